Source: an optimization exercise on an open RTL-to-GDS flow (aim: a short achievable clock period and few clock cycles). Production flows keep margins and buffers that such runs may drop. Function was checked by simulation only, so behaviour that the tests miss may differ from the original. The runs stand in the order in which they began. Some may have run side by side, so a run need not build on the results above it, and the first need not be the original design. Some runs may be left out. An edit can pass the tests and still lose a function that they never use. Power and IR drop assume default switching activity.

`design/flow/config.mk`:
```
export PLATFORM = sky130hd
export DESIGN_NAME = chip8_top
export DESIGN_NICKNAME = chip8_top
export VERILOG_FILES = /design/flow/design.v
export SDC_FILE = /design/flow/constraint.sdc
export NUM_CORES = 4
export LEC_CHECK = 0
export CAP_MARGIN = 20
export CORE_MARGIN = 2
export CORE_UTILIZATION = 40
export SLEW_MARGIN = 20
```
`design/flow/constraint.sdc`:
```
create_clock -name core_clock -period 10.0 [get_ports {clk}]
set_input_delay 2.0000 -clock core_clock [delete_from_list [all_inputs] [get_ports {clk}]]
set_output_delay 2.0000 -clock core_clock [all_outputs]
set_load 0.01 [all_outputs]
```
`design/flow/design.v`:
```
package chip8_pkg;
  typedef logic [12-1:0] addr_t;
  typedef logic [7:0] byte_t;
  typedef logic [15:0] opcode_t;
  typedef logic [$clog2(16)-1:0] reg_idx_t;
  typedef enum logic [2:0] {
    FETCH_HI,
    FETCH_LO,
    CAPTURE_LO,
    EXECUTE,
    STORE_BURST
  } cpu_state_t;
  typedef enum logic [3:0] {
    ALU_NONE,
    ALU_LD_IMM,
    ALU_ADD_IMM,
    ALU_MOV,
    ALU_OR,
    ALU_AND,
    ALU_XOR,
    ALU_ADD,
    ALU_SUB,
    ALU_SHR,
    ALU_SUBN,
    ALU_SHL,
    ALU_SE_IMM,
    ALU_SNE_IMM,
    ALU_SE_REG,
    ALU_SNE_REG
  } alu_op_t;
  typedef enum logic [2:0] {
    PC_NEXT,
    PC_SKIP,
    PC_JUMP,
    PC_JUMP_V0,
    PC_CALL,
    PC_RET,
    PC_HOLD
  } pc_op_t;
  typedef enum logic [1:0] {
    ADDR_PC,
    ADDR_PC_PLUS1,
    ADDR_I_COUNT
  } addr_sel_t;
  typedef struct packed {
    alu_op_t  alu_op;
    pc_op_t   pc_op;
    reg_idx_t vx;
    reg_idx_t vy;
    byte_t    nn;
    addr_t    nnn;
    logic     i_load;
    logic     i_add;
    logic     bcd_mode;
    logic     strobe;
  } exec_ctl_t;
  typedef struct packed {
    logic  read;
    logic  write;
    addr_t addr;
    byte_t wdata;
  } mem_req_t;
endpackage
`timescale 1ns/1ps
module chip8_burst_counter (
  input  logic                clk,
  input  logic                reset,
  input  logic                start,
  input  chip8_pkg::reg_idx_t limit,
  input  logic                advance,
  output chip8_pkg::reg_idx_t count,
  output logic                last
);
  chip8_pkg::reg_idx_t limit_q;
  always_ff @(posedge clk or posedge reset) begin
    if (reset) begin
      count   <= '0;
      limit_q <= '0;
    end else if (start) begin
      count   <= '0;
      limit_q <= limit;
    end else if (advance) begin
      count <= count + 1'b1;
    end
  end
  assign last = (count == limit_q);
endmodule
`timescale 1ns/1ps
module chip8_regfile_alu (
  input  logic                 clk,
  input  logic                 reset,
  input  chip8_pkg::exec_ctl_t exec_ctl,
  input  chip8_pkg::reg_idx_t  count,
  output logic                 skip_taken,
  output chip8_pkg::byte_t     v0,
  output chip8_pkg::byte_t     vx_value,
  output chip8_pkg::byte_t     wdata
);
  chip8_pkg::byte_t      v_regs [16];
  chip8_pkg::byte_t      vx_val;
  chip8_pkg::byte_t      vy_val;
  chip8_pkg::byte_t      result;
  chip8_pkg::byte_t      hundreds;
  chip8_pkg::byte_t      tens;
  chip8_pkg::byte_t      units;
  logic [8:0] sum;
  logic       flag;
  logic       write_x;
  logic       write_f;
  assign vx_val = v_regs[exec_ctl.vx];
  assign vy_val = v_regs[exec_ctl.vy];
  assign sum    = {1'b0, vx_val} + {1'b0, vy_val};
  always_comb begin
    result  = vx_val;
    flag    = 1'b0;
    write_x = 1'b0;
    write_f = 1'b0;
    case (exec_ctl.alu_op)
      chip8_pkg::ALU_LD_IMM: begin
        result  = exec_ctl.nn;
        write_x = 1'b1;
      end
      chip8_pkg::ALU_ADD_IMM: begin
        result  = vx_val + exec_ctl.nn;
        write_x = 1'b1;
      end
      chip8_pkg::ALU_MOV: begin
        result  = vy_val;
        write_x = 1'b1;
      end
      chip8_pkg::ALU_OR: begin
        result  = vx_val | vy_val;
        write_x = 1'b1;
      end
      chip8_pkg::ALU_AND: begin
        result  = vx_val & vy_val;
        write_x = 1'b1;
      end
      chip8_pkg::ALU_XOR: begin
        result  = vx_val ^ vy_val;
        write_x = 1'b1;
      end
      chip8_pkg::ALU_ADD: begin
        result  = sum[7:0];
        flag    = sum[8];
        write_x = 1'b1;
        write_f = 1'b1;
      end
      chip8_pkg::ALU_SUB: begin
        result  = vx_val - vy_val;
        flag    = (vx_val >= vy_val);
        write_x = 1'b1;
        write_f = 1'b1;
      end
      chip8_pkg::ALU_SHR: begin
        result  = vx_val >> 1;
        flag    = vx_val[0];
        write_x = 1'b1;
        write_f = 1'b1;
      end
      chip8_pkg::ALU_SUBN: begin
        result  = vy_val - vx_val;
        flag    = (vy_val > vx_val);
        write_x = 1'b1;
        write_f = 1'b1;
      end
      chip8_pkg::ALU_SHL: begin
        result  = vx_val << 1;
        flag    = vx_val[7];
        write_x = 1'b1;
        write_f = 1'b1;
      end
      default: write_x = 1'b0;
    endcase
  end
  always_comb begin
    case (exec_ctl.alu_op)
      chip8_pkg::ALU_SE_IMM:  skip_taken = (vx_val == exec_ctl.nn);
      chip8_pkg::ALU_SNE_IMM: skip_taken = (vx_val != exec_ctl.nn);
      chip8_pkg::ALU_SE_REG:  skip_taken = (vx_val == vy_val);
      chip8_pkg::ALU_SNE_REG: skip_taken = (vx_val != vy_val);
      default:     skip_taken = 1'b0;
    endcase
  end
  always_ff @(posedge clk or posedge reset) begin
    if (reset) begin
      for (int i = 0; i < 16; i++)
        v_regs[i] <= '0;
    end else if (exec_ctl.strobe) begin
      if (write_x)
        v_regs[exec_ctl.vx] <= result;
      if (write_f)
        v_regs[15] <= {7'd0, flag};
    end
  end
  assign hundreds = vx_val / 8'd100;
  assign tens     = (vx_val / 8'd10) % 8'd10;
  assign units    = vx_val % 8'd10;
  always_comb begin
    if (exec_ctl.bcd_mode) begin
      case (count)
        4'd0:    wdata = hundreds;
        4'd1:    wdata = tens;
        default: wdata = units;
      endcase
    end else begin
      wdata = v_regs[count];
    end
  end
  assign v0       = v_regs[0];
  assign vx_value = vx_val;
endmodule
`timescale 1ns/1ps
module chip8_addr_unit (
  input  logic                 clk,
  input  logic                 reset,
  input  chip8_pkg::exec_ctl_t exec_ctl,
  input  chip8_pkg::addr_sel_t addr_sel,
  input  logic                 skip_taken,
  input  chip8_pkg::byte_t     v0,
  input  chip8_pkg::byte_t     vx_value,
  input  chip8_pkg::reg_idx_t  count,
  output chip8_pkg::addr_t     mem_addr
);
  chip8_pkg::addr_t    pc;
  chip8_pkg::addr_t    i_reg;
  chip8_pkg::addr_t    pc_next2;
  chip8_pkg::addr_t    stack [16];
  chip8_pkg::reg_idx_t sp;
  chip8_pkg::reg_idx_t sp_top;
  assign pc_next2 = pc + chip8_pkg::addr_t'(2);
  assign sp_top   = sp - 1'b1;
  always_ff @(posedge clk or posedge reset) begin
    if (reset) begin
      pc    <= 12'h200;
      i_reg <= '0;
      sp    <= '0;
      for (int i = 0; i < 16; i++)
        stack[i] <= '0;
    end else begin
      case (exec_ctl.pc_op)
        chip8_pkg::PC_NEXT:    pc <= pc_next2;
        chip8_pkg::PC_SKIP:    pc <= skip_taken ? pc + chip8_pkg::addr_t'(4) : pc_next2;
        chip8_pkg::PC_JUMP:    pc <= exec_ctl.nnn;
        chip8_pkg::PC_JUMP_V0: pc <= exec_ctl.nnn + chip8_pkg::addr_t'(v0);
        chip8_pkg::PC_CALL: begin
          stack[sp] <= pc_next2;
          sp        <= sp + 1'b1;
          pc        <= exec_ctl.nnn;
        end
        chip8_pkg::PC_RET: begin
          sp <= sp_top;
          pc <= stack[sp_top];
        end
        default: pc <= pc;
      endcase
      if (exec_ctl.strobe) begin
        if (exec_ctl.i_load)
          i_reg <= exec_ctl.nnn;
        else if (exec_ctl.i_add)
          i_reg <= i_reg + chip8_pkg::addr_t'(vx_value);
      end
    end
  end
  always_comb begin
    case (addr_sel)
      chip8_pkg::ADDR_PC_PLUS1: mem_addr = pc + chip8_pkg::addr_t'(1);
      chip8_pkg::ADDR_I_COUNT:  mem_addr = i_reg + chip8_pkg::addr_t'(count);
      default:       mem_addr = pc;
    endcase
  end
endmodule
`timescale 1ns/1ps
module chip8_control (
  input  logic                 clk,
  input  logic                 reset,
  input  chip8_pkg::byte_t     mem_rdata,
  input  logic                 last,
  output chip8_pkg::exec_ctl_t exec_ctl,
  output chip8_pkg::addr_sel_t addr_sel,
  output logic                 mem_read,
  output logic                 mem_write,
  output logic                 start,
  output chip8_pkg::reg_idx_t  limit,
  output logic                 advance
);
  chip8_pkg::cpu_state_t state;
  chip8_pkg::opcode_t    opcode;
  chip8_pkg::exec_ctl_t  dec;
  logic       run;
  logic       is_store;
  always_ff @(posedge clk or posedge reset) begin
    if (reset) begin
      state <= chip8_pkg::FETCH_HI;
      run   <= 1'b0;
    end else begin
      run <= 1'b1;
      case (state)
        chip8_pkg::FETCH_HI: begin
          if (run)
            state <= chip8_pkg::FETCH_LO;
        end
        chip8_pkg::FETCH_LO:   state <= chip8_pkg::CAPTURE_LO;
        chip8_pkg::CAPTURE_LO: state <= chip8_pkg::EXECUTE;
        chip8_pkg::EXECUTE:    state <= is_store ? chip8_pkg::STORE_BURST : chip8_pkg::FETCH_HI;
        chip8_pkg::STORE_BURST: begin
          if (last)
            state <= chip8_pkg::FETCH_HI;
        end
        default:    state <= chip8_pkg::FETCH_HI;
      endcase
    end
  end
  always_ff @(posedge clk) begin
    if (state == chip8_pkg::FETCH_LO)
      opcode[15:8] <= mem_rdata;
    if (state == chip8_pkg::CAPTURE_LO)
      opcode[7:0] <= mem_rdata;
  end
  always_comb begin
    dec.alu_op   = chip8_pkg::ALU_NONE;
    dec.pc_op    = chip8_pkg::PC_NEXT;
    dec.vx       = opcode[11:8];
    dec.vy       = opcode[7:4];
    dec.nn       = opcode[7:0];
    dec.nnn      = opcode[11:0];
    dec.i_load   = 1'b0;
    dec.i_add    = 1'b0;
    dec.bcd_mode = 1'b0;
    dec.strobe   = 1'b0;
    is_store     = 1'b0;
    case (opcode[15:12])
      4'h0: begin
        if (opcode == 16'h00EE)
          dec.pc_op = chip8_pkg::PC_RET;
      end
      4'h1: dec.pc_op = chip8_pkg::PC_JUMP;
      4'h2: dec.pc_op = chip8_pkg::PC_CALL;
      4'h3: begin
        dec.alu_op = chip8_pkg::ALU_SE_IMM;
        dec.pc_op  = chip8_pkg::PC_SKIP;
      end
      4'h4: begin
        dec.alu_op = chip8_pkg::ALU_SNE_IMM;
        dec.pc_op  = chip8_pkg::PC_SKIP;
      end
      4'h5: begin
        if (opcode[3:0] == 4'h0) begin
          dec.alu_op = chip8_pkg::ALU_SE_REG;
          dec.pc_op  = chip8_pkg::PC_SKIP;
        end
      end
      4'h6: dec.alu_op = chip8_pkg::ALU_LD_IMM;
      4'h7: dec.alu_op = chip8_pkg::ALU_ADD_IMM;
      4'h8: begin
        case (opcode[3:0])
          4'h0:    dec.alu_op = chip8_pkg::ALU_MOV;
          4'h1:    dec.alu_op = chip8_pkg::ALU_OR;
          4'h2:    dec.alu_op = chip8_pkg::ALU_AND;
          4'h3:    dec.alu_op = chip8_pkg::ALU_XOR;
          4'h4:    dec.alu_op = chip8_pkg::ALU_ADD;
          4'h5:    dec.alu_op = chip8_pkg::ALU_SUB;
          4'h6:    dec.alu_op = chip8_pkg::ALU_SHR;
          4'h7:    dec.alu_op = chip8_pkg::ALU_SUBN;
          4'hE:    dec.alu_op = chip8_pkg::ALU_SHL;
          default: dec.alu_op = chip8_pkg::ALU_NONE;
        endcase
      end
      4'h9: begin
        if (opcode[3:0] == 4'h0) begin
          dec.alu_op = chip8_pkg::ALU_SNE_REG;
          dec.pc_op  = chip8_pkg::PC_SKIP;
        end
      end
      4'hA: dec.i_load = 1'b1;
      4'hB: dec.pc_op = chip8_pkg::PC_JUMP_V0;
      4'hF: begin
        case (opcode[7:0])
          8'h1E: dec.i_add = 1'b1;
          8'h33: begin
            dec.bcd_mode = 1'b1;
            dec.pc_op    = chip8_pkg::PC_HOLD;
            is_store     = 1'b1;
          end
          8'h55: begin
            dec.pc_op = chip8_pkg::PC_HOLD;
            is_store  = 1'b1;
          end
          default: dec.pc_op = chip8_pkg::PC_NEXT;
        endcase
      end
      default: dec.pc_op = chip8_pkg::PC_NEXT;
    endcase
  end
  always_comb begin
    exec_ctl        = dec;
    exec_ctl.strobe = (state == chip8_pkg::EXECUTE);
    if (state == chip8_pkg::STORE_BURST)
      exec_ctl.pc_op = last ? chip8_pkg::PC_NEXT : chip8_pkg::PC_HOLD;
    else if (state != chip8_pkg::EXECUTE)
      exec_ctl.pc_op = chip8_pkg::PC_HOLD;
  end
  always_comb begin
    case (state)
      chip8_pkg::FETCH_LO:    addr_sel = chip8_pkg::ADDR_PC_PLUS1;
      chip8_pkg::STORE_BURST: addr_sel = chip8_pkg::ADDR_I_COUNT;
      default:     addr_sel = chip8_pkg::ADDR_PC;
    endcase
  end
  assign mem_read  = run && (state == chip8_pkg::FETCH_HI || state == chip8_pkg::FETCH_LO);
  assign mem_write = (state == chip8_pkg::STORE_BURST);
  assign start     = (state == chip8_pkg::EXECUTE) && is_store;
  assign limit     = dec.bcd_mode ? chip8_pkg::reg_idx_t'(2) : dec.vx;
  assign advance   = (state == chip8_pkg::STORE_BURST);
endmodule
`timescale 1ns/1ps
module chip8_cpu (
  input  logic                clk,
  input  logic                reset,
  input  chip8_pkg::byte_t    mem_rdata,
  output chip8_pkg::mem_req_t mem_req
);
  chip8_pkg::exec_ctl_t exec_ctl;
  chip8_pkg::addr_sel_t addr_sel;
  logic      mem_read;
  logic      mem_write;
  logic      start;
  logic      advance;
  logic      last;
  logic      skip_taken;
  chip8_pkg::reg_idx_t  limit;
  chip8_pkg::reg_idx_t  count;
  chip8_pkg::byte_t     v0;
  chip8_pkg::byte_t     vx_value;
  chip8_pkg::byte_t     wdata;
  chip8_pkg::addr_t     mem_addr;
  chip8_control u_control (
    .clk       (clk),
    .reset     (reset),
    .mem_rdata (mem_rdata),
    .last      (last),
    .exec_ctl  (exec_ctl),
    .addr_sel  (addr_sel),
    .mem_read  (mem_read),
    .mem_write (mem_write),
    .start     (start),
    .limit     (limit),
    .advance   (advance)
  );
  chip8_burst_counter u_burst_counter (
    .clk     (clk),
    .reset   (reset),
    .start   (start),
    .limit   (limit),
    .advance (advance),
    .count   (count),
    .last    (last)
  );
  chip8_regfile_alu u_regfile_alu (
    .clk        (clk),
    .reset      (reset),
    .exec_ctl   (exec_ctl),
    .count      (count),
    .skip_taken (skip_taken),
    .v0         (v0),
    .vx_value   (vx_value),
    .wdata      (wdata)
  );
  chip8_addr_unit u_addr_unit (
    .clk        (clk),
    .reset      (reset),
    .exec_ctl   (exec_ctl),
    .addr_sel   (addr_sel),
    .skip_taken (skip_taken),
    .v0         (v0),
    .vx_value   (vx_value),
    .count      (count),
    .mem_addr   (mem_addr)
  );
  assign mem_req = {mem_read, mem_write, mem_addr, wdata};
endmodule
`timescale 1ns/1ps
module chip8_top (
  input  logic        clk,
  input  logic        reset,
  input  logic [7:0]  mem_rdata,
  output logic        mem_read,
  output logic        mem_write,
  output logic [11:0] mem_addr,
  output logic [7:0]  mem_wdata
);
  logic [21:0] mem_req;
  chip8_cpu u_cpu (
    .clk       (clk),
    .reset     (reset),
    .mem_rdata (mem_rdata),
    .mem_req   (mem_req)
  );
  assign mem_read  = mem_req[21];
  assign mem_write = mem_req[20];
  assign mem_addr  = mem_req[19:8];
  assign mem_wdata = mem_req[7:0];
endmodule
```
`design/flow/run.sh`:
```
#!/bin/bash
# synth_recipe.tcl (not shown) runs the flow's synth.tcl, then flattens the netlist and writes it again
# the make line also repeats each setting of config.mk as NAME=value (left out here)
make -C /OpenROAD-flow-scripts/flow DESIGN_CONFIG=/design/flow/config.mk WORK_HOME=/design/flow/orfs CLKGATE_MAP_FILE= SYNTH_SCRIPT=/design/flow/synth_recipe.tcl finish
```
==> results.cfg, run 1 <==
[synthesis]
synth_area_leaders = dfrtp_1, nand2_1, mux2_2, o21ai_0, ha_1
synth-simple-area-share_pct = 16.26
synth_cell_types = 111
synth_enable_flop_cells = 16
synth_top_flop_cell = dfrtp_1
synth_adder_area_share_pct = 4.511
syn_avg_cell_area_um2 = 8.862
async_flop_share_pct = 94.74
muxShareOfSynthArea_pct = 8.316
ys_seq_elements = 380
synth_compound_area_share_pct = 24.56
synth_top_area_share_pct = 36.23
synth_comb_area_leader = compound AO/OA/AOI/OAI gates
syn_area_um2 = 24800
synth_top_cell_by_area = dfrtp_1
syn_inst = 2798
synth_warnings = 6
ys_seq_area_share_pct = 38.60
syn_nets = 2894
synth-xor-area-share_pct = 2.684

[global_routing]
grt_pass1_vias = 21820
grt_start_max_net_pins = 140
grt-ovfl-total = 0
antenna_found_initial = 4
grt_pass1_wl_mm = 145.2
grtUsageTotal_pct = 30.30

[setup_path]
critPathRequiredTime_ns = 8.00
cp_max_fo = 23
critical_path_depth = 23
crit_path_cell_trace = buf_4 -> nor2_2 -> a22o_1 -> a222oi_1 -> a31o_4 -> ha_1 -> nand2b_1 -> o221ai_1 -> mux2_1 -> o22ai_1 -> o31a_1 -> a21boi_1 -> or2_0 -> inv_1 -> ha_1 -> a21o_1 -> a21o_1 -> xnor2_1 -> o32ai_4 -> and4b_1 -> o31ai_1 -> nand2_1 -> clkdlybuf4s50_1
cpPeakStageDelay_ns = 0.71
critPathBufInv = 3
r2r_cells = 24
startpoint_type = flop
criticalPathCategory = reg2out
crit_family = compound AO/OA/AOI/OAI gates
crit_slowest_cell = edfxtp_1
cp.arrival_ns = 7.54
end_kind = output port

[cells_and_area]
drive_above_1_share_pct = 12.38
nets = 2817
top_regs = u_cpu.u_addr_unit.stack (192), u_cpu.u_regfile_alu.v_regs (128), u_cpu.u_control.opcode (16)
largest_reg_flops = 192
syn_to_final_growth_pct = 10.10
top_register = u_cpu.u_addr_unit.stack
fillerInstances = 6018
postLayoutCoreUtil_pct = 44.40

[power_and_ir_drop]
p_leak_nw = 11.55
power_density_nw_per_um2 = 309.1
vdd_drop_max_v = 0.0001715

[flow_run]
maxCapViolations = 0

[timing]
tns_ns = 0
hold_violations = 0
fin_crit_sh_pct = 95.38
maxSlewViolCount = 0
slew_headroom_pct = 17.61
clock_skew_ns = 0.06773
worst_pin_slew_ns = 1.236
setup_viol = 0
grt_setup_unrepaired = no
period_minus_slack_ns = 9.538
timing.fmax_mhz = 104.8

[drt]
drt-total-wl_mm = 97.81
drtIter0Drc = 2694
vias = 22840
wl_per_cell_um = 27.64
viasPerCell = 6.455
drc = 0
dr.pass1.iters = 6
ant_nets = 0

[cts]
h-tree-depth = 2
cts_sinks = 380
insertion_delay_ns = 0.64
cts_inserted_buffers = 46
clockBufferDepth = 3
root_buffer = clkbuf_16
clk_pin_slew_ns = 0.06
cts_tree = built

[floorplan]
pin_count = 32
die_x_um = 253.0
die_area_um2 = 64000
core-area_um2 = 61480
fp.dieH_um = 253.0
initial_core_util_pct = 40.33
rows = 91

[placed_design]
hpwl_mm = 68.94
gp_congestion = 0.9703
portBuffers = 31

[status]
status = no timing/DRC/antenna violations

[worst_hold_path]
hold_path_depth = 2
hp-class = reg2reg
[worst register-to-register path: cells and delay by family, from the launching register on]
kind                     cells  cell delay, ns
adder cells (fa/ha/maj)      1            0.46
AO/OA/AOI/OAI               10            2.31
flip-flops                   1            0.96
multiplexers                 1            0.14
buffers and inverters        4            1.27
AND/OR/NAND/NOR              8            1.46
[cells in the mapped netlist, types with 25 or more instances]
library cell    n
nand2_1       408
dfrtp_1       359
o21ai_0       280
nor2_1        167
clkbuf_1      166
a21oi_1       149
mux2_2        127
ha_1           83
nand3_1        71
a22oi_1        65
inv_1          61
a221oi_1       58
xnor2_1        53
a22o_1         52
mux2i_1        41
a31oi_1        40
nand4_1        30
and2_1         29
buf_2          26
and3_1         25
[routing by layer]
layer  global-route usage [%]  vias up  wire [um]
met5                        0        -         14
met4                    12.70        2       4370
met3                    5.726      243       8106
met2                    46.81     1104      43430
met1                    41.58    11360      41880
li1                         -    10140          -
[where the power goes]
group / total [mW] / internal [mW] / leakage (nW) / switching (mW)
Sequential: 2.71 / 2.07 / 5.05 / 0.642
Combinational: 4.00 / 1.44 / 5.76 / 2.57
Clock: 1.72 / 1.03 / 0.743 / 0.697
Total: 8.44 / 4.53 / 11.5 / 3.91
[path summary, 6_finish.rpt]
| kind | startpoint | to | slack [ns] |
|---|---|---|---|
| max in group asynchronous | reset | u_cpu.u_regfile_alu.v_regs[8][0]$_DFFE_PP0P_ | 6.46 |
| worst max-delay path | u_cpu.u_control.opcode[10]$_DFFE_PN_ | mem_wdata[1] | 0.46 |
| min in group asynchronous | reset | u_cpu.u_control.state[1]$_DFFE_PP0P_ | 1.71 |
| worst max register to register | u_cpu.u_control.opcode[6]$_DFFE_PN_ | u_cpu.u_addr_unit.pc[11]$_DFFE_PP0P_ | 3.27 |
| worst min-delay path | u_cpu.u_addr_unit.stack[7][4]$_DFFE_PP0P_ | u_cpu.u_addr_unit.stack[7][4]$_DFFE_PP0P_ | 0.48 |
| worst min register to register | u_cpu.u_addr_unit.stack[7][4]$_DFFE_PP0P_ | u_cpu.u_addr_unit.stack[7][4]$_DFFE_PP0P_ | 0.48 |
[area by class of cell]
| type | instances | area (um2) | share of cell area [%] |
|---|---|---|---|
| antenna | 2 | 5.005 | 0.01833 |
| clock buffer | 58 | 1226 | 4.492 |
| inverter | 69 | 267.8 | 0.9808 |
| sequential | 380 | 9570 | 35.06 |
| clock inverter | 16 | 315.3 | 1.155 |
| tap | 790 | 988.4 | 3.621 |
| multi-input combinational | 2124 | 14050 | 51.45 |
| timing repair buffer | 100 | 880.8 | 3.227 |
[cell families after synthesis]
group                    count (synthesis)
AND/OR/NAND/NOR                        873
XOR/XNOR                                76
other                                    1
adder cells (fa/ha/maj)                 88
AO/OA/AOI/OAI                          907
buffers and inverters                  294
flip-flops                             380
multiplexers                           179
[layout by cell type (no fill, tap or decap), types with 14 or more instances in the layout]
cell type	n
mux2_2	127
o21ai_1	14
a222oi_1	17
nor2_1	167
clkbuf_16	46
a21o_1	22
mux2i_1	41
a22oi_1	65
ha_1	83
a221oi_1	58
o211ai_1	22
o221ai_1	19
a31oi_1	40
and2_1	29
nand4_1	30
dfrtp_1	359
nor3_1	21
and3_1	25
buf_4	63
nand3b_1	17
edfxtp_1	16
nand2_1	407
o22ai_1	23
o21bai_1	14
a21oi_1	142
a22o_1	52
inv_1	60
clkdlybuf4s50_1	31
nor2b_1	20
xnor2_1	53
o21ai_0	279
xor2_1	21
nand3_1	71
[through the flow]
step	setup slack (ns)	total power, mW	hold WS (ns)	instance area [um2]	instances
6_report	0.4617	8.439	0.4794	27300	3539
5_1_grt	0.1003	8.932	0.5021	27300	3539
4_1_cts	0.3117	8.347	0.4833	27210	3532
3_5_place_dp	0.9520	6.599	0.4704	25670	3458
3_3_place_gp	1.147	6.528	0.4544	25650	3457
2_1_floorplan	2.739	5.211	0.4429	24800	2798
[timing repair]
item                       CTS  global route
resized for setup            0             3
hold endpoints to repair     0             0
setup buffers                0             4
setup endpoints to repair    0             7
hold buffers                 0             0
Testbench counts, summed over its fixed seeds: cycles 60,965.
==> run 2: changes to the inputs <==
==> design/flow/design.v (replaced) <==
`timescale 1ns/1ps
module chip8_bcd (
  input  logic [7:0] v,
  output logic [3:0] tens,
  output logic [3:0] units
);
  always_comb begin
    case (v)
      8'd0: begin tens = 4'd0; units = 4'd0; end
      8'd1: begin tens = 4'd0; units = 4'd1; end
      8'd2: begin tens = 4'd0; units = 4'd2; end
      8'd3: begin tens = 4'd0; units = 4'd3; end
      8'd4: begin tens = 4'd0; units = 4'd4; end
      8'd5: begin tens = 4'd0; units = 4'd5; end
      8'd6: begin tens = 4'd0; units = 4'd6; end
      8'd7: begin tens = 4'd0; units = 4'd7; end
      8'd8: begin tens = 4'd0; units = 4'd8; end
      8'd9: begin tens = 4'd0; units = 4'd9; end
      8'd10: begin tens = 4'd1; units = 4'd0; end
      8'd11: begin tens = 4'd1; units = 4'd1; end
      8'd12: begin tens = 4'd1; units = 4'd2; end
      8'd13: begin tens = 4'd1; units = 4'd3; end
      8'd14: begin tens = 4'd1; units = 4'd4; end
      8'd15: begin tens = 4'd1; units = 4'd5; end
      8'd16: begin tens = 4'd1; units = 4'd6; end
      8'd17: begin tens = 4'd1; units = 4'd7; end
      8'd18: begin tens = 4'd1; units = 4'd8; end
      8'd19: begin tens = 4'd1; units = 4'd9; end
      8'd20: begin tens = 4'd2; units = 4'd0; end
      8'd21: begin tens = 4'd2; units = 4'd1; end
      8'd22: begin tens = 4'd2; units = 4'd2; end
      8'd23: begin tens = 4'd2; units = 4'd3; end
      8'd24: begin tens = 4'd2; units = 4'd4; end
      8'd25: begin tens = 4'd2; units = 4'd5; end
      8'd26: begin tens = 4'd2; units = 4'd6; end
      8'd27: begin tens = 4'd2; units = 4'd7; end
      8'd28: begin tens = 4'd2; units = 4'd8; end
      8'd29: begin tens = 4'd2; units = 4'd9; end
      8'd30: begin tens = 4'd3; units = 4'd0; end
      8'd31: begin tens = 4'd3; units = 4'd1; end
      8'd32: begin tens = 4'd3; units = 4'd2; end
      8'd33: begin tens = 4'd3; units = 4'd3; end
      8'd34: begin tens = 4'd3; units = 4'd4; end
      8'd35: begin tens = 4'd3; units = 4'd5; end
      8'd36: begin tens = 4'd3; units = 4'd6; end
      8'd37: begin tens = 4'd3; units = 4'd7; end
      8'd38: begin tens = 4'd3; units = 4'd8; end
      8'd39: begin tens = 4'd3; units = 4'd9; end
      8'd40: begin tens = 4'd4; units = 4'd0; end
      8'd41: begin tens = 4'd4; units = 4'd1; end
      8'd42: begin tens = 4'd4; units = 4'd2; end
      8'd43: begin tens = 4'd4; units = 4'd3; end
      8'd44: begin tens = 4'd4; units = 4'd4; end
      8'd45: begin tens = 4'd4; units = 4'd5; end
      8'd46: begin tens = 4'd4; units = 4'd6; end
      8'd47: begin tens = 4'd4; units = 4'd7; end
      8'd48: begin tens = 4'd4; units = 4'd8; end
      8'd49: begin tens = 4'd4; units = 4'd9; end
      8'd50: begin tens = 4'd5; units = 4'd0; end
      8'd51: begin tens = 4'd5; units = 4'd1; end
      8'd52: begin tens = 4'd5; units = 4'd2; end
      8'd53: begin tens = 4'd5; units = 4'd3; end
      8'd54: begin tens = 4'd5; units = 4'd4; end
      8'd55: begin tens = 4'd5; units = 4'd5; end
      8'd56: begin tens = 4'd5; units = 4'd6; end
      8'd57: begin tens = 4'd5; units = 4'd7; end
      8'd58: begin tens = 4'd5; units = 4'd8; end
      8'd59: begin tens = 4'd5; units = 4'd9; end
      8'd60: begin tens = 4'd6; units = 4'd0; end
      8'd61: begin tens = 4'd6; units = 4'd1; end
      8'd62: begin tens = 4'd6; units = 4'd2; end
      8'd63: begin tens = 4'd6; units = 4'd3; end
      8'd64: begin tens = 4'd6; units = 4'd4; end
      8'd65: begin tens = 4'd6; units = 4'd5; end
      8'd66: begin tens = 4'd6; units = 4'd6; end
      8'd67: begin tens = 4'd6; units = 4'd7; end
      8'd68: begin tens = 4'd6; units = 4'd8; end
      8'd69: begin tens = 4'd6; units = 4'd9; end
      8'd70: begin tens = 4'd7; units = 4'd0; end
      8'd71: begin tens = 4'd7; units = 4'd1; end
      8'd72: begin tens = 4'd7; units = 4'd2; end
      8'd73: begin tens = 4'd7; units = 4'd3; end
      8'd74: begin tens = 4'd7; units = 4'd4; end
      8'd75: begin tens = 4'd7; units = 4'd5; end
      8'd76: begin tens = 4'd7; units = 4'd6; end
      8'd77: begin tens = 4'd7; units = 4'd7; end
      8'd78: begin tens = 4'd7; units = 4'd8; end
      8'd79: begin tens = 4'd7; units = 4'd9; end
      8'd80: begin tens = 4'd8; units = 4'd0; end
      8'd81: begin tens = 4'd8; units = 4'd1; end
      8'd82: begin tens = 4'd8; units = 4'd2; end
      8'd83: begin tens = 4'd8; units = 4'd3; end
      8'd84: begin tens = 4'd8; units = 4'd4; end
      8'd85: begin tens = 4'd8; units = 4'd5; end
      8'd86: begin tens = 4'd8; units = 4'd6; end
      8'd87: begin tens = 4'd8; units = 4'd7; end
      8'd88: begin tens = 4'd8; units = 4'd8; end
      8'd89: begin tens = 4'd8; units = 4'd9; end
      8'd90: begin tens = 4'd9; units = 4'd0; end
      8'd91: begin tens = 4'd9; units = 4'd1; end
      8'd92: begin tens = 4'd9; units = 4'd2; end
      8'd93: begin tens = 4'd9; units = 4'd3; end
      8'd94: begin tens = 4'd9; units = 4'd4; end
      8'd95: begin tens = 4'd9; units = 4'd5; end
      8'd96: begin tens = 4'd9; units = 4'd6; end
      8'd97: begin tens = 4'd9; units = 4'd7; end
      8'd98: begin tens = 4'd9; units = 4'd8; end
      8'd99: begin tens = 4'd9; units = 4'd9; end
      8'd100: begin tens = 4'd0; units = 4'd0; end
      8'd101: begin tens = 4'd0; units = 4'd1; end
      8'd102: begin tens = 4'd0; units = 4'd2; end
      8'd103: begin tens = 4'd0; units = 4'd3; end
      8'd104: begin tens = 4'd0; units = 4'd4; end
      8'd105: begin tens = 4'd0; units = 4'd5; end
      8'd106: begin tens = 4'd0; units = 4'd6; end
      8'd107: begin tens = 4'd0; units = 4'd7; end
      8'd108: begin tens = 4'd0; units = 4'd8; end
      8'd109: begin tens = 4'd0; units = 4'd9; end
      8'd110: begin tens = 4'd1; units = 4'd0; end
      8'd111: begin tens = 4'd1; units = 4'd1; end
      8'd112: begin tens = 4'd1; units = 4'd2; end
      8'd113: begin tens = 4'd1; units = 4'd3; end
      8'd114: begin tens = 4'd1; units = 4'd4; end
      8'd115: begin tens = 4'd1; units = 4'd5; end
      8'd116: begin tens = 4'd1; units = 4'd6; end
      8'd117: begin tens = 4'd1; units = 4'd7; end
      8'd118: begin tens = 4'd1; units = 4'd8; end
      8'd119: begin tens = 4'd1; units = 4'd9; end
      8'd120: begin tens = 4'd2; units = 4'd0; end
      8'd121: begin tens = 4'd2; units = 4'd1; end
      8'd122: begin tens = 4'd2; units = 4'd2; end
      8'd123: begin tens = 4'd2; units = 4'd3; end
      8'd124: begin tens = 4'd2; units = 4'd4; end
      8'd125: begin tens = 4'd2; units = 4'd5; end
      8'd126: begin tens = 4'd2; units = 4'd6; end
      8'd127: begin tens = 4'd2; units = 4'd7; end
      8'd128: begin tens = 4'd2; units = 4'd8; end
      8'd129: begin tens = 4'd2; units = 4'd9; end
      8'd130: begin tens = 4'd3; units = 4'd0; end
      8'd131: begin tens = 4'd3; units = 4'd1; end
      8'd132: begin tens = 4'd3; units = 4'd2; end
      8'd133: begin tens = 4'd3; units = 4'd3; end
      8'd134: begin tens = 4'd3; units = 4'd4; end
      8'd135: begin tens = 4'd3; units = 4'd5; end
      8'd136: begin tens = 4'd3; units = 4'd6; end
      8'd137: begin tens = 4'd3; units = 4'd7; end
      8'd138: begin tens = 4'd3; units = 4'd8; end
      8'd139: begin tens = 4'd3; units = 4'd9; end
      8'd140: begin tens = 4'd4; units = 4'd0; end
      8'd141: begin tens = 4'd4; units = 4'd1; end
      8'd142: begin tens = 4'd4; units = 4'd2; end
      8'd143: begin tens = 4'd4; units = 4'd3; end
      8'd144: begin tens = 4'd4; units = 4'd4; end
      8'd145: begin tens = 4'd4; units = 4'd5; end
      8'd146: begin tens = 4'd4; units = 4'd6; end
      8'd147: begin tens = 4'd4; units = 4'd7; end
      8'd148: begin tens = 4'd4; units = 4'd8; end
      8'd149: begin tens = 4'd4; units = 4'd9; end
      8'd150: begin tens = 4'd5; units = 4'd0; end
      8'd151: begin tens = 4'd5; units = 4'd1; end
      8'd152: begin tens = 4'd5; units = 4'd2; end
      8'd153: begin tens = 4'd5; units = 4'd3; end
      8'd154: begin tens = 4'd5; units = 4'd4; end
      8'd155: begin tens = 4'd5; units = 4'd5; end
      8'd156: begin tens = 4'd5; units = 4'd6; end
      8'd157: begin tens = 4'd5; units = 4'd7; end
      8'd158: begin tens = 4'd5; units = 4'd8; end
      8'd159: begin tens = 4'd5; units = 4'd9; end
      8'd160: begin tens = 4'd6; units = 4'd0; end
      8'd161: begin tens = 4'd6; units = 4'd1; end
      8'd162: begin tens = 4'd6; units = 4'd2; end
      8'd163: begin tens = 4'd6; units = 4'd3; end
      8'd164: begin tens = 4'd6; units = 4'd4; end
      8'd165: begin tens = 4'd6; units = 4'd5; end
      8'd166: begin tens = 4'd6; units = 4'd6; end
      8'd167: begin tens = 4'd6; units = 4'd7; end
      8'd168: begin tens = 4'd6; units = 4'd8; end
      8'd169: begin tens = 4'd6; units = 4'd9; end
      8'd170: begin tens = 4'd7; units = 4'd0; end
      8'd171: begin tens = 4'd7; units = 4'd1; end
      8'd172: begin tens = 4'd7; units = 4'd2; end
      8'd173: begin tens = 4'd7; units = 4'd3; end
      8'd174: begin tens = 4'd7; units = 4'd4; end
      8'd175: begin tens = 4'd7; units = 4'd5; end
      8'd176: begin tens = 4'd7; units = 4'd6; end
      8'd177: begin tens = 4'd7; units = 4'd7; end
      8'd178: begin tens = 4'd7; units = 4'd8; end
      8'd179: begin tens = 4'd7; units = 4'd9; end
      8'd180: begin tens = 4'd8; units = 4'd0; end
      8'd181: begin tens = 4'd8; units = 4'd1; end
      8'd182: begin tens = 4'd8; units = 4'd2; end
      8'd183: begin tens = 4'd8; units = 4'd3; end
      8'd184: begin tens = 4'd8; units = 4'd4; end
      8'd185: begin tens = 4'd8; units = 4'd5; end
      8'd186: begin tens = 4'd8; units = 4'd6; end
      8'd187: begin tens = 4'd8; units = 4'd7; end
      8'd188: begin tens = 4'd8; units = 4'd8; end
      8'd189: begin tens = 4'd8; units = 4'd9; end
      8'd190: begin tens = 4'd9; units = 4'd0; end
      8'd191: begin tens = 4'd9; units = 4'd1; end
      8'd192: begin tens = 4'd9; units = 4'd2; end
      8'd193: begin tens = 4'd9; units = 4'd3; end
      8'd194: begin tens = 4'd9; units = 4'd4; end
      8'd195: begin tens = 4'd9; units = 4'd5; end
      8'd196: begin tens = 4'd9; units = 4'd6; end
      8'd197: begin tens = 4'd9; units = 4'd7; end
      8'd198: begin tens = 4'd9; units = 4'd8; end
      8'd199: begin tens = 4'd9; units = 4'd9; end
      8'd200: begin tens = 4'd0; units = 4'd0; end
      8'd201: begin tens = 4'd0; units = 4'd1; end
      8'd202: begin tens = 4'd0; units = 4'd2; end
      8'd203: begin tens = 4'd0; units = 4'd3; end
      8'd204: begin tens = 4'd0; units = 4'd4; end
      8'd205: begin tens = 4'd0; units = 4'd5; end
      8'd206: begin tens = 4'd0; units = 4'd6; end
      8'd207: begin tens = 4'd0; units = 4'd7; end
      8'd208: begin tens = 4'd0; units = 4'd8; end
      8'd209: begin tens = 4'd0; units = 4'd9; end
      8'd210: begin tens = 4'd1; units = 4'd0; end
      8'd211: begin tens = 4'd1; units = 4'd1; end
      8'd212: begin tens = 4'd1; units = 4'd2; end
      8'd213: begin tens = 4'd1; units = 4'd3; end
      8'd214: begin tens = 4'd1; units = 4'd4; end
      8'd215: begin tens = 4'd1; units = 4'd5; end
      8'd216: begin tens = 4'd1; units = 4'd6; end
      8'd217: begin tens = 4'd1; units = 4'd7; end
      8'd218: begin tens = 4'd1; units = 4'd8; end
      8'd219: begin tens = 4'd1; units = 4'd9; end
      8'd220: begin tens = 4'd2; units = 4'd0; end
      8'd221: begin tens = 4'd2; units = 4'd1; end
      8'd222: begin tens = 4'd2; units = 4'd2; end
      8'd223: begin tens = 4'd2; units = 4'd3; end
      8'd224: begin tens = 4'd2; units = 4'd4; end
      8'd225: begin tens = 4'd2; units = 4'd5; end
      8'd226: begin tens = 4'd2; units = 4'd6; end
      8'd227: begin tens = 4'd2; units = 4'd7; end
      8'd228: begin tens = 4'd2; units = 4'd8; end
      8'd229: begin tens = 4'd2; units = 4'd9; end
      8'd230: begin tens = 4'd3; units = 4'd0; end
      8'd231: begin tens = 4'd3; units = 4'd1; end
      8'd232: begin tens = 4'd3; units = 4'd2; end
      8'd233: begin tens = 4'd3; units = 4'd3; end
      8'd234: begin tens = 4'd3; units = 4'd4; end
      8'd235: begin tens = 4'd3; units = 4'd5; end
      8'd236: begin tens = 4'd3; units = 4'd6; end
      8'd237: begin tens = 4'd3; units = 4'd7; end
      8'd238: begin tens = 4'd3; units = 4'd8; end
      8'd239: begin tens = 4'd3; units = 4'd9; end
      8'd240: begin tens = 4'd4; units = 4'd0; end
      8'd241: begin tens = 4'd4; units = 4'd1; end
      8'd242: begin tens = 4'd4; units = 4'd2; end
      8'd243: begin tens = 4'd4; units = 4'd3; end
      8'd244: begin tens = 4'd4; units = 4'd4; end
      8'd245: begin tens = 4'd4; units = 4'd5; end
      8'd246: begin tens = 4'd4; units = 4'd6; end
      8'd247: begin tens = 4'd4; units = 4'd7; end
      8'd248: begin tens = 4'd4; units = 4'd8; end
      8'd249: begin tens = 4'd4; units = 4'd9; end
      8'd250: begin tens = 4'd5; units = 4'd0; end
      8'd251: begin tens = 4'd5; units = 4'd1; end
      8'd252: begin tens = 4'd5; units = 4'd2; end
      8'd253: begin tens = 4'd5; units = 4'd3; end
      8'd254: begin tens = 4'd5; units = 4'd4; end
      8'd255: begin tens = 4'd5; units = 4'd5; end
      default: begin tens = 4'd0; units = 4'd0; end
    endcase
  end
endmodule
`timescale 1ns/1ps
module chip8_cpu (
  input  logic        clk,
  input  logic        reset,
  input  logic [7:0]  mem_rdata,
  output logic        mem_read,
  output logic        mem_write,
  output logic [11:0] mem_addr,
  output logic [7:0]  mem_wdata
);
  logic [11:0] a_q;
  logic        rd_q;
  logic        wr_q;
  logic [7:0]  wd_q;
  logic ph_idle, ph_bub, ph_hi, ph_lo, ph_st, ph_wl;
  logic [11:0] pc_q;
  logic [7:0]  hi_q;
  logic        pr_ret_q;    
  logic        pr_skip_q;   
  logic [7:0]  v_q [16];
  logic [11:0] i_q;
  logic [11:0] stack_q [16];
  logic [3:0]  sp_q;
  logic        ex_q;
  logic [15:0] op_q;
  logic        st_first_q;
  logic        st_bcd_q;
  logic [3:0]  st_cnt_q;
  logic [3:0]  st_lim_q;
  logic [7:0]  st_v_q;
  assign mem_read  = rd_q;
  assign mem_write = wr_q;
  assign mem_addr  = a_q;
  assign mem_wdata = wd_q;
  wire [7:0] d = mem_rdata;
  wire [3:0]  hx    = hi_q[3:0];
  wire [3:0]  hn    = hi_q[7:4];
  wire [7:0]  vx    = v_q[hx];
  wire [7:0]  v0    = v_q[0];
  wire [11:0] pc1   = pc_q + 12'd1;
  wire [11:0] pc2   = pc_q + 12'd2;
  wire [11:0] pc4   = pc_q + 12'd4;
  wire [11:0] a1    = a_q + 12'd1;
  wire [11:0] top   = stack_q[sp_q - 4'd1];
  logic [15:0] eqv;
  always_comb
    for (int j = 0; j < 16; j++)
      eqv[j] = (vx == v_q[j]);
  wire [7:0] hundreds = (vx >= 8'd200) ? 8'd2 : (vx >= 8'd100) ? 8'd1 : 8'd0;
  wire lo_ret   = (hi_q == 8'h00) && (d == 8'hEE);
  wire lo_jmp   = (hn == 4'h1) || (hn == 4'h2);
  wire lo_call  = (hn == 4'h2);
  wire lo_bnnn  = (hn == 4'hB);
  wire lo_st33  = (hn == 4'hF) && (d == 8'h33);
  wire lo_st55  = (hn == 4'hF) && (d == 8'h55);
  wire lo_store = lo_st33 || lo_st55;
  wire eq_imm   = (vx == d);
  wire eq_reg   = (d[3:0] == 4'h0) && eqv[d[7:4]];
  wire ne_reg   = (d[3:0] == 4'h0) && !eqv[d[7:4]];
  logic skip_c;
  always_comb begin
    case (hn)
      4'h3:    skip_c = eq_imm;
      4'h4:    skip_c = !eq_imm;
      4'h5:    skip_c = eq_reg;
      4'h9:    skip_c = ne_reg;
      default: skip_c = 1'b0;
    endcase
  end
  wire [11:0] tgt_j = {hx, d};
  wire [11:0] tgt_b = {hx, d} + {4'd0, v0};
  wire miss_ret  = (hi_q == 8'h00) && (d != 8'hEE);
  wire miss_skip = pr_skip_q ? !skip_c : skip_c;
  function automatic logic pred_ret(input logic [7:0] h);
    pred_ret = (h == 8'h00);
  endfunction
  function automatic logic pred_skip(input logic [7:0] h);
    pred_skip = (h[7:4] == 4'h4) || (h[7:4] == 4'h9);
  endfunction
  logic [3:0] bcd_t, bcd_u;
  chip8_bcd u_bcd (.v(st_v_q), .tens(bcd_t), .units(bcd_u));
  always_ff @(posedge clk or posedge reset) begin
    if (reset) begin
      ph_idle    <= 1'b1;
      ph_bub     <= 1'b0;
      ph_hi      <= 1'b0;
      ph_lo      <= 1'b0;
      ph_st      <= 1'b0;
      ph_wl      <= 1'b0;
      rd_q       <= 1'b0;
      wr_q       <= 1'b0;
      a_q        <= 12'h200;
      sp_q       <= 4'd0;
      ex_q       <= 1'b0;
    end else begin
      ph_idle <= 1'b0;
      ph_bub  <= 1'b0;
      ph_hi   <= 1'b0;
      ph_lo   <= 1'b0;
      ph_st   <= 1'b0;
      ph_wl   <= 1'b0;
      ex_q    <= ph_lo;
      rd_q    <= 1'b1;
      wr_q    <= 1'b0;
      if (ph_idle) begin
        a_q    <= 12'h200;
        ph_bub <= 1'b1;
      end
      if (ph_bub) begin
        a_q   <= a1;
        ph_hi <= 1'b1;
      end
      if (ph_hi) begin
        if (pred_ret(d))
          a_q <= top;
        else if (pred_skip(d))
          a_q <= pc4;
        else
          a_q <= pc2;
        ph_lo <= 1'b1;
      end
      if (ph_wl) begin
        if (pred_ret(hi_q))
          a_q <= top;
        else if (pred_skip(hi_q))
          a_q <= pc4;
        else
          a_q <= pc2;
        ph_lo <= 1'b1;
      end
      if (ph_lo) begin
        if (lo_call)
          sp_q <= sp_q + 4'd1;
        if (lo_ret)
          sp_q <= sp_q - 4'd1;
        if (lo_store) begin
          a_q   <= i_q;
          rd_q  <= 1'b0;
          wr_q  <= 1'b1;
          ph_st <= 1'b1;
        end else if (lo_jmp) begin
          a_q    <= tgt_j;
          ph_bub <= 1'b1;
        end else if (lo_bnnn) begin
          a_q    <= tgt_b;
          ph_bub <= 1'b1;
        end else if (miss_ret) begin
          a_q    <= pc2;
          ph_bub <= 1'b1;
        end else if (miss_skip) begin
          a_q    <= skip_c ? pc4 : pc2;
          ph_bub <= 1'b1;
        end else begin
          a_q   <= a1;
          ph_hi <= 1'b1;
        end
      end
      if (ph_st) begin
        if (st_cnt_q == st_lim_q) begin
          a_q   <= pc1;
          ph_wl <= 1'b1;
        end else begin
          a_q   <= a1;
          rd_q  <= 1'b0;
          wr_q  <= 1'b1;
          ph_st <= 1'b1;
        end
      end
    end
  end
  always_ff @(posedge clk) begin
    st_first_q <= 1'b0;
    if (ph_bub)
      pc_q <= a_q;
    if (ph_hi) begin
      hi_q      <= d;
      pr_ret_q  <= pred_ret(d);
      pr_skip_q <= pred_skip(d);
    end
    if (ph_wl) begin
      pr_ret_q  <= pred_ret(hi_q);
      pr_skip_q <= pred_skip(hi_q);
    end
    if (ph_lo) begin
      op_q <= {hi_q, d};
      if (lo_call)
        stack_q[sp_q] <= pc2;
      if (!lo_store && !lo_jmp && !lo_bnnn && !miss_ret && !miss_skip)
        pc_q <= a_q;
      if (lo_store) begin
        pc_q       <= pc2;
        st_first_q <= 1'b1;
        st_bcd_q   <= lo_st33;
        st_cnt_q   <= 4'd0;
        st_lim_q   <= lo_st33 ? 4'd2 : hx;
        st_v_q     <= vx;
        wd_q       <= lo_st33 ? hundreds : v0;
      end
    end
    if (ph_st) begin
      if (a_q == pc_q)
        hi_q <= wd_q;
      else if (st_first_q)
        hi_q <= d;
      st_cnt_q <= st_cnt_q + 4'd1;
      if (st_bcd_q)
        wd_q <= {4'd0, (st_cnt_q == 4'd0) ? bcd_t : bcd_u};
      else
        wd_q <= v_q[st_cnt_q + 4'd1];
    end
  end
  wire [3:0] ex_n = op_q[15:12];
  wire [3:0] ex_x = op_q[11:8];
  wire [3:0] ex_y = op_q[7:4];
  wire [3:0] ex_f = op_q[3:0];
  wire [7:0] ex_nn = op_q[7:0];
  wire [7:0] exv = v_q[ex_x];
  wire [7:0] eyv = v_q[ex_y];
  logic [7:0] res;
  logic       flag;
  logic       wx, wf;
  logic [8:0] sum;
  always_comb begin
    res  = exv;
    flag = 1'b0;
    wx   = 1'b0;
    wf   = 1'b0;
    sum  = {1'b0, exv} + {1'b0, eyv};
    case (ex_n)
      4'h6: begin res = ex_nn; wx = 1'b1; end
      4'h7: begin res = exv + ex_nn; wx = 1'b1; end
      4'h8: begin
        case (ex_f)
          4'h0: begin res = eyv; wx = 1'b1; end
          4'h1: begin res = exv | eyv; wx = 1'b1; end
          4'h2: begin res = exv & eyv; wx = 1'b1; end
          4'h3: begin res = exv ^ eyv; wx = 1'b1; end
          4'h4: begin res = sum[7:0]; flag = sum[8]; wx = 1'b1; wf = 1'b1; end
          4'h5: begin res = exv - eyv; flag = (exv >= eyv); wx = 1'b1; wf = 1'b1; end
          4'h6: begin res = exv >> 1; flag = exv[0]; wx = 1'b1; wf = 1'b1; end
          4'h7: begin res = eyv - exv; flag = (eyv > exv); wx = 1'b1; wf = 1'b1; end
          4'hE: begin res = exv << 1; flag = exv[7]; wx = 1'b1; wf = 1'b1; end
          default: ;
        endcase
      end
      default: ;
    endcase
  end
  always_ff @(posedge clk or posedge reset) begin
    if (reset) begin
      for (int i = 0; i < 16; i++)
        v_q[i] <= 8'd0;
      i_q <= 12'd0;
    end else if (ex_q) begin
      if (wx)
        v_q[ex_x] <= res;
      if (wf)
        v_q[15] <= {7'd0, flag};
      if (ex_n == 4'hA)
        i_q <= op_q[11:0];
      if (ex_n == 4'hF && ex_nn == 8'h1E)
        i_q <= i_q + {4'd0, exv};
    end
  end
endmodule
`timescale 1ns/1ps
module chip8_top (
  input  logic        clk,
  input  logic        reset,
  input  logic [7:0]  mem_rdata,
  output logic        mem_read,
  output logic        mem_write,
  output logic [11:0] mem_addr,
  output logic [7:0]  mem_wdata
);
  chip8_cpu u_cpu (
    .clk       (clk),
    .reset     (reset),
    .mem_rdata (mem_rdata),
    .mem_read  (mem_read),
    .mem_write (mem_write),
    .mem_addr  (mem_addr),
    .mem_wdata (mem_wdata)
  );
endmodule
==> run 2 against run 1 <==
- non-clock buffer count increased by 94
- clock-buffer cell count fell by 1
- core utilization shrank 0.28 points
- power is 34% higher
- largest cell class unchanged
- sequential share of layout area is essentially flat
- hold slack got worse by 0.0078 ns
- global-route usage grew 2.8 points
- register-to-register slack better by 0.08 ns
- routed wire length grew 37%
- largest power group unchanged
- sequential cell count is 47 higher
- maximum frequency is 43% higher
==> results.cfg, run 2 <==
[status]
status = no timing/DRC/antenna violations

[timing]
fin_ws_ns = 3.353
maxSlewViolCount = 0
timing.fmax_mhz = 150.4
grt_setup_unrepaired = no
slew_headroom_pct = 18.17
hold_violations = 0
period_minus_slack_ns = 6.647
clock_skew_ns = 0.05016
setup_viol = 0
tns_ns = 0
fin_crit_sh_pct = 66.47
worst_pin_slew_ns = 1.221
holdWs_ns = 0.4716

[floorplan]
fp.dieH_um = 280.5
die_area_um2 = 78690
pin_count = 32
initial_core_util_pct = 40.34
core-area_um2 = 75820
rows = 101
die_x_um = 280.5

[cts]
h-tree-depth = 2
hold_buffers = 0
cts_resized = 0
cts_tree = built
clk_pin_slew_ns = 0.07
root_buffer = clkbuf_16
cts_inserted_buffers = 47
cts_sinks = 427
post-cts-setup-buffers = 0
clockBufferDepth = 3
insertion_delay_ns = 0.62

[setup_path]
startpoint_type = flop
cpPeakStageDelay_ns = 0.92
critPathRequiredTime_ns = 10.30
end_kind = flop
crit_slowest_cell = nor3_2
crit_path_cell_trace = buf_4 -> or2_2 -> nor3_2 -> a22o_1 -> inv_1 -> a2111oi_0 -> a31oi_1 -> o41ai_2 -> nand4b_1 -> mux2i_2 -> o21ai_0 -> and2_1 -> o21ai_0 -> a211oi_1
criticalPathCategory = reg2reg
timing.critical_path.mode_cell = o21ai_0
cp.arrival_ns = 6.95
cp_max_fo = 40
r2r_setup_slack_ns = 3.35

[global_routing]
antenna_found_initial = 6
grt-ovfl-total = 0
grt_pass1_wl_mm = 190.7
grt_pass1_vias = 26420
grt_start_max_net_pins = 74
grtUsageTotal_pct = 33.08

[placed_design]
gp_congestion = 1.147
portBuffers = 31
hpwl_mm = 89.21
place_ws_ns = 3.002

[synthesis]
yosysMostFrequentCell = nand2_1
ys_seq_elements = 427
syn_nets = 3486
synth_top_cell_by_area = edfxtp_1
synth_area_leaders = edfxtp_1, dfrtp_1, o21ai_0, mux4_2, nand2_1
synth_enable_flop_cells = 235
synth_top_flop_cell = edfxtp_1
synth_cell_types = 105
async_flop_share_pct = 38.41
ys_seq_area_share_pct = 38.33
synth_warnings = 3
syn_inst = 3397
syn_avg_cell_area_um2 = 9.003
synth_top_area_share_pct = 23.07
syn_area_um2 = 30580
synth_top_cells_by_count = nand2_1, o21ai_0, clkbuf_1

[power_and_ir_drop]
p_leak_nw = 12.43
design_power_total_mw = 11.32
vdd_drop_max_v = 0.0002147
power_density_nw_per_um2 = 338.3

[cells_and_area]
register_area_um2 = 11730
nets = 3350
fillerInstances = 7321
syn_to_final_growth_pct = 9.372
top_regs = u_cpu.stack_q (192), u_cpu.v_q (128), u_cpu.op_q (16)
postLayoutCoreUtil_pct = 44.12
mostFrequentLayoutCells = nand2_1, o21ai_0, edfxtp_1
multiInputGateArea_um2 = 16990
largest_reg_flops = 192
drive_above_1_share_pct = 11.53
mostFrequentLayoutCell = nand2_1
top_register = u_cpu.stack_q

[drt]
drt-total-wl_mm = 133.7
viasPerCell = 6.920
ant_nets = 0
dr.pass1.iters = 7
wl_per_cell_um = 31.22
drc = 0
drtIter0Drc = 5503
vias = 29640

[worst_hold_path]
hp-class = reg2reg

[flow_run]
maxCapViolations = 0
==> run 2: changes by cell type in the layout (fill, tap and decap cells not counted), sizes merged, moves of 57 or more <==
cell,delta
a22oi,+91
buf,+94
dfrtp,-197
edfxtp,+219
mux2,-108
mux4,+57
nor2,+64
==> run 2: kinds of logic after synthesis <==
| logic type | count (synthesis) | share of synthesized area (%) |
|---|---|---|
| AOI/OAI and AO/OA | 1170 | 25.97 |
| and+or+nand+nor | 958 | 14.61 |
| buffers and inverters | 489 | 6.439 |
| DFF | 427 | 38.33 |
| muxes | 168 | 8.247 |
| xor gates and xnor gates | 105 | 3.007 |
| adders and majority gates | 79 | 3.379 |
| other | 1 | 0.01226 |
==> run 2: worst max-delay path, delay by kind of cell, from the launching register on <==
family | cells | cell delay (ns)
flops | 1 | 0.39
compound gates | 7 | 2.64
simple gates | 4 | 1.98
buf+inv | 2 | 0.60
mux | 1 | 0.70
==> run 2: through the flow <==
stage,instance area (um2),std cells
global route,33430,4276
detailed placement,31880,4190
floorplan,30580,3397
CTS,33420,4275
finish,33450,4283
global placement,31880,4190
==> run 2: path summary, 6_finish.rpt <==
check / to / cells past startpoint / startpoint
min in group asynchronous: u_cpu.v_q[14][0]$_DFFE_PP0P_ / 2 / reset
max in group asynchronous: u_cpu.v_q[11][6]$_DFFE_PP0P_ / 3 / reset
worst max-delay path: u_cpu.pc_q[0]$_DFFE_PN_ / 14 / u_cpu.hi_q[3]$_DFF_P_
worst min register to register: u_cpu.bcd_u[0]$_DFF_P_ / 2 / u_cpu.st_v_q[0]$_DFFE_PP_
worst min-delay path: u_cpu.bcd_u[0]$_DFF_P_ / 2 / u_cpu.st_v_q[0]$_DFFE_PP_
worst max register to register: u_cpu.pc_q[0]$_DFFE_PN_ / 14 / u_cpu.hi_q[3]$_DFF_P_
==> run 2: layout make-up <==
| class | count | area share (%) |
|---|---|---|
| antenna | 8 | 0.05985 |
| clock buffer | 57 | 3.718 |
| clock inverter | 28 | 0.8603 |
| inverter | 110 | 1.249 |
| multi-input combinational | 2481 | 50.80 |
| sequential | 427 | 35.07 |
| tap | 978 | 3.658 |
| timing repair buffer | 194 | 4.586 |
==> run 2: metal layers <==
metal	routed length, um	up-vias	global-route usage, %
met1	53070	14270	45.26
met2	52800	2264	45.81
met4	9243	12	16.32
met5	126	-	0.5629
met3	18490	579	11.90
li1	-	12520	-
==> run 2: report_power, final <==
part / switching, mW / internal [mW] / total (mW) / leakage, nW
registers: 0.729 / 2.32 / 3.05 / 4.55
clock network: 0.753 / 0.996 / 1.75 / 0.759
logic: 4.20 / 2.32 / 6.52 / 7.13
Testbench counts for the RTL of run 2, summed over its fixed seeds: cycles 37,463.
==> run 3: changes to the inputs <==
--- a/design/flow/design.v
+++ b/design/flow/design.v
@@ -262,7 +262,7 @@
       8'd253: begin tens = 4'd5; units = 4'd3; end
       8'd254: begin tens = 4'd5; units = 4'd4; end
       8'd255: begin tens = 4'd5; units = 4'd5; end
-      default: begin tens = 4'd0; units = 4'd0; end
+      default: begin tens = v[3:0]; units = v[7:4]; end
     endcase
   end
 endmodule
@@ -282,237 +282,203 @@
   logic [7:0]  wd_q;
   logic ph_idle, ph_bub, ph_hi, ph_lo, ph_st, ph_wl;
   logic [11:0] pc_q;
+  logic [11:0] pcp1_q;    
+  logic [11:0] pcp2_q;
+  logic [11:0] pcp4_q;
   logic [7:0]  hi_q;
-  logic        pr_ret_q;    
-  logic        pr_skip_q;   
+  logic        k_ret_q;   
+  logic        k_jmp_q;   
+  logic        k_call_q;  
+  logic        k_f_q;     
   logic [7:0]  v_q [16];
   logic [11:0] i_q;
   logic [11:0] stack_q [16];
   logic [3:0]  sp_q;
   logic        ex_q;
-  logic [15:0] op_q;
+  logic [15:0] op_e;
+  logic [11:0] pc2_e;
+  logic [11:0] pc4_e;
+  logic [7:0]  vx_e;
+  logic [7:0]  vy_e;
   logic        st_first_q;
+  logic        st_real_q;
   logic        st_bcd_q;
   logic [3:0]  st_cnt_q;
   logic [3:0]  st_lim_q;
-  logic [7:0]  st_v_q;
+  logic [3:0]  st_u_q;
   assign mem_read  = rd_q;
   assign mem_write = wr_q;
   assign mem_addr  = a_q;
   assign mem_wdata = wd_q;
   wire [7:0] d = mem_rdata;
-  wire [3:0]  hx    = hi_q[3:0];
-  wire [3:0]  hn    = hi_q[7:4];
-  wire [7:0]  vx    = v_q[hx];
-  wire [7:0]  v0    = v_q[0];
-  wire [11:0] pc1   = pc_q + 12'd1;
-  wire [11:0] pc2   = pc_q + 12'd2;
-  wire [11:0] pc4   = pc_q + 12'd4;
-  wire [11:0] a1    = a_q + 12'd1;
-  wire [11:0] top   = stack_q[sp_q - 4'd1];
-  logic [15:0] eqv;
-  always_comb
-    for (int j = 0; j < 16; j++)
-      eqv[j] = (vx == v_q[j]);
+  wire [3:0]  hx  = hi_q[3:0];
+  wire [3:0]  hn  = hi_q[7:4];
+  wire [7:0]  vx  = v_q[hx];
+  wire [11:0] pc1 = pcp1_q;
+  wire [11:0] pc2 = pcp2_q;
+  wire [11:0] pc4 = pcp4_q;
+  wire [11:0] a1  = a_q + 12'd1;
+  wire [11:0] top = stack_q[sp_q - 4'd1];
+  wire [7:0] hb = ph_wl ? hi_q : d;
+  wire guess_ret  = (hb[7:4] == 4'h0);
+  wire guess_skip = (hb[7:4] == 4'h4) || (hb[7:4] == 4'h9);
+  wire c_ret  = k_ret_q;
+  wire c_jmp  = k_jmp_q;
+  wire c_call = k_call_q;
+  wire d_ee   = (d == 8'hEE);
+  wire d_33   = (d == 8'h33);
+  wire st_go  = (hn == 4'hF) && (d_33 || (d == 8'h55));
+  wire c_f    = k_f_q;
   wire [7:0] hundreds = (vx >= 8'd200) ? 8'd2 : (vx >= 8'd100) ? 8'd1 : 8'd0;
-  wire lo_ret   = (hi_q == 8'h00) && (d == 8'hEE);
-  wire lo_jmp   = (hn == 4'h1) || (hn == 4'h2);
-  wire lo_call  = (hn == 4'h2);
-  wire lo_bnnn  = (hn == 4'hB);
-  wire lo_st33  = (hn == 4'hF) && (d == 8'h33);
-  wire lo_st55  = (hn == 4'hF) && (d == 8'h55);
-  wire lo_store = lo_st33 || lo_st55;
-  wire eq_imm   = (vx == d);
-  wire eq_reg   = (d[3:0] == 4'h0) && eqv[d[7:4]];
-  wire ne_reg   = (d[3:0] == 4'h0) && !eqv[d[7:4]];
-  logic skip_c;
+  wire [3:0] en  = op_e[15:12];
+  wire [3:0] ex  = op_e[11:8];
+  wire [3:0] ef  = op_e[3:0];
+  wire [7:0] enn = op_e[7:0];
+  wire e_eqi = (vx_e == enn);
+  wire e_eqr = (vx_e == vy_e);
+  wire e_f0  = (ef == 4'h0);
+  logic e_taken;
   always_comb begin
-    case (hn)
-      4'h3:    skip_c = eq_imm;
-      4'h4:    skip_c = !eq_imm;
-      4'h5:    skip_c = eq_reg;
-      4'h9:    skip_c = ne_reg;
-      default: skip_c = 1'b0;
+    case (en)
+      4'h3:    e_taken = e_eqi;
+      4'h4:    e_taken = !e_eqi;
+      4'h5:    e_taken = e_eqr && e_f0;
+      4'h9:    e_taken = !e_eqr && e_f0;
+      default: e_taken = 1'b0;
+    endcase
+  end
+  wire e_guess = (en == 4'h4) || (en == 4'h9);
+  wire e_skip  = (en == 4'h3) || (en == 4'h4) || (en == 4'h5) || (en == 4'h9);
+  wire e_bnnn  = (en == 4'hB);
+  wire e_ret   = (op_e == 16'h00EE);
+  wire e_miss  = ex_q && (((e_taken != e_guess) && e_skip) || e_bnnn ||
+                          ((en == 4'h0) && !e_ret));
+  wire e_unpop = ex_q && (op_e[15:8] == 8'h00) && !e_ret;
+  wire [11:0] e_tgt = e_bnnn ? (op_e[11:0] + {4'd0, v_q[0]}) :
+                      e_taken ? pc4_e : pc2_e;
+  logic [7:0] res;
+  logic       flag;
+  logic       wx, wf;
+  logic [8:0] sum;
+  logic [8:0] dif;
+  logic [8:0] dfn;
+  always_comb begin
+    sum  = {1'b0, vx_e} + {1'b0, vy_e};
+    dif  = {1'b0, vx_e} - {1'b0, vy_e};
+    dfn  = {1'b0, vy_e} - {1'b0, vx_e};
+    res  = vx_e;
+    flag = 1'b0;
+    wx   = 1'b0;
+    wf   = 1'b0;
+    case (en)
+      4'h6: begin res = enn; wx = 1'b1; end
+      4'h7: begin res = vx_e + enn; wx = 1'b1; end
+      4'h8: begin
+        case (ef)
+          4'h0: begin res = vy_e; wx = 1'b1; end
+          4'h1: begin res = vx_e | vy_e; wx = 1'b1; end
+          4'h2: begin res = vx_e & vy_e; wx = 1'b1; end
+          4'h3: begin res = vx_e ^ vy_e; wx = 1'b1; end
+          4'h4: begin res = sum[7:0]; flag = sum[8]; wx = 1'b1; wf = 1'b1; end
+          4'h5: begin res = dif[7:0]; flag = !dif[8]; wx = 1'b1; wf = 1'b1; end
+          4'h6: begin res = vx_e >> 1; flag = vx_e[0]; wx = 1'b1; wf = 1'b1; end
+          4'h7: begin res = dfn[7:0]; flag = dif[8]; wx = 1'b1; wf = 1'b1; end
+          4'hE: begin res = vx_e << 1; flag = vx_e[7]; wx = 1'b1; wf = 1'b1; end
+          default: ;
+        endcase
+      end
+      default: ;
     endcase
   end
-  wire [11:0] tgt_j = {hx, d};
-  wire [11:0] tgt_b = {hx, d} + {4'd0, v0};
-  wire miss_ret  = (hi_q == 8'h00) && (d != 8'hEE);
-  wire miss_skip = pr_skip_q ? !skip_c : skip_c;
-  function automatic logic pred_ret(input logic [7:0] h);
-    pred_ret = (h == 8'h00);
-  endfunction
-  function automatic logic pred_skip(input logic [7:0] h);
-    pred_skip = (h[7:4] == 4'h4) || (h[7:4] == 4'h9);
-  endfunction
   logic [3:0] bcd_t, bcd_u;
-  chip8_bcd u_bcd (.v(st_v_q), .tens(bcd_t), .units(bcd_u));
+  chip8_bcd u_bcd (.v(vx_e), .tens(bcd_t), .units(bcd_u));
+  wire st_more = ph_st && st_real_q && (st_cnt_q != st_lim_q);
+  wire st_go_l = ph_lo && st_go;
   always_ff @(posedge clk or posedge reset) begin
     if (reset) begin
-      ph_idle    <= 1'b1;
-      ph_bub     <= 1'b0;
-      ph_hi      <= 1'b0;
-      ph_lo      <= 1'b0;
-      ph_st      <= 1'b0;
-      ph_wl      <= 1'b0;
-      rd_q       <= 1'b0;
-      wr_q       <= 1'b0;
-      a_q        <= 12'h200;
-      sp_q       <= 4'd0;
-      ex_q       <= 1'b0;
-    end else begin
-      ph_idle <= 1'b0;
+      ph_idle <= 1'b1;
       ph_bub  <= 1'b0;
       ph_hi   <= 1'b0;
       ph_lo   <= 1'b0;
       ph_st   <= 1'b0;
       ph_wl   <= 1'b0;
-      ex_q    <= ph_lo;
-      rd_q    <= 1'b1;
+      rd_q    <= 1'b0;
       wr_q    <= 1'b0;
-      if (ph_idle) begin
-        a_q    <= 12'h200;
-        ph_bub <= 1'b1;
-      end
-      if (ph_bub) begin
-        a_q   <= a1;
-        ph_hi <= 1'b1;
-      end
-      if (ph_hi) begin
-        if (pred_ret(d))
-          a_q <= top;
-        else if (pred_skip(d))
-          a_q <= pc4;
-        else
-          a_q <= pc2;
-        ph_lo <= 1'b1;
-      end
-      if (ph_wl) begin
-        if (pred_ret(hi_q))
-          a_q <= top;
-        else if (pred_skip(hi_q))
-          a_q <= pc4;
-        else
-          a_q <= pc2;
-        ph_lo <= 1'b1;
-      end
-      if (ph_lo) begin
-        if (lo_call)
-          sp_q <= sp_q + 4'd1;
-        if (lo_ret)
-          sp_q <= sp_q - 4'd1;
-        if (lo_store) begin
-          a_q   <= i_q;
-          rd_q  <= 1'b0;
-          wr_q  <= 1'b1;
-          ph_st <= 1'b1;
-        end else if (lo_jmp) begin
-          a_q    <= tgt_j;
-          ph_bub <= 1'b1;
-        end else if (lo_bnnn) begin
-          a_q    <= tgt_b;
-          ph_bub <= 1'b1;
-        end else if (miss_ret) begin
-          a_q    <= pc2;
-          ph_bub <= 1'b1;
-        end else if (miss_skip) begin
-          a_q    <= skip_c ? pc4 : pc2;
-          ph_bub <= 1'b1;
-        end else begin
-          a_q   <= a1;
-          ph_hi <= 1'b1;
-        end
-      end
-      if (ph_st) begin
-        if (st_cnt_q == st_lim_q) begin
-          a_q   <= pc1;
-          ph_wl <= 1'b1;
-        end else begin
-          a_q   <= a1;
-          rd_q  <= 1'b0;
-          wr_q  <= 1'b1;
-          ph_st <= 1'b1;
-        end
-      end
+      ex_q    <= 1'b0;
+      sp_q    <= 4'd0;
+    end else begin
+      ph_idle <= 1'b0;
+      ph_bub  <= ph_idle | (ph_lo & c_jmp) | e_miss;
+      ph_hi   <= ph_bub | (ph_lo & !c_jmp & !c_f);
+      ph_lo   <= (ph_hi & !e_miss) | ph_wl;
+      ph_st   <= (ph_lo & c_f) | st_more;
+      ph_wl   <= ph_st & !st_more;
+      rd_q    <= !(st_go_l | st_more);
+      wr_q    <= st_go_l | st_more;
+      ex_q    <= ph_lo;
+      if (ph_lo && c_call)
+        sp_q <= sp_q + 4'd1;
+      else if (ph_lo && c_ret)
+        sp_q <= sp_q - 4'd1;
+      else if (e_unpop)
+        sp_q <= sp_q + 4'd1;
     end
   end
+  logic [11:0] a_n;
+  always_comb begin
+    if (ph_lo)
+      a_n = c_jmp ? {hx, d} : c_f ? i_q : a1;
+    else if (ph_hi || ph_wl)
+      a_n = e_miss ? e_tgt : guess_ret ? top : guess_skip ? pc4 : pc2;
+    else if (ph_st)
+      a_n = st_more ? a1 : pc1;
+    else if (ph_bub)
+      a_n = a1;
+    else
+      a_n = 12'h200;
+  end
+  wire [7:0] wd_n = ph_st ? (st_bcd_q ? {4'd0, (st_cnt_q == 4'd0) ? bcd_t : st_u_q}
+                                                  : v_q[st_cnt_q + 4'd1])
+                          : (d_33 ? hundreds : v_q[0]);
   always_ff @(posedge clk) begin
-    st_first_q <= 1'b0;
-    if (ph_bub)
-      pc_q <= a_q;
-    if (ph_hi) begin
-      hi_q      <= d;
-      pr_ret_q  <= pred_ret(d);
-      pr_skip_q <= pred_skip(d);
-    end
-    if (ph_wl) begin
-      pr_ret_q  <= pred_ret(hi_q);
-      pr_skip_q <= pred_skip(hi_q);
+    a_q        <= a_n;
+    wd_q       <= wd_n;
+    st_first_q <= ph_lo;
+    op_e       <= {hi_q, d};
+    pc2_e      <= pcp2_q;
+    pc4_e      <= pcp4_q;
+    vx_e       <= vx;
+    vy_e       <= v_q[d[7:4]];
+    if (ph_bub || ph_lo) begin
+      pc_q   <= a_q;
+      pcp1_q <= a_q + 12'd1;
+      pcp2_q <= a_q + 12'd2;
+      pcp4_q <= a_q + 12'd4;
+    end
+    if (ph_hi || ph_wl) begin
+      hi_q     <= hb;
+      k_ret_q  <= (hb == 8'h00);
+      k_jmp_q  <= (hb[7:4] == 4'h1) || (hb[7:4] == 4'h2);
+      k_call_q <= (hb[7:4] == 4'h2);
+      k_f_q    <= (hb[7:4] == 4'hF);
     end
     if (ph_lo) begin
-      op_q <= {hi_q, d};
-      if (lo_call)
+      if (c_call)
         stack_q[sp_q] <= pc2;
-      if (!lo_store && !lo_jmp && !lo_bnnn && !miss_ret && !miss_skip)
-        pc_q <= a_q;
-      if (lo_store) begin
-        pc_q       <= pc2;
-        st_first_q <= 1'b1;
-        st_bcd_q   <= lo_st33;
-        st_cnt_q   <= 4'd0;
-        st_lim_q   <= lo_st33 ? 4'd2 : hx;
-        st_v_q     <= vx;
-        wd_q       <= lo_st33 ? hundreds : v0;
-      end
+      st_bcd_q   <= d_33;
+      st_real_q  <= st_go;
+      st_cnt_q   <= 4'd0;
+      st_lim_q   <= d_33 ? 4'd2 : hx;
     end
     if (ph_st) begin
-      if (a_q == pc_q)
+      if (wr_q && (a_q == pc_q))
         hi_q <= wd_q;
       else if (st_first_q)
         hi_q <= d;
       st_cnt_q <= st_cnt_q + 4'd1;
-      if (st_bcd_q)
-        wd_q <= {4'd0, (st_cnt_q == 4'd0) ? bcd_t : bcd_u};
-      else
-        wd_q <= v_q[st_cnt_q + 4'd1];
     end
-  end
-  wire [3:0] ex_n = op_q[15:12];
-  wire [3:0] ex_x = op_q[11:8];
-  wire [3:0] ex_y = op_q[7:4];
-  wire [3:0] ex_f = op_q[3:0];
-  wire [7:0] ex_nn = op_q[7:0];
-  wire [7:0] exv = v_q[ex_x];
-  wire [7:0] eyv = v_q[ex_y];
-  logic [7:0] res;
-  logic       flag;
-  logic       wx, wf;
-  logic [8:0] sum;
-  always_comb begin
-    res  = exv;
-    flag = 1'b0;
-    wx   = 1'b0;
-    wf   = 1'b0;
-    sum  = {1'b0, exv} + {1'b0, eyv};
-    case (ex_n)
-      4'h6: begin res = ex_nn; wx = 1'b1; end
-      4'h7: begin res = exv + ex_nn; wx = 1'b1; end
-      4'h8: begin
-        case (ex_f)
-          4'h0: begin res = eyv; wx = 1'b1; end
-          4'h1: begin res = exv | eyv; wx = 1'b1; end
-          4'h2: begin res = exv & eyv; wx = 1'b1; end
-          4'h3: begin res = exv ^ eyv; wx = 1'b1; end
-          4'h4: begin res = sum[7:0]; flag = sum[8]; wx = 1'b1; wf = 1'b1; end
-          4'h5: begin res = exv - eyv; flag = (exv >= eyv); wx = 1'b1; wf = 1'b1; end
-          4'h6: begin res = exv >> 1; flag = exv[0]; wx = 1'b1; wf = 1'b1; end
-          4'h7: begin res = eyv - exv; flag = (eyv > exv); wx = 1'b1; wf = 1'b1; end
-          4'hE: begin res = exv << 1; flag = exv[7]; wx = 1'b1; wf = 1'b1; end
-          default: ;
-        endcase
-      end
-      default: ;
-    endcase
+    if (st_first_q)
+      st_u_q <= bcd_u;
   end
   always_ff @(posedge clk or posedge reset) begin
     if (reset) begin
@@ -521,13 +487,13 @@
       i_q <= 12'd0;
     end else if (ex_q) begin
       if (wx)
-        v_q[ex_x] <= res;
+        v_q[ex] <= res;
       if (wf)
         v_q[15] <= {7'd0, flag};
-      if (ex_n == 4'hA)
-        i_q <= op_q[11:0];
-      if (ex_n == 4'hF && ex_nn == 8'h1E)
-        i_q <= i_q + {4'd0, exv};
+      if (en == 4'hA)
+        i_q <= op_e[11:0];
+      if ((en == 4'hF) && (enn == 8'h1E))
+        i_q <= i_q + {4'd0, vx_e};
     end
   end
 endmodule
==> design/flow/flow/run.sh (new file) <==
#!/bin/bash
# The standard layout (standard.sh, unchanged scripts and constraints),
# with timing repair asked to keep improving paths until their slack reaches
# SETUP_SLACK_MARGIN, i.e. towards a shorter period than the 10 ns clock.
# make's full output goes to standard.log; ORFS keeps each step's log under
# orfs/logs.
set -euo pipefail
export SETUP_SLACK_MARGIN=7.0
bash standard.sh > standard.log 2>&1
==> design/flow/standard.sh (new file) <==
#!/bin/bash
# synth_recipe.tcl (not shown) runs the flow's synth.tcl, then flattens the netlist and writes it again
# the make line also repeats each setting of config.mk as NAME=value (left out here)
make -C /OpenROAD-flow-scripts/flow DESIGN_CONFIG=/design/flow/config.mk WORK_HOME=/design/flow/orfs CLKGATE_MAP_FILE= SYNTH_SCRIPT=/design/flow/synth_recipe.tcl "${@:-finish}"
--- a/design/flow/config.mk
+++ b/design/flow/config.mk
@@ -7,5 +7,5 @@
 export LEC_CHECK = 0
 export CAP_MARGIN = 20
 export CORE_MARGIN = 2
-export CORE_UTILIZATION = 40
+export CORE_UTILIZATION = 30
 export SLEW_MARGIN = 20
removed: design/flow/run.sh
==> run 3 against run 2 <==
- still clean
- non-clock buffer count up 37
- synthesized area down 13%
- final cell count down 11%
- critical path depth up 1
- die area up 16%
- sequential power up 23%
- register-to-register slack better by 3.4 ns
- hold slack worse by 0.12 ns
- cell area down 0.72%
- sequential cell count up 72
- power up 7.7%
- clock-buffer cell count up 7
- largest power group unchanged
- highest routed layer is now met4
==> results.cfg, run 3 <==
[status]
status = no timing/DRC/antenna violations

[setup_path]
critPathBufInv = 3
r2r_setup_slack_ns = 6.75
crit_family = compound AO/OA/AOI/OAI gates
critPathRequiredTime_ns = 10.52
cpPeakStageDelay_ns = 0.41
startpoint_type = flop
crit_slowest_cell = a2111o_1
cp_max_fo = 6
crit_path_cell_trace = buf_12 -> nor2b_4 -> a221oi_2 -> or3_1 -> o211ai_1 -> o21a_2 -> inv_4 -> ha_4 -> inv_2 -> a211oi_2 -> a21oi_1 -> o21ai_0 -> a31oi_1 -> a2111o_1 -> o211ai_1
cp.arrival_ns = 3.77
startpoint = u_cpu.hi_q[1]$_DFF_P_
end_kind = flop
reg2reg_from = u_cpu.hi_q[1]$_DFF_P_
criticalPathCategory = reg2reg
timing.critical_path.mode_cell = o211ai_1

[worst_hold_path]
hold_path_startpoint = u_cpu.pcp4_q[8]$_DFFE_PP_
hp-class = reg2reg

[global_routing]
grt-ovfl-total = 0
grtUsageTotal_pct = 20.34
grt_start_max_net_pins = 70
grt_pass1_wl_mm = 139.8
grt_pass1_vias = 20780
antenna_found_initial = 2

[cells_and_area]
final_area_um2 = 33210
mostFrequentLayoutCells = nand2_1, edfxtp_1, o21ai_0
mostFrequentLayoutCell = nand2_1
drive_above_1_share_pct = 25.18
syn_to_final_growth_pct = 24.45
largest_reg_flops = 192
postLayoutCoreUtil_pct = 37.64
finalNonFillerCells = 3820
nets = 2700
top_regs = u_cpu.stack_q (192), u_cpu.v_q (128), u_cpu.op_e (16)
top_register = u_cpu.stack_q
fillerInstances = 8468

[cts]
cts_inserted_buffers = 52
clockBufferDepth = 3
root_buffer = clkbuf_16
h-tree-depth = 2
clk_pin_slew_ns = 0.06
insertion_delay_ns = 0.64
cts_tree = built
cts_sinks = 499

[power_and_ir_drop]
design_power_total_mw = 12.19
p_leak_nw = 12.52
power_density_nw_per_um2 = 366.9
vdd_drop_max_v = 0.0002095

[timing]
fin_crit_sh_pct = 32.53
hold_violations = 0
tns_ns = 0
grt_setup_unrepaired = yes
period_minus_slack_ns = 3.253
holdWs_ns = 0.3478
clock_skew_ns = 0.04520
setup_viol = 0
worst_pin_slew_ns = 0.9819
slew_headroom_pct = 34.47
maxSlewViolCount = 0
timing.fmax_mhz = 307.4
fin_ws_ns = 6.747

[drt]
viasPerCell = 5.825
dr.pass1.iters = 14
drtIter0Drc = 2858
drc = 0
ant_nets = 0
vias = 22250
drt-total-wl_mm = 96.69
wl_per_cell_um = 25.31

[placed_design]
dp_cells = 3568
gp_congestion = 1.030
place_area_um2 = 28250
portBuffers = 31
hpwl_mm = 59.39
place_ws_ns = 5.197

[synthesis]
syn_inst = 2486
async_flop_share_pct = 30.66
synth_top_cell_by_area = edfxtp_1
ys_seq_area_share_pct = 49.87
synth_area_leaders = edfxtp_1, dfrtp_1, dfxtp_1, mux4_2, o21ai_0
syn_avg_cell_area_um2 = 10.73
synth_top_area_share_pct = 28.69
syn_area_um2 = 26690
synth_cell_types = 92
synth_top_cells_by_count = nand2_1, edfxtp_1, o21ai_0
synth_enable_flop_cells = 255
syn_nets = 2575
yosysMostFrequentCell = nand2_1
synth_warnings = 3
ys_seq_elements = 499
synth_top_flop_cell = edfxtp_1

[floorplan]
initial_core_util_pct = 30.24
die_x_um = 302.3
rows = 109
core-area_um2 = 88240
die_area_um2 = 91360
fp.dieH_um = 302.3
pin_count = 32

[flow_run]
maxCapViolations = 0
==> run 3: changes by cell type after synthesis, moves of 31 or more <==
cell      change
clkbuf_1    -148
a22oi_1      -92
buf_1        -57
dfxtp_1      +63
nor2_1       -93
nand2_1      -72
nand3_1      -31
o21ai_0      -74
a21oi_1      -68
inv_1        -34
xor2_1       -31
==> run 3: repair_timing <==
item                       in CTS  in global routing
setup endpoints to repair     308                235
setup buffers                  95                 36
pin swaps                      41                 48
gates cloned                   17                  6
hold buffers                    0                  0
gates resized for setup       391                156
==> run 3: power by group <==
part | switching [mW] | internal (mW) | total [mW]
registers | 0.812 | 2.94 | 3.75
clock network | 0.871 | 1.19 | 2.06
logic | 3.58 | 2.79 | 6.37
==> run 3: final timing paths <==
check | cells after the start | end
max | 15 | u_cpu.bcd_u[2]$_DFF_P_
min | 0 | u_cpu.pc4_e[8]$_DFF_P_
max reg2reg | 15 | u_cpu.bcd_u[2]$_DFF_P_
min reg2reg | 0 | u_cpu.pc4_e[8]$_DFF_P_
max in group asynchronous | 4 | u_cpu.v_q[11][0]$_DFFE_PP0P_
min in group asynchronous | 2 | u_cpu.i_q[11]$_DFFE_PP0P_
==> run 3: kinds of logic after synthesis <==
family	synth area share, %
flops	49.87
mux	9.836
compound gates	17.98
simple gates	12.08
fa+ha+maj	3.910
other cells	0.01405
xor+xnor	2.494
buf+inv	3.807
==> run 3: metal layers <==
metal,global-route usage [%],part of all wire [%],vias to the layer above
li1,-,-,9589
met1,27.38,40,10930
met2,31.08,44,1357
met3,5.171,10,374
met4,8.545,5.6,0
met5,0,0,-
==> run 3: cell type report <==
type	instances	area (um2)	area share [%]
Sequential cell	499	13440	40.47
Inverter	76	335.3	1.010
Multi-Input combinational cell	1749	13600	40.94
Timing Repair Buffer	231	2540	7.648
Timing Repair inverter	2	13.76	0.04144
Tap cell	1165	1458	4.389
Antenna cell	2	5.005	0.01507
Clock buffer	64	1398	4.208
Clock inverter	32	425.4	1.281
Testbench counts for the RTL of run 3, summed over its fixed seeds: cycles 38,925.
==> run 4: changes to the inputs <==
--- a/design/flow/design.v
+++ b/design/flow/design.v
@@ -300,6 +300,8 @@
   logic [11:0] pc4_e;
   logic [7:0]  vx_e;
   logic [7:0]  vy_e;
+  logic        eqi_e;     
+  logic        eqr_e;     
   logic        st_first_q;
   logic        st_real_q;
   logic        st_bcd_q;
@@ -320,7 +322,7 @@
   wire [11:0] a1  = a_q + 12'd1;
   wire [11:0] top = stack_q[sp_q - 4'd1];
   wire [7:0] hb = ph_wl ? hi_q : d;
-  wire guess_ret  = (hb[7:4] == 4'h0);
+  wire guess_ret  = (hb == 8'h00);
   wire guess_skip = (hb[7:4] == 4'h4) || (hb[7:4] == 4'h9);
   wire c_ret  = k_ret_q;
   wire c_jmp  = k_jmp_q;
@@ -329,13 +331,17 @@
   wire d_33   = (d == 8'h33);
   wire st_go  = (hn == 4'hF) && (d_33 || (d == 8'h55));
   wire c_f    = k_f_q;
+  logic [15:0] eqv;
+  always_comb
+    for (int j = 0; j < 16; j++)
+      eqv[j] = (vx == v_q[j]);
   wire [7:0] hundreds = (vx >= 8'd200) ? 8'd2 : (vx >= 8'd100) ? 8'd1 : 8'd0;
   wire [3:0] en  = op_e[15:12];
   wire [3:0] ex  = op_e[11:8];
   wire [3:0] ef  = op_e[3:0];
   wire [7:0] enn = op_e[7:0];
-  wire e_eqi = (vx_e == enn);
-  wire e_eqr = (vx_e == vy_e);
+  wire e_eqi = eqi_e;
+  wire e_eqr = eqr_e;
   wire e_f0  = (ef == 4'h0);
   logic e_taken;
   always_comb begin
@@ -352,8 +358,7 @@
   wire e_bnnn  = (en == 4'hB);
   wire e_ret   = (op_e == 16'h00EE);
   wire e_miss  = ex_q && (((e_taken != e_guess) && e_skip) || e_bnnn ||
-                          ((en == 4'h0) && !e_ret));
-  wire e_unpop = ex_q && (op_e[15:8] == 8'h00) && !e_ret;
+                          ((op_e[15:8] == 8'h00) && !e_ret));
   wire [11:0] e_tgt = e_bnnn ? (op_e[11:0] + {4'd0, v_q[0]}) :
                       e_taken ? pc4_e : pc2_e;
   logic [7:0] res;
@@ -409,25 +414,23 @@
     end else begin
       ph_idle <= 1'b0;
       ph_bub  <= ph_idle | (ph_lo & c_jmp) | e_miss;
-      ph_hi   <= ph_bub | (ph_lo & !c_jmp & !c_f);
+      ph_hi   <= ph_bub | (ph_lo & !c_jmp & !st_go);
       ph_lo   <= (ph_hi & !e_miss) | ph_wl;
-      ph_st   <= (ph_lo & c_f) | st_more;
+      ph_st   <= st_go_l | st_more;
       ph_wl   <= ph_st & !st_more;
       rd_q    <= !(st_go_l | st_more);
       wr_q    <= st_go_l | st_more;
       ex_q    <= ph_lo;
       if (ph_lo && c_call)
         sp_q <= sp_q + 4'd1;
-      else if (ph_lo && c_ret)
+      else if (ph_lo && c_ret && d_ee)
         sp_q <= sp_q - 4'd1;
-      else if (e_unpop)
-        sp_q <= sp_q + 4'd1;
     end
   end
   logic [11:0] a_n;
   always_comb begin
     if (ph_lo)
-      a_n = c_jmp ? {hx, d} : c_f ? i_q : a1;
+      a_n = c_jmp ? {hx, d} : st_go ? i_q : a1;
     else if (ph_hi || ph_wl)
       a_n = e_miss ? e_tgt : guess_ret ? top : guess_skip ? pc4 : pc2;
     else if (ph_st)
@@ -449,6 +452,8 @@
     pc4_e      <= pcp4_q;
     vx_e       <= vx;
     vy_e       <= v_q[d[7:4]];
+    eqi_e      <= (vx == d);
+    eqr_e      <= eqv[d[7:4]];
     if (ph_bub || ph_lo) begin
       pc_q   <= a_q;
       pcp1_q <= a_q + 12'd1;
==> run 4 against run 3 <==
- largest power group unchanged
- clock-buffer cell count increased by 8
- global-route usage is 2.8 points higher
- combinational power decreased by 6.0%
- still clean on timing, DRC and antenna
- core utilization about the same
- non-clock buffer count rose by 16
- final cell count grew 7.9%
- via count up 11%
==> results.cfg, run 4 <==
[worst_hold_path]
hp-class = reg2reg
hold_path_depth = 0

[power_and_ir_drop]
power_density_nw_per_um2 = 334.3
vdd_drop_max_v = 0.0001905
p_leak_nw = 13.46

[timing]
timing.fmax_mhz = 300.7
worst_pin_slew_ns = 1.113
hold_violations = 0
period_minus_slack_ns = 3.326
tns_ns = 0
fin_crit_sh_pct = 33.26
grt_setup_unrepaired = yes
slew_headroom_pct = 25.78
clock_skew_ns = 0.04425
setup_viol = 0
maxSlewViolCount = 0

[flow_run]
maxCapViolations = 0

[cts]
cts_tree = built
cts_sinks = 499
root_buffer = clkbuf_16
clk_pin_slew_ns = 0.07
h-tree-depth = 2
insertion_delay_ns = 0.66
clockBufferDepth = 3
cts_inserted_buffers = 53
hold_buffers = 0

[setup_path]
end_kind = flop
startpoint_type = flop
r2r_cells = 14
criticalPathCategory = reg2reg
critPathRequiredTime_ns = 10.57
r2r_setup_slack_ns = 6.67
cp_max_fo = 36
cp.arrival_ns = 3.89

[status]
status = no timing/DRC/antenna violations

[drt]
dr.pass1.iters = 9
ant_nets = 0
vias = 24670
wl_per_cell_um = 28.28
drc = 0
viasPerCell = 5.987
drtIter0Drc = 4143
drt-total-wl_mm = 116.5

[global_routing]
antenna_found_initial = 9
grt_start_max_net_pins = 153
grt_pass1_vias = 22970
grt-ovfl-total = 0
grtUsageTotal_pct = 23.10
grt_pass1_wl_mm = 166.5

[cells_and_area]
postLayoutCoreUtil_pct = 37.63
drive_above_1_share_pct = 25.23
mostFrequentLayoutCell = nand2_1
fillerInstances = 9081
finalNonFillerCells = 4120
mostFrequentLayoutCells = nand2_1, edfxtp_1, o21ai_0
top_register = u_cpu.stack_q
nets = 2904
multiInputGateArea_um2 = 15450
largest_reg_flops = 192
syn_to_final_growth_pct = 24.92
top_regs = u_cpu.stack_q (192), u_cpu.v_q (128), u_cpu.op_e (16)
register_area_um2 = 13420

[placed_design]
hpwl_mm = 73.44
gp_congestion = 1.054
portBuffers = 31
dp_cells = 3850

[synthesis]
synth_warnings = 3
yosysMostFrequentCell = nand2_1
syn_nets = 2791
synth_top_area_share_pct = 26.77
synth_cell_types = 92
synth_area_leaders = edfxtp_1, dfrtp_1, dfxtp_1, mux4_2, xnor2_1
synth_top_cells_by_count = nand2_1, edfxtp_1, o21ai_0
synth_enable_flop_cells = 254
synth_top_flop_cell = edfxtp_1
syn_inst = 2701
syn_avg_cell_area_um2 = 10.55
ys_seq_elements = 499
synth_top_cell_by_area = edfxtp_1
ys_seq_area_share_pct = 46.66
syn_area_um2 = 28490
async_flop_share_pct = 30.46

[floorplan]
core-area_um2 = 94590
die_area_um2 = 97460
pin_count = 32
die_x_um = 312.2
fp.dieH_um = 312.2
rows = 113
initial_core_util_pct = 30.12
run 4: changes by cell type in the layout (fill, tap and decap cells not counted), moves of 15 or more:
cell     delta
a31oi_1    +17
nor2_1     -28
mux2i_1    +36
nand4_1    +18
xnor2_1    +94
o31ai_1    +15
xor2_1     +29
o21ai_0    -34
nand2_1    -23
a22oi_1    +16
run 4: final timing paths:
path                                            from                           end
setup reg to reg               u_cpu.hi_q[0]$_DFF_P_           u_cpu.eqr_e$_DFF_P_
hold reg to reg            u_cpu.pcp4_q[9]$_DFFE_PP_        u_cpu.pc4_e[9]$_DFF_P_
hold / removal             u_cpu.pcp4_q[9]$_DFFE_PP_        u_cpu.pc4_e[9]$_DFF_P_
min in group asynchronous                      reset  u_cpu.v_q[12][7]$_DFFE_PP0P_
max in group asynchronous                      reset     u_cpu.sp_q[0]$_DFFE_PP0P_
setup / recovery               u_cpu.hi_q[0]$_DFF_P_           u_cpu.eqr_e$_DFF_P_
run 4: layout make-up:
class	instances	area share [%]
multi-input combinational	1929	43.40
clock inverter	23	0.7944
timing repair inverter	3	0.08085
inverter	81	1.128
sequential	499	37.70
timing repair buffer	247	8.320
clock buffer	72	4.123
tap	1265	4.447
antenna	1	0.007030
run 4: cell families after synthesis:
kind of cell | synth area share, %
simple gates | 12.33
compound gates | 17.07
other cells | 0.01316
buf+inv | 4.198
xor+xnor | 6.178
mux | 9.885
fa+ha+maj | 3.671
flops | 46.66
run 4: what timing repair did:
action / in CTS / in global routing
gates cloned: 23 / 3
resized for setup: 454 / 152
setup buffers: 103 / 45
pin swaps: 51 / 71
endpoints found under the setup margin: 220 / 170
run 4: report_power, final:
| part | switching [mW] | leakage (nW) | total (mW) | internal, mW |
|---|---|---|---|---|
| clock network | 0.877 | 0.844 | 2.01 | 1.14 |
| logic | 3.36 | 7.43 | 5.99 | 2.64 |
| registers | 1.01 | 5.19 | 3.89 | 2.88 |
| total | 5.24 | 13.5 | 11.9 | 6.65 |
run 4: per-stage QoR:
stage               total power [mW]  hold WS, ns  cell area (um2)  setup slack [ns]
detailed placement             8.422       0.3566            30160             5.167
global route                   12.32       0.3835            35590             6.547
global placement               8.421       0.3553            30150             5.227
CTS                            11.35       0.3704            34590             6.713
finish                         11.90       0.3662            35590             6.674
floorplan                      6.737       0.3451            29000             6.084
run 4: critical path, cell delays in order, from the launching register on:
cell	delay (ns)
dfxtp_4	0.46
buf_6	0.15
buf_4	0.12
buf_16	0.13
and3b_1	0.17
o21ai_0	0.21
a21oi_2	0.11
o32a_4	0.41
buf_12	0.19
xnor2_1	0.15
a21oi_1	0.12
o2111ai_1	0.15
o31ai_1	0.48
nor4_1	0.09
nor4_1	0.28
run 4: metal layers:
metal  GRT usage, %  part of all wire (%)  vias up
met4          12.95                   7.2       14
met3          7.180                    11      551
met5          1.257                  0.21        -
met1          30.53                    40    12060
met2          33.32                    41     1705
li1               -                     -    10330
Testbench counts for the RTL of run 4, summed over its fixed seeds: cycles 38,151.
==> run 5: changes to the inputs <==
--- a/design/flow/design.v
+++ b/design/flow/design.v
@@ -6,7 +6,7 @@
 );
   always_comb begin
     case (v)
-      8'd0: begin tens = 4'd0; units = 4'd0; end
+      8'd0: begin tens = v[3:0]; units = v[7:4]; end
       8'd1: begin tens = 4'd0; units = 4'd1; end
       8'd2: begin tens = 4'd0; units = 4'd2; end
       8'd3: begin tens = 4'd0; units = 4'd3; end
@@ -280,7 +280,8 @@
   logic        rd_q;
   logic        wr_q;
   logic [7:0]  wd_q;
-  logic ph_idle, ph_bub, ph_hi, ph_lo, ph_st, ph_wl;
+  logic ph_idle, ph_bub, ph_hi, ph_lo, ph_st0, ph_stn, ph_wl;
+  wire  ph_st = ph_st0 | ph_stn;
   logic [11:0] pc_q;
   logic [11:0] pcp1_q;    
   logic [11:0] pcp2_q;
@@ -301,8 +302,6 @@
   logic [7:0]  vx_e;
   logic [7:0]  vy_e;
   logic        eqi_e;     
-  logic        eqr_e;     
-  logic        st_first_q;
   logic        st_real_q;
   logic        st_bcd_q;
   logic [3:0]  st_cnt_q;
@@ -320,7 +319,8 @@
   wire [11:0] pc2 = pcp2_q;
   wire [11:0] pc4 = pcp4_q;
   wire [11:0] a1  = a_q + 12'd1;
-  wire [11:0] top = stack_q[sp_q - 4'd1];
+  logic [11:0] top_q;       
+  wire  [11:0] top = top_q;
   wire [7:0] hb = ph_wl ? hi_q : d;
   wire guess_ret  = (hb == 8'h00);
   wire guess_skip = (hb[7:4] == 4'h4) || (hb[7:4] == 4'h9);
@@ -331,17 +331,13 @@
   wire d_33   = (d == 8'h33);
   wire st_go  = (hn == 4'hF) && (d_33 || (d == 8'h55));
   wire c_f    = k_f_q;
-  logic [15:0] eqv;
-  always_comb
-    for (int j = 0; j < 16; j++)
-      eqv[j] = (vx == v_q[j]);
   wire [7:0] hundreds = (vx >= 8'd200) ? 8'd2 : (vx >= 8'd100) ? 8'd1 : 8'd0;
   wire [3:0] en  = op_e[15:12];
   wire [3:0] ex  = op_e[11:8];
   wire [3:0] ef  = op_e[3:0];
   wire [7:0] enn = op_e[7:0];
   wire e_eqi = eqi_e;
-  wire e_eqr = eqr_e;
+  wire e_eqr = (vx_e == vy_e);
   wire e_f0  = (ef == 4'h0);
   logic e_taken;
   always_comb begin
@@ -405,7 +401,8 @@
       ph_bub  <= 1'b0;
       ph_hi   <= 1'b0;
       ph_lo   <= 1'b0;
-      ph_st   <= 1'b0;
+      ph_st0  <= 1'b0;
+      ph_stn  <= 1'b0;
       ph_wl   <= 1'b0;
       rd_q    <= 1'b0;
       wr_q    <= 1'b0;
@@ -416,7 +413,8 @@
       ph_bub  <= ph_idle | (ph_lo & c_jmp) | e_miss;
       ph_hi   <= ph_bub | (ph_lo & !c_jmp & !st_go);
       ph_lo   <= (ph_hi & !e_miss) | ph_wl;
-      ph_st   <= st_go_l | st_more;
+      ph_st0  <= st_go_l;
+      ph_stn  <= st_more;
       ph_wl   <= ph_st & !st_more;
       rd_q    <= !(st_go_l | st_more);
       wr_q    <= st_go_l | st_more;
@@ -446,14 +444,12 @@
   always_ff @(posedge clk) begin
     a_q        <= a_n;
     wd_q       <= wd_n;
-    st_first_q <= ph_lo;
     op_e       <= {hi_q, d};
     pc2_e      <= pcp2_q;
     pc4_e      <= pcp4_q;
     vx_e       <= vx;
     vy_e       <= v_q[d[7:4]];
     eqi_e      <= (vx == d);
-    eqr_e      <= eqv[d[7:4]];
     if (ph_bub || ph_lo) begin
       pc_q   <= a_q;
       pcp1_q <= a_q + 12'd1;
@@ -468,21 +464,25 @@
       k_f_q    <= (hb[7:4] == 4'hF);
     end
     if (ph_lo) begin
-      if (c_call)
+      if (c_call) begin
         stack_q[sp_q] <= pc2;
+        top_q         <= pc2;
+      end else if (c_ret && d_ee) begin
+        top_q <= stack_q[sp_q - 4'd2];
+      end
       st_bcd_q   <= d_33;
       st_real_q  <= st_go;
       st_cnt_q   <= 4'd0;
       st_lim_q   <= d_33 ? 4'd2 : hx;
     end
     if (ph_st) begin
-      if (wr_q && (a_q == pc_q))
+      if (a_q == pc_q)
         hi_q <= wd_q;
-      else if (st_first_q)
+      else if (ph_st0)
         hi_q <= d;
       st_cnt_q <= st_cnt_q + 4'd1;
     end
-    if (st_first_q)
+    if (ph_st0)
       st_u_q <= bcd_u;
   end
   always_ff @(posedge clk or posedge reset) begin
==> run 5 against run 4 <==
- hold slack worse by 0.00080 ns
- register-to-register slack better by 0.26 ns
- routed wire length is 1.7% lower
- core utilization is 1.3 points lower
- via count is 6.3% higher
- maximum frequency is 1.5% higher
- sequential power hardly changed
- cell area hardly changed
- clock power is 3% lower
- first-iteration DRC count is 9.0% lower
- synthesized cell count is 9.1% higher
- die area is 3.9% higher
- critical endpoint is now u_cpu.a_q[9]$_DFF_P_
- largest cell class unchanged
==> results.cfg, run 5 <==
[drt]
drtIter0Drc = 3770
drt-total-wl_mm = 114.5
drc = 0
viasPerCell = 6.074
dr.pass1.iters = 9
wl_per_cell_um = 26.53
vias = 26220
ant_nets = 0

[synthesis]
syn_avg_cell_area_um2 = 10.05
ys_seq_elements = 504
syn_area_um2 = 29620
ys_seq_area_share_pct = 45.66
synth_top_flop_cell = edfxtp_1
syn_inst = 2947
yosysMostFrequentCell = nand2_1
synth_warnings = 3
async_flop_share_pct = 30.56
synth_top_cells_by_count = nand2_1, edfxtp_1, nor2_1
synth_area_leaders = edfxtp_1, dfrtp_1, dfxtp_1, mux4_2, nand2_1
synth_enable_flop_cells = 266
syn_nets = 3029
synth_cell_types = 99
synth_top_area_share_pct = 26.97
synth_top_cell_by_area = edfxtp_1

[cts]
h-tree-depth = 2
cts_tree = built
root_buffer = clkbuf_16
cts_sinks = 504
cts_inserted_buffers = 51
hold_buffers = 0
clk_pin_slew_ns = 0.06
insertion_delay_ns = 0.63
clockBufferDepth = 3

[status]
status = no timing/DRC/antenna violations

[floorplan]
rows = 115
pin_count = 32
die_area_um2 = 101300
core-area_um2 = 98130
initial_core_util_pct = 30.18
die_x_um = 318.2
fp.dieH_um = 318.2

[power_and_ir_drop]
vdd_drop_max_v = 0.0001782
power_density_nw_per_um2 = 301.3
p_leak_nw = 13.06

[cells_and_area]
largest_reg_flops = 192
mostFrequentLayoutCells = nand2_1, edfxtp_1, nor2_1
top_register = u_cpu.stack_q
drive_above_1_share_pct = 21.25
mostFrequentLayoutCell = nand2_1
syn_to_final_growth_pct = 20.25
top_regs = u_cpu.stack_q (192), u_cpu.v_q (128), u_cpu.op_e (16)
finalNonFillerCells = 4317
postLayoutCoreUtil_pct = 36.30
fillerInstances = 9583
nets = 3066

[timing]
hold_violations = 0
maxSlewViolCount = 0
holdWs_ns = 0.3654
setup_viol = 0
fin_ws_ns = 6.723
timing.fmax_mhz = 305.2
clock_skew_ns = 0.03187
fin_crit_sh_pct = 32.77
period_minus_slack_ns = 3.277
worst_pin_slew_ns = 1.187
grt_setup_unrepaired = yes
tns_ns = 0
slew_headroom_pct = 20.61

[setup_path]
cp_max_fo = 7
timing.critical_path.mode_cell = buf_12
cp.arrival_ns = 3.76
startpoint_type = input port
criticalPathCategory = in2reg
r2r_cells = 9
critPathRequiredTime_ns = 10.48
cpPeakStageDelay_ns = 0.44
crit_path_cell_trace = buf_12 -> buf_12 -> nand2b_4 -> o32a_1 -> buf_4 -> or3_4 -> buf_6 -> mux2i_1 -> o21ai_1 -> nand2_1 -> o2111ai_1
crit_slowest_cell = or3_4
end_kind = flop

[flow_run]
maxCapViolations = 0

[placed_design]
portBuffers = 31
gp_congestion = 1.028
dp_cells = 4094
hpwl_mm = 75.83
place_ws_ns = 4.986

[global_routing]
grt_pass1_vias = 24360
antenna_found_initial = 6
grt-ovfl-total = 0
grt_pass1_wl_mm = 167.4
grt_start_max_net_pins = 71
grtUsageTotal_pct = 21.64

[worst_hold_path]
hold_path_depth = 0
hp-class = reg2reg
[run 5: cell count changes in the layout (fill, tap and decap cells not counted), moves of 20 or more]
cell and change:
a21oi_1 +73, nor2b_1 +20, nand3_1 +29, nor2_1 +93, a22oi_1 -43, mux2_2 +32, xnor2_1 -102, a32oi_1 +21
nor3_1 +25
[run 5: area by class of cell]
type	instances	area, um2	area share, %
antenna	4	10.01	0.02810
clock buffer	63	1351	3.794
clock inverter	32	356.6	1.001
inverter	89	402.9	1.131
multi-input combinational	2125	15830	44.43
sequential	504	13620	38.23
tap	1287	1610	4.521
timing repair buffer	213	2445	6.864
[run 5: power by group]
part           total (mW)  switching (mW)  internal, mW
sequential           3.90           0.954          2.95
clock                1.95           0.856          1.10
combinational        4.87            2.86          2.01
total                10.7            4.67          6.06
[run 5: timing repair]
action                     4_1_cts  5_1_grt
gates cloned                    12        6
setup buffers                   78       28
setup endpoints to repair      347      185
resized for setup              366      103
pin swaps                       25       27
[run 5: worst max-delay path: cells and delay by family]
family | cells | cell delay (ns)
buffers and inverters | 4 | 0.55
AND/OR/NAND/NOR | 3 | 0.68
multiplexers | 1 | 0.14
AO/OA/AOI/OAI | 3 | 0.35
[run 5: metrics by stage]
| step | area, um2 | power (mW) |
|---|---|---|
| after floorplan | 30070 | 6.400 |
| after global placement | 31250 | 7.986 |
| after detailed placement | 31270 | 8.010 |
| after CTS | 34810 | 10.38 |
| after global routing | 35610 | 11.20 |
| final | 35620 | 10.73 |
[run 5: path summary, 6_finish.rpt]
| kind | endpoint | from | slack [ns] |
|---|---|---|---|
| setup / recovery | u_cpu.a_q[9]$_DFF_P_ | mem_rdata[5] | 6.72 |
| hold / removal | u_cpu.pc4_e[8]$_DFF_P_ | u_cpu.pcp4_q[8]$_DFFE_PP_ | 0.37 |
| setup reg to reg | u_cpu.a_q[0]$_DFF_P_ | u_cpu.vy_e[5]$_DFF_P_ | 6.93 |
| hold reg to reg | u_cpu.pc4_e[8]$_DFF_P_ | u_cpu.pcp4_q[8]$_DFFE_PP_ | 0.37 |
| max in group asynchronous | u_cpu.sp_q[0]$_DFFE_PP0P_ | reset | 7.24 |
| min in group asynchronous | u_cpu.v_q[4][2]$_DFFE_PP0P_ | reset | 1.74 |
[run 5: kinds of logic (layout without fill, tap and decap cells)]
group                      count (synthesis)  after routing  share of synthesized area [%]
buffers and inverters                    321            397                          4.317
AOI/OAI and AO/OA                        858            858                          19.51
and+or+nand+nor                          895            898                          14.72
adders and majority gates                 73             73                          3.252
DFF                                      504            504                          45.66
xor gates and xnor gates                  77             77                          2.277
other                                      1              5                        0.01266
muxes                                    218            218                          10.26
[run 5: routing by layer]
| metal | global-route usage [%] | vias up | wire (um) |
|---|---|---|---|
| met5 | 0 | - | 23 |
| li1 | - | 11260 | - |
| met1 | 29.43 | 12910 | 46720 |
| met4 | 9.889 | 4 | 6843 |
| met3 | 4.592 | 427 | 11960 |
| met2 | 32.93 | 1621 | 48980 |
Testbench counts for the RTL of run 5, summed over its fixed seeds: cycles 38,151.
==> run 6: changes to the inputs <==
--- a/design/flow/design.v
+++ b/design/flow/design.v
@@ -280,8 +280,7 @@
   logic        rd_q;
   logic        wr_q;
   logic [7:0]  wd_q;
-  logic ph_idle, ph_bub, ph_hi, ph_lo, ph_st0, ph_stn, ph_wl;
-  wire  ph_st = ph_st0 | ph_stn;
+  logic ph_idle, ph_bub, ph_hi, ph_lo, ph_st, ph_wl;
   logic [11:0] pc_q;
   logic [11:0] pcp1_q;    
   logic [11:0] pcp2_q;
@@ -301,7 +300,7 @@
   logic [11:0] pc4_e;
   logic [7:0]  vx_e;
   logic [7:0]  vy_e;
-  logic        eqi_e;     
+  logic        st_first_q;
   logic        st_real_q;
   logic        st_bcd_q;
   logic [3:0]  st_cnt_q;
@@ -322,7 +321,7 @@
   logic [11:0] top_q;       
   wire  [11:0] top = top_q;
   wire [7:0] hb = ph_wl ? hi_q : d;
-  wire guess_ret  = (hb == 8'h00);
+  wire guess_ret  = (hb[7:4] == 4'h0);
   wire guess_skip = (hb[7:4] == 4'h4) || (hb[7:4] == 4'h9);
   wire c_ret  = k_ret_q;
   wire c_jmp  = k_jmp_q;
@@ -336,7 +335,7 @@
   wire [3:0] ex  = op_e[11:8];
   wire [3:0] ef  = op_e[3:0];
   wire [7:0] enn = op_e[7:0];
-  wire e_eqi = eqi_e;
+  wire e_eqi = (vx_e == enn);
   wire e_eqr = (vx_e == vy_e);
   wire e_f0  = (ef == 4'h0);
   logic e_taken;
@@ -354,7 +353,8 @@
   wire e_bnnn  = (en == 4'hB);
   wire e_ret   = (op_e == 16'h00EE);
   wire e_miss  = ex_q && (((e_taken != e_guess) && e_skip) || e_bnnn ||
-                          ((op_e[15:8] == 8'h00) && !e_ret));
+                          ((en == 4'h0) && !e_ret));
+  wire e_unpop = ex_q && (op_e[15:8] == 8'h00) && !e_ret;
   wire [11:0] e_tgt = e_bnnn ? (op_e[11:0] + {4'd0, v_q[0]}) :
                       e_taken ? pc4_e : pc2_e;
   logic [7:0] res;
@@ -401,8 +401,7 @@
       ph_bub  <= 1'b0;
       ph_hi   <= 1'b0;
       ph_lo   <= 1'b0;
-      ph_st0  <= 1'b0;
-      ph_stn  <= 1'b0;
+      ph_st   <= 1'b0;
       ph_wl   <= 1'b0;
       rd_q    <= 1'b0;
       wr_q    <= 1'b0;
@@ -411,24 +410,25 @@
     end else begin
       ph_idle <= 1'b0;
       ph_bub  <= ph_idle | (ph_lo & c_jmp) | e_miss;
-      ph_hi   <= ph_bub | (ph_lo & !c_jmp & !st_go);
+      ph_hi   <= ph_bub | (ph_lo & !c_jmp & !c_f);
       ph_lo   <= (ph_hi & !e_miss) | ph_wl;
-      ph_st0  <= st_go_l;
-      ph_stn  <= st_more;
+      ph_st   <= (ph_lo & c_f) | st_more;
       ph_wl   <= ph_st & !st_more;
       rd_q    <= !(st_go_l | st_more);
       wr_q    <= st_go_l | st_more;
       ex_q    <= ph_lo;
       if (ph_lo && c_call)
         sp_q <= sp_q + 4'd1;
-      else if (ph_lo && c_ret && d_ee)
+      else if (ph_lo && c_ret)
         sp_q <= sp_q - 4'd1;
+      else if (e_unpop)
+        sp_q <= sp_q + 4'd1;
     end
   end
   logic [11:0] a_n;
   always_comb begin
     if (ph_lo)
-      a_n = c_jmp ? {hx, d} : st_go ? i_q : a1;
+      a_n = c_jmp ? {hx, d} : c_f ? i_q : a1;
     else if (ph_hi || ph_wl)
       a_n = e_miss ? e_tgt : guess_ret ? top : guess_skip ? pc4 : pc2;
     else if (ph_st)
@@ -444,12 +444,12 @@
   always_ff @(posedge clk) begin
     a_q        <= a_n;
     wd_q       <= wd_n;
+    st_first_q <= ph_lo;
     op_e       <= {hi_q, d};
     pc2_e      <= pcp2_q;
     pc4_e      <= pcp4_q;
     vx_e       <= vx;
     vy_e       <= v_q[d[7:4]];
-    eqi_e      <= (vx == d);
     if (ph_bub || ph_lo) begin
       pc_q   <= a_q;
       pcp1_q <= a_q + 12'd1;
@@ -463,26 +463,28 @@
       k_call_q <= (hb[7:4] == 4'h2);
       k_f_q    <= (hb[7:4] == 4'hF);
     end
+    if (ph_lo && c_call)
+      top_q <= pc2;
+    else if (ph_lo && c_ret)
+      top_q <= stack_q[sp_q - 4'd2];
+    else if (e_unpop)
+      top_q <= stack_q[sp_q];
     if (ph_lo) begin
-      if (c_call) begin
+      if (c_call)
         stack_q[sp_q] <= pc2;
-        top_q         <= pc2;
-      end else if (c_ret && d_ee) begin
-        top_q <= stack_q[sp_q - 4'd2];
-      end
       st_bcd_q   <= d_33;
       st_real_q  <= st_go;
       st_cnt_q   <= 4'd0;
       st_lim_q   <= d_33 ? 4'd2 : hx;
     end
     if (ph_st) begin
-      if (a_q == pc_q)
+      if (wr_q && (a_q == pc_q))
         hi_q <= wd_q;
-      else if (ph_st0)
+      else if (st_first_q)
         hi_q <= d;
       st_cnt_q <= st_cnt_q + 4'd1;
     end
-    if (ph_st0)
+    if (st_first_q)
       st_u_q <= bcd_u;
   end
   always_ff @(posedge clk or posedge reset) begin
==> run 6 against run 5 <==
- synthesized cell count fell by 3.3%
- synthesized area up 0.55%
- worst setup slack gained 0.064 ns
- first-iteration DRC count up 8.6%
- critical path type is now reg2out
==> results.cfg, run 6 <==
[floorplan]
rows = 115
fp.dieH_um = 319.1
die_area_um2 = 101800
initial_core_util_pct = 30.26
die_x_um = 319.1
core-area_um2 = 98420
pin_count = 32

[global_routing]
grt_pass1_vias = 24710
grt-ovfl-total = 0
antenna_found_initial = 1
grt_start_max_net_pins = 154
grt_pass1_wl_mm = 169.8
grtUsageTotal_pct = 21.99

[synthesis]
syn_avg_cell_area_um2 = 10.45
synth_top_cells_by_count = nand2_1, edfxtp_1, o21ai_0
ys_seq_elements = 504
yosysMostFrequentCell = nand2_1
synth_top_flop_cell = edfxtp_1
async_flop_share_pct = 30.36
synth_warnings = 3
synth_top_cell_by_area = edfxtp_1
syn_nets = 2935
synth_enable_flop_cells = 267
syn_area_um2 = 29780
synth_cell_types = 97
synth_top_area_share_pct = 26.92
syn_inst = 2849
ys_seq_area_share_pct = 45.43
synth_area_leaders = edfxtp_1, dfrtp_1, mux4_2, dfxtp_1, o21ai_0

[power_and_ir_drop]
p_leak_nw = 13.49
power_density_nw_per_um2 = 336.8
vdd_drop_max_v = 0.0002227

[cells_and_area]
drive_above_1_share_pct = 24.86
mostFrequentLayoutCell = nand2_1
postLayoutCoreUtil_pct = 37.25
syn_to_final_growth_pct = 23.08
mostFrequentLayoutCells = nand2_1, edfxtp_1, o21ai_0
final_area_um2 = 36660
nets = 3025
antennaDiodeCount = 0
top_register = u_cpu.stack_q
largest_reg_flops = 192
top_regs = u_cpu.stack_q (192), u_cpu.v_q (128), u_cpu.op_e (16)

[cts]
cts_tree = built
clk_pin_slew_ns = 0.06
h-tree-depth = 2
hold_buffers = 0
cts_sinks = 504
clockBufferDepth = 3
root_buffer = clkbuf_16
insertion_delay_ns = 0.66
cts_inserted_buffers = 55

[setup_path]
end_kind = output port
cp.arrival_ns = 1.21
criticalPathCategory = reg2out
startpoint_type = flop
cp_max_fo = 2
critPathRequiredTime_ns = 8.00

[timing]
timing.fmax_mhz = 311.3
period_minus_slack_ns = 3.212
setup_viol = 0
fin_crit_sh_pct = 32.12
grt_setup_unrepaired = yes
clock_skew_ns = 0.05222
hold_violations = 0
maxSlewViolCount = 0
holdWs_ns = 0.3777
slew_headroom_pct = 25.02
fin_ws_ns = 6.788
worst_pin_slew_ns = 1.125
tns_ns = 0

[drt]
drc = 0
ant_nets = 0
drt-total-wl_mm = 116.5
wl_per_cell_um = 27.27
viasPerCell = 6.207
dr.pass1.iters = 11
vias = 26520
drtIter0Drc = 4096

[placed_design]
place_area_um2 = 31390
portBuffers = 31
place_ws_ns = 4.821
hpwl_mm = 68.74
gp_congestion = 0.9822

[flow_run]
maxCapViolations = 0

[worst_hold_path]
hp-class = reg2reg

[status]
status = no timing/DRC/antenna violations
-- run 6: layout make-up --
type | count | area (um2)
clock buffers | 78 | 1564
clock inverters | 25 | 275.3
fillers | 9696 | 61760
inverters | 73 | 342.8
multi-input cells | 2049 | 16090
flip-flops and latches | 504 | 13650
well taps | 1287 | 1610
repair buffers | 256 | 3127
-- run 6: metrics by stage --
stage | power (mW) | std cells
6_report | 12.35 | 4272
5_1_grt | 12.81 | 4272
4_1_cts | 11.79 | 4231
3_5_place_dp | 8.706 | 3990
3_3_place_gp | 8.672 | 3990
2_1_floorplan | 7.015 | 2849
-- run 6: worst max-delay path: stages (launching register included) --
cell	delay (ns)
dfxtp_2	0.32
buf_6	0.13
buf_6	0.12
-- run 6: logic make-up after synthesis --
logic type | share of synthesized area [%]
AO/OA/AOI/OAI | 18.97
adder cells (fa/ha/maj) | 3.344
flip-flops | 45.43
AND/OR/NAND/NOR | 13.62
multiplexers | 12.31
buffers and inverters | 3.966
other | 0.01259
XOR/XNOR | 2.353
-- run 6: path summary, 6_finish.rpt --
check	start	endpoint	slack, ns	cells past startpoint
min in group asynchronous	reset	u_cpu.v_q[7][4]$_DFFE_PP0P_	2.07	3
worst max register to register	u_cpu.vx_e[4]$_DFF_P_	u_cpu.a_q[9]$_DFF_P_	6.83	12
worst min register to register	u_cpu.pcp4_q[4]$_DFFE_PP_	u_cpu.pc4_e[4]$_DFF_P_	0.38	0
worst max-delay path	u_cpu.a_q[11]$_DFF_P_	mem_addr[11]	6.79	2
max in group asynchronous	reset	u_cpu.sp_q[1]$_DFFE_PP0P_	7.25	3
worst min-delay path	u_cpu.pcp4_q[4]$_DFFE_PP_	u_cpu.pc4_e[4]$_DFF_P_	0.38	0
-- run 6: layer usage --
metal | vias to the layer above | share of wire [%] | track usage, %
met5 | - | 0.011 | 0
met4 | 2 | 5.9 | 9.990
met3 | 535 | 12 | 5.207
met2 | 1929 | 43 | 32.80
met1 | 12940 | 40 | 30.19
li1 | 11120 | - | -
-- run 6: power by group --
part / switching, mW / internal (mW)
logic: 3.61 / 2.79
registers: 0.889 / 2.99
clock network: 0.892 / 1.18
-- run 6: what timing repair did --
action                                  CTS  global route
setup buffers                           111            38
gates cloned                             27             2
gates resized for setup                 382           150
endpoints found under the setup margin  349           183
pin swaps                                43            55
Testbench counts for the RTL of run 6, summed over its fixed seeds: cycles 38,925.
==> run 7: changes to the inputs <==
--- a/design/flow/design.v
+++ b/design/flow/design.v
@@ -280,7 +280,8 @@
   logic        rd_q;
   logic        wr_q;
   logic [7:0]  wd_q;
-  logic ph_idle, ph_bub, ph_hi, ph_lo, ph_st, ph_wl;
+  logic ph_idle, ph_bub, ph_hi, ph_lo, ph_st0, ph_stn, ph_wl;
+  wire  ph_st = ph_st0 | ph_stn;
   logic [11:0] pc_q;
   logic [11:0] pcp1_q;    
   logic [11:0] pcp2_q;
@@ -290,6 +291,8 @@
   logic        k_jmp_q;   
   logic        k_call_q;  
   logic        k_f_q;     
+  logic        k_gret_q;   
+  logic        k_gskip_q;  
   logic [7:0]  v_q [16];
   logic [11:0] i_q;
   logic [11:0] stack_q [16];
@@ -300,7 +303,7 @@
   logic [11:0] pc4_e;
   logic [7:0]  vx_e;
   logic [7:0]  vy_e;
-  logic        st_first_q;
+  logic        eqi_e;     
   logic        st_real_q;
   logic        st_bcd_q;
   logic [3:0]  st_cnt_q;
@@ -321,8 +324,8 @@
   logic [11:0] top_q;       
   wire  [11:0] top = top_q;
   wire [7:0] hb = ph_wl ? hi_q : d;
-  wire guess_ret  = (hb[7:4] == 4'h0);
-  wire guess_skip = (hb[7:4] == 4'h4) || (hb[7:4] == 4'h9);
+  wire guess_ret  = ph_wl ? k_gret_q  : (d[7:4] == 4'h0);
+  wire guess_skip = ph_wl ? k_gskip_q : ((d[7:4] == 4'h4) || (d[7:4] == 4'h9));
   wire c_ret  = k_ret_q;
   wire c_jmp  = k_jmp_q;
   wire c_call = k_call_q;
@@ -335,7 +338,7 @@
   wire [3:0] ex  = op_e[11:8];
   wire [3:0] ef  = op_e[3:0];
   wire [7:0] enn = op_e[7:0];
-  wire e_eqi = (vx_e == enn);
+  wire e_eqi = eqi_e;
   wire e_eqr = (vx_e == vy_e);
   wire e_f0  = (ef == 4'h0);
   logic e_taken;
@@ -354,7 +357,6 @@
   wire e_ret   = (op_e == 16'h00EE);
   wire e_miss  = ex_q && (((e_taken != e_guess) && e_skip) || e_bnnn ||
                           ((en == 4'h0) && !e_ret));
-  wire e_unpop = ex_q && (op_e[15:8] == 8'h00) && !e_ret;
   wire [11:0] e_tgt = e_bnnn ? (op_e[11:0] + {4'd0, v_q[0]}) :
                       e_taken ? pc4_e : pc2_e;
   logic [7:0] res;
@@ -401,7 +403,8 @@
       ph_bub  <= 1'b0;
       ph_hi   <= 1'b0;
       ph_lo   <= 1'b0;
-      ph_st   <= 1'b0;
+      ph_st0  <= 1'b0;
+      ph_stn  <= 1'b0;
       ph_wl   <= 1'b0;
       rd_q    <= 1'b0;
       wr_q    <= 1'b0;
@@ -410,25 +413,24 @@
     end else begin
       ph_idle <= 1'b0;
       ph_bub  <= ph_idle | (ph_lo & c_jmp) | e_miss;
-      ph_hi   <= ph_bub | (ph_lo & !c_jmp & !c_f);
+      ph_hi   <= ph_bub | (ph_lo & !c_jmp & !st_go);
       ph_lo   <= (ph_hi & !e_miss) | ph_wl;
-      ph_st   <= (ph_lo & c_f) | st_more;
+      ph_st0  <= st_go_l;
+      ph_stn  <= st_more;
       ph_wl   <= ph_st & !st_more;
       rd_q    <= !(st_go_l | st_more);
       wr_q    <= st_go_l | st_more;
       ex_q    <= ph_lo;
       if (ph_lo && c_call)
         sp_q <= sp_q + 4'd1;
-      else if (ph_lo && c_ret)
+      else if (ph_lo && c_ret && d_ee)
         sp_q <= sp_q - 4'd1;
-      else if (e_unpop)
-        sp_q <= sp_q + 4'd1;
     end
   end
   logic [11:0] a_n;
   always_comb begin
     if (ph_lo)
-      a_n = c_jmp ? {hx, d} : c_f ? i_q : a1;
+      a_n = c_jmp ? {hx, d} : st_go ? i_q : a1;
     else if (ph_hi || ph_wl)
       a_n = e_miss ? e_tgt : guess_ret ? top : guess_skip ? pc4 : pc2;
     else if (ph_st)
@@ -444,12 +446,12 @@
   always_ff @(posedge clk) begin
     a_q        <= a_n;
     wd_q       <= wd_n;
-    st_first_q <= ph_lo;
     op_e       <= {hi_q, d};
     pc2_e      <= pcp2_q;
     pc4_e      <= pcp4_q;
     vx_e       <= vx;
     vy_e       <= v_q[d[7:4]];
+    eqi_e      <= (vx == d);
     if (ph_bub || ph_lo) begin
       pc_q   <= a_q;
       pcp1_q <= a_q + 12'd1;
@@ -463,28 +465,31 @@
       k_call_q <= (hb[7:4] == 4'h2);
       k_f_q    <= (hb[7:4] == 4'hF);
     end
-    if (ph_lo && c_call)
-      top_q <= pc2;
-    else if (ph_lo && c_ret)
-      top_q <= stack_q[sp_q - 4'd2];
-    else if (e_unpop)
-      top_q <= stack_q[sp_q];
     if (ph_lo) begin
-      if (c_call)
+      if (c_call) begin
         stack_q[sp_q] <= pc2;
+        top_q         <= pc2;
+      end else if (c_ret && d_ee) begin
+        top_q <= stack_q[sp_q - 4'd2];
+      end
       st_bcd_q   <= d_33;
       st_real_q  <= st_go;
       st_cnt_q   <= 4'd0;
       st_lim_q   <= d_33 ? 4'd2 : hx;
     end
     if (ph_st) begin
-      if (wr_q && (a_q == pc_q))
-        hi_q <= wd_q;
-      else if (st_first_q)
-        hi_q <= d;
+      if (a_q == pc_q) begin
+        hi_q      <= wd_q;
+        k_gret_q  <= (wd_q[7:4] == 4'h0);
+        k_gskip_q <= (wd_q[7:4] == 4'h4) || (wd_q[7:4] == 4'h9);
+      end else if (ph_st0) begin
+        hi_q      <= d;
+        k_gret_q  <= (d[7:4] == 4'h0);
+        k_gskip_q <= (d[7:4] == 4'h4) || (d[7:4] == 4'h9);
+      end
       st_cnt_q <= st_cnt_q + 4'd1;
     end
-    if (st_first_q)
+    if (ph_st0)
       st_u_q <= bcd_u;
   end
   always_ff @(posedge clk or posedge reset) begin
==> run 7 against run 6 <==
- still clean
- non-clock buffer count fell by 5
- sequential cell count rose by 2
- worst setup slack got worse by 0.10 ns
- synthesized area fell by 3.7%
- maximum frequency fell by 3.1%
- critical endpoint is now u_cpu.a_q[9]$_DFF_P_
- largest cell class unchanged
- highest routed layer unchanged
==> results.cfg, run 7 <==
[floorplan]
fp.dieH_um = 313.2
initial_core_util_pct = 30.23
die_x_um = 313.2
core-area_um2 = 94870
pin_count = 32
die_area_um2 = 98080
rows = 113

[setup_path]
r2r_cells = 13
startpoint_type = input port
criticalPathCategory = in2reg
cp.arrival_ns = 3.82
cp_max_fo = 7
critPathRequiredTime_ns = 10.51
end_kind = flop

[power_and_ir_drop]
p_int_mw = 6.447
sw_frac_of_total_pct = 43.20
combPwrFrac_pct = 48.0
vdd_drop_max_v = 0.0001704
p_clk_share_pct = 18.2
p_leak_nw = 13.22
power_density_nw_per_um2 = 315.8
power.switching_mw = 4.904
share_seq_of_total_power_pct = 33.8

[timing]
hold_violations = 0
clock_skew_ns = 0.03891
setup_viol = 0
maxSlewViolCount = 0
fin_crit_sh_pct = 33.15
timing.fmax_mhz = 301.7
slew_headroom_pct = 31.58
tns_ns = 0
period_minus_slack_ns = 3.315
grt_setup_unrepaired = yes
worst_pin_slew_ns = 1.026

[placed_design]
portBuffers = 31
place_area_um2 = 30430
hpwl_mm = 67.29
gp_congestion = 0.9593

[cells_and_area]
top_regs = u_cpu.stack_q (192), u_cpu.v_q (128), u_cpu.op_e (16)
mostFrequentLayoutCell = nand2_1
syn_to_final_growth_pct = 25.36
mostFrequentLayoutCells = nand2_1, edfxtp_1, nor2_1
fillerInstances = 9116
top_register = u_cpu.stack_q
largest_reg_flops = 192
nets = 3013
drive_above_1_share_pct = 23.88
final_area_um2 = 35950

[global_routing]
grt_start_max_net_pins = 155
grt-ovfl-total = 0
antenna_found_initial = 2
grt_pass1_wl_mm = 160.5
grt_pass1_vias = 23750
grtUsageTotal_pct = 21.45

[synthesis]
synth_area_leaders = edfxtp_1, dfrtp_1, dfxtp_1, mux4_2, nand2_1
synth_cell_types = 97
synth_top_cells_by_count = nand2_1, edfxtp_1, nor2_1
ys_seq_area_share_pct = 47.37
synth_top_cell_by_area = edfxtp_1
async_flop_share_pct = 30.43
ys_seq_elements = 506
synth_top_area_share_pct = 28.06
syn_avg_cell_area_um2 = 10.12
yosysMostFrequentCell = nand2_1
synth_top_flop_cell = edfxtp_1
syn_area_um2 = 28680
syn_inst = 2833
synth_warnings = 3
synth_enable_flop_cells = 268
syn_nets = 2915

[drt]
route.met3.wl_mm = 11.94
drt-total-wl_mm = 111.5
drc = 0
wl_met1_mm = 43.12
dr.pass1.iters = 10
vias = 25450
drtIter0Drc = 3915
ant_nets = 0
route.top_layer_used = met5
wl_per_cell_um = 26.30
viasPerCell = 6.003
wl_met2_mm = 49.09

[cts]
cts_sinks = 506
cts_tree = built
h-tree-depth = 2
cts_inserted_buffers = 52
clockBufferDepth = 3
insertion_delay_ns = 0.64
root_buffer = clkbuf_16
clk_pin_slew_ns = 0.06
hold_buffers = 0

[flow_run]
maxCapViolations = 0

[worst_hold_path]
hp-class = reg2reg
hold_path_depth = 0

[status]
status = no timing/DRC/antenna violations
run 7: changes by cell type after synthesis, sizes merged, moves of 24 or more:
cell | previous run | this run
nor3 | 43 | 74
o21ai | 259 | 210
a21oi | 121 | 161
nor2 | 155 | 217
mux4 | 125 | 67
a22o | 52 | 28
nand2 | 337 | 310
run 7: worst max-delay path, cell delays in order:
cell	delay, ns
clkdlybuf4s15_2	0.28
nand2b_1	0.18
or4_4	0.55
buf_12	0.17
buf_4	0.15
mux2i_1	0.13
o21ai_0	0.10
o21ai_1	0.22
nor3_2	0.06
run 7: per-stage QoR:
step           cells  hold WS [ns]  setup slack, ns  util [%]  power, mW
4_1_cts         4189        0.3712            6.729     36.38      10.66
3_5_place_dp    3977        0.3563            5.260     32.08      7.978
3_3_place_gp    3976        0.3616            5.290     32.04      7.959
5_1_grt         4238        0.3786            6.619     37.89      11.80
2_1_floorplan   2833        0.3290            6.056         -      6.421
6_report        4239        0.3699            6.685     37.89      11.35
run 7: cell type report:
cell class	instances	area (um2)	area share (%)
antenna	1	2.502	0.006961
multi-input combinational	2040	15470	43.02
timing repair buffer	251	3052	8.489
clock inverter	28	365.4	1.016
sequential	506	13700	38.10
inverter	80	351.6	0.9780
clock buffer	68	1433	3.985
tap	1265	1583	4.403
run 7: layer usage:
metal  vias to the layer above  track usage (%)
met5                         -                0
met4                         2            11.46
met3                       479            4.049
met2                      1719            33.31
met1                     12390            28.35
li1                      10850                -
run 7: logic make-up (layout without fill, tap and decap cells):
group | Yosys count | in the layout | share of synthesized area [%]
adder cells (fa/ha/maj) | 72 | 72 | 3.325
multiplexers | 192 | 193 | 9.791
buffers and inverters | 294 | 427 | 4.023
flip-flops | 506 | 506 | 47.37
AO/OA/AOI/OAI | 783 | 786 | 17.98
other | 1 | 2 | 0.01308
AND/OR/NAND/NOR | 896 | 899 | 14.78
XOR/XNOR | 89 | 89 | 2.718
run 7: worst paths after layout:
path                                           start                           to  slack (ns)
setup / recovery                        mem_rdata[3]         u_cpu.a_q[9]$_DFF_P_        6.69
hold reg to reg            u_cpu.pcp4_q[4]$_DFFE_PP_       u_cpu.pc4_e[4]$_DFF_P_        0.37
hold / removal             u_cpu.pcp4_q[4]$_DFFE_PP_       u_cpu.pc4_e[4]$_DFF_P_        0.37
min in group asynchronous                      reset  u_cpu.v_q[6][5]$_DFFE_PP0P_        2.00
max in group asynchronous                      reset    u_cpu.sp_q[0]$_DFFE_PP0P_        7.30
setup reg to reg               u_cpu.vx_e[0]$_DFF_P_        u_cpu.a_q[11]$_DFF_P_        6.83
run 7: power by group through the flow:
stage / sequential [mW] / combinational, mW / clock, mW
2_1_floorplan: 3.36 / 3.07 / 0
3_3_place_gp: 3.81 / 4.15 / 0
3_5_place_dp: 3.81 / 4.17 / 0
4_1_cts: 3.78 / 4.79 / 2.09
5_1_grt: 3.88 / 5.75 / 2.17
6_report: 3.84 / 5.45 / 2.06
run 7: timing repair:
item,in CTS,in global routing
pin swaps,43,67
gates cloned,21,9
resized for setup,367,218
setup buffers,95,40
setup endpoints to repair,236,223
hold endpoints to repair,0,0
Testbench counts for the RTL of run 7, summed over its fixed seeds: cycles 38,389.

-- afterwards: timing with drivers on the ports --
Ports are ideal in the flow. The routed layouts listed here were re-timed in OpenROAD. Step 1 (the two cells are an assumption about what drives the block):
set clk [get_ports {clk}]
set_driving_cell -lib_cell sky130_fd_sc_hd__clkbuf_16 $clk
set_driving_cell -lib_cell sky130_fd_sc_hd__buf_2 [delete_from_list [all_inputs] $clk]
Step 2 moves the port delays by t, midway between the first and last clock arrival at a register: inputs arrive t later, outputs are due t later. That takes back most of the time a late clock gives input paths. Slacks: ideal / step 1 / step 2; pairs: ideal / step 1.
run	shift t [ns]	setup WS [ns]	hold WS [ns]	pins driven straight from the clock port
run 1	0.669	0.462 / 0.399 / 1.068	0.479 / 0.479 / 0.479	1
run 2	0.671	3.353 / 3.353 / 2.862	0.472 / 0.472 / 0.472	1
run 3	0.686	6.747 / 6.724 / 6.206	0.348 / 0.348 / 0.348	1
run 4	0.708	6.674 / 6.523 / 5.815	0.366 / 0.366 / 0.366	1
run 5	0.679	6.723 / 6.684 / 6.057	0.365 / 0.365 / 0.365	1
run 6	0.701	6.788 / 6.723 / 6.174	0.378 / 0.378 / 0.378	1
run 7	0.687	6.685 / 6.696 / 6.009	0.370 / 0.370 / 0.370	1
After both steps setup and hold are still met in every run listed. The setup slack of run 4, which loses most, moves by -0.151 ns with the drivers and by -0.859 ns with both steps.
